This design comes from an exercise in tuning for small area, a short achievable clock period and few clock cycles per item on the open sky130 flow, not from production work. At most, simulation tests tie the RTL to the original design; equivalence was not proved. Order is by start time. A run may have started before the one above it ended, and the first run may already hold edits. Not every run is shown, and edits may drop behaviour that the tests do not exercise. No functional check of the RTL was part of runs 6 and 7. No activity file was given, so power comes from the tool's default toggle rates.

==> flow/design.v <==
package swls_pkg;
  localparam logic [1:0] ACT_PUSH   = 2'd0;
  localparam logic [1:0] ACT_POP    = 2'd1;
  localparam logic [1:0] ACT_SEARCH = 2'd2;
  localparam logic [1:0] STAT_OK    = 2'd0;
  localparam logic [1:0] STAT_EMPTY = 2'd1;
  localparam logic [1:0] STAT_FULL  = 2'd2;
  typedef struct packed {
    logic [1:0]         action;
    logic signed [31:0] value;
  } req_t;
  typedef struct packed {
    logic [1:0]         status;
    logic signed [31:0] popped_value;
    logic               found;
    logic [3:0]         found_index;
    logic signed [31:0] top_value;
    logic [4:0]         entry_count;
    logic               is_empty;
  } rsp_t;
  typedef struct packed {
    logic push;    
    logic pop;     
    logic walk;    
    logic flush;   
  } cell_ctrl_t;
  typedef enum logic {
    ST_IDLE,
    ST_SEARCH
  } state_e;
endpackage
module swls_cell #(
  parameter int DATA_WIDTH = 32
) (
  input  logic                   clk_i,
  input  logic                   rst_ni,
  input  swls_pkg::cell_ctrl_t   ctrl_i,
  input  logic [DATA_WIDTH-1:0]  key_i,
  input  logic [DATA_WIDTH-1:0]  up_word_i,
  input  logic [DATA_WIDTH-1:0]  down_word_i,
  input  logic                   token_i,
  output logic [DATA_WIDTH-1:0]  word_o,
  output logic                   token_o,
  output logic                   hit_o
);
  logic [DATA_WIDTH-1:0] word_q, word_d;
  logic                  token_q, token_d;
  always_comb begin
    word_d = word_q;
    if (ctrl_i.push) begin
      word_d = up_word_i;
    end else if (ctrl_i.pop) begin
      word_d = down_word_i;
    end
  end
  always_ff @(posedge clk_i) begin
    word_q <= word_d;
  end
  always_comb begin
    token_d = token_q;
    if (ctrl_i.flush) begin
      token_d = 1'b0;
    end else if (ctrl_i.walk) begin
      token_d = token_i;
    end
  end
  always_ff @(posedge clk_i or negedge rst_ni) begin
    if (!rst_ni) begin
      token_q <= 1'b0;
    end else begin
      token_q <= token_d;
    end
  end
  assign word_o  = word_q;
  assign token_o = token_q;
  assign hit_o   = token_q & (word_q == key_i);
endmodule
module stack_with_linear_search #(
  parameter int DEPTH      = 16,
  parameter int DATA_WIDTH = 32
) (
  input  logic           clk_i,
  input  logic           rst_ni,
  input  logic           start,
  output logic           busy,
  input  swls_pkg::req_t req_i,
  output logic           rsp_valid_o,
  output swls_pkg::rsp_t rsp_o
);
  localparam int CW = $clog2(DEPTH + 1);
  localparam int IW = (DEPTH > 1) ? $clog2(DEPTH) : 1;
  swls_pkg::state_e      state_q, state_d;
  logic [CW-1:0]         count_q, count_d;
  logic [IW-1:0]         step_q, step_d;
  logic [DATA_WIDTH-1:0] key_q, key_d;
  swls_pkg::rsp_t        rsp_q, rsp_d;
  logic                  rsp_valid_q, rsp_valid_d;
  swls_pkg::cell_ctrl_t  ctrl;
  logic                  seed;
  logic                  accept;
  logic                  full;
  logic                  hit_any;
  logic [DATA_WIDTH-1:0] in_word;
  logic [CW-1:0]         match_idx;
  logic [DATA_WIDTH-1:0] words [DEPTH+1];
  logic                  tokens [DEPTH+1];
  logic [DEPTH-1:0]      hits;
  assign in_word = DATA_WIDTH'(req_i.value);
  function automatic logic signed [31:0] out_word(input logic [DATA_WIDTH-1:0] w);
    logic signed [DATA_WIDTH-1:0] s;
    s = w;
    out_word = s;
  endfunction
  assign tokens[0]    = seed;
  assign words[DEPTH] = '0;
  for (genvar i = 0; i < DEPTH; i++) begin : g_cell
    logic [DATA_WIDTH-1:0] up_word;
    if (i == 0) begin : g_top
      assign up_word = in_word;
    end else begin : g_inner
      assign up_word = words[i-1];
    end
    swls_cell #(
      .DATA_WIDTH (DATA_WIDTH)
    ) u_cell (
      .clk_i       (clk_i),
      .rst_ni      (rst_ni),
      .ctrl_i      (ctrl),
      .key_i       (key_q),
      .up_word_i   (up_word),
      .down_word_i (words[i+1]),
      .token_i     (tokens[i]),
      .word_o      (words[i]),
      .token_o     (tokens[i+1]),
      .hit_o       (hits[i])
    );
  end
  assign hit_any   = |hits;
  assign accept    = start & (state_q == swls_pkg::ST_IDLE);
  assign busy      = (state_q != swls_pkg::ST_IDLE);
  assign full      = (count_q == CW'(DEPTH));
  assign match_idx = count_q - CW'(1) - CW'(step_q);
  always_comb begin
    state_d     = state_q;
    count_d     = count_q;
    step_d      = step_q;
    key_d       = key_q;
    rsp_d       = rsp_q;
    rsp_valid_d = 1'b0;
    ctrl        = '0;
    seed        = 1'b0;
    unique case (state_q)
      swls_pkg::ST_IDLE: begin
        if (accept) begin
          rsp_d              = '0;
          rsp_d.status       = swls_pkg::STAT_OK;
          rsp_d.top_value    = (count_q != '0) ? out_word(words[0]) : '0;
          rsp_valid_d        = 1'b1;
          unique case (req_i.action)
            swls_pkg::ACT_PUSH: begin
              if (full) begin
                rsp_d.status = swls_pkg::STAT_FULL;
              end else begin
                ctrl.push       = 1'b1;
                count_d         = count_q + CW'(1);
                rsp_d.top_value = out_word(in_word);
              end
            end
            swls_pkg::ACT_POP: begin
              if (count_q == '0) begin
                rsp_d.status = swls_pkg::STAT_EMPTY;
              end else begin
                ctrl.pop           = 1'b1;
                count_d            = count_q - CW'(1);
                rsp_d.popped_value = out_word(words[0]);
                rsp_d.top_value    = (count_q > CW'(1)) ? out_word(words[1]) : '0;
              end
            end
            swls_pkg::ACT_SEARCH: begin
              if (count_q != '0) begin
                rsp_valid_d = 1'b0;
                seed        = 1'b1;
                ctrl.walk   = 1'b1;
                key_d       = in_word;
                step_d      = '0;
                state_d     = swls_pkg::ST_SEARCH;
              end
            end
            default: begin
            end
          endcase
          rsp_d.entry_count = 5'(count_d);
          rsp_d.is_empty    = (count_d == '0);
        end
      end
      swls_pkg::ST_SEARCH: begin
        priority if (hit_any) begin
          rsp_d             = '0;
          rsp_d.found       = 1'b1;
          rsp_d.found_index = 4'(match_idx);
          rsp_d.top_value   = out_word(words[0]);
          rsp_d.entry_count = 5'(count_q);
          rsp_valid_d       = 1'b1;
          ctrl.flush        = 1'b1;
          state_d           = swls_pkg::ST_IDLE;
        end else if (CW'(step_q) == count_q - CW'(1)) begin
          rsp_d             = '0;
          rsp_d.top_value   = out_word(words[0]);
          rsp_d.entry_count = 5'(count_q);
          rsp_valid_d       = 1'b1;
          ctrl.flush        = 1'b1;
          state_d           = swls_pkg::ST_IDLE;
        end else begin
          ctrl.walk = 1'b1;
          step_d    = step_q + IW'(1);
        end
      end
      default: begin
        state_d = swls_pkg::ST_IDLE;
      end
    endcase
  end
  always_ff @(posedge clk_i or negedge rst_ni) begin
    if (!rst_ni) begin
      state_q     <= swls_pkg::ST_IDLE;
      count_q     <= '0;
      step_q      <= '0;
      rsp_valid_q <= 1'b0;
    end else begin
      state_q     <= state_d;
      count_q     <= count_d;
      step_q      <= step_d;
      rsp_valid_q <= rsp_valid_d;
    end
  end
  always_ff @(posedge clk_i) begin
    key_q <= key_d;
    rsp_q <= rsp_d;
  end
  assign rsp_valid_o = rsp_valid_q;
  assign rsp_o       = rsp_q;
endmodule
module swls_top (
  input  logic        clk_i,
  input  logic        rst_ni,
  input  logic        start,
  output logic        busy,
  input  logic [1:0]  req_action,
  input  logic [31:0] req_value,
  output logic        rsp_valid_o,
  output logic [1:0]  rsp_status,
  output logic [31:0] rsp_popped_value,
  output logic        rsp_found,
  output logic [3:0]  rsp_found_index,
  output logic [31:0] rsp_top_value,
  output logic [4:0]  rsp_entry_count,
  output logic        rsp_is_empty
);
  swls_pkg::req_t req;
  swls_pkg::rsp_t rsp;
  assign req.action = req_action;
  assign req.value  = req_value;
  stack_with_linear_search #(
    .DEPTH      (16),
    .DATA_WIDTH (32)
  ) u_stack (
    .clk_i       (clk_i),
    .rst_ni      (rst_ni),
    .start       (start),
    .busy        (busy),
    .req_i       (req),
    .rsp_valid_o (rsp_valid_o),
    .rsp_o       (rsp)
  );
  assign rsp_status       = rsp.status;
  assign rsp_popped_value = rsp.popped_value;
  assign rsp_found        = rsp.found;
  assign rsp_found_index  = rsp.found_index;
  assign rsp_top_value    = rsp.top_value;
  assign rsp_entry_count  = rsp.entry_count;
  assign rsp_is_empty     = rsp.is_empty;
endmodule
==> flow/run.sh <==
#!/bin/bash
# synth_recipe.tcl (not shown) runs the flow's synth.tcl, then flattens the netlist and writes it again
# the make line also repeats each setting of config.mk as NAME=value (left out here)
make -C /OpenROAD-flow-scripts/flow DESIGN_CONFIG=/design/flow/config.mk WORK_HOME=/design/flow/orfs CLKGATE_MAP_FILE= SYNTH_SCRIPT=/design/flow/synth_recipe.tcl finish
==> flow/config.mk <==
export PLATFORM = sky130hd
export DESIGN_NAME = swls_top
export DESIGN_NICKNAME = swls_top
export VERILOG_FILES = /design/flow/design.v
export SDC_FILE = /design/flow/constraint.sdc
export NUM_CORES = 4
export LEC_CHECK = 0
export CAP_MARGIN = 20
export CORE_MARGIN = 2
export CORE_UTILIZATION = 45
export SLEW_MARGIN = 20
==> flow/constraint.sdc <==
create_clock -name core_clock -period 5.0 [get_ports {clk_i}]
set_input_delay 1.0000 -clock core_clock [delete_from_list [all_inputs] [get_ports {clk_i}]]
set_output_delay 1.0000 -clock core_clock [all_outputs]
set_load 0.01 [all_outputs]
==> flow_summary.json, run 1 <==
{
  "fin_total_pwr_uw": 17570,
  "utilization_pct": 51.08,
  "via_count": 20182,
  "fillers": 6307,
  "io_pins": 116,
  "ctsResizeCount": 0,
  "syn_area_um2": 33640,
  "period_needed_ns": 4.033,
  "synth_fp_nets": 2387,
  "r2r_slack_ns": 0.97,
  "first_pass_iters": 6,
  "crit_path_start": "u_stack.key_q[2]",
  "port_buffers": 115,
  "crit_type": "reg -> reg",
  "outcome": "finished clean",
  "dp_hpwl_mm": 71.32,
  "p_leak_uw": 0.01246,
  "core_area_um2": 74200,
  "post-route-drc-count": 0,
  "synth-edff-count": 621,
  "antenna_found_initial": 3,
  "synth-warning-count": 6,
  "ant_nets": 0,
  "pwr-share-clk_pct": 29.3,
  "nNetsFinal": 2493,
  "cts_htree_levels": 3,
  "clk_latency_ns": 0.63,
  "yosysUniqueCellTypes": 59,
  "post_cts_buffers": 0,
  "peakVddDrop_uv": 214.7,
  "syn-instance-count": 2341,
  "start_util_pct": 45.34,
  "max_freq_ghz": 0.2479,
  "die_y_um": 277.4,
  "first_iter_violations": 2128,
  "syn_avg_cell_area_um2": 14.37,
  "arrival_ns": 4.34,
  "die_area_um2": 76960,
  "rsz0062_at_grt": "false",
  "yosysSeqAreaShare_pct": 57.44,
  "flow.area_growth_from_synthesis_pct": 12.64,
  "wire_per_inst_um": 27.89,
  "hold_ws_ns": 0.5797,
  "synth_top_flop_cell": "edfxtp_1",
  "postSynth.asyncResetShare_pct": 4.167,
  "power.internal_uw": 12130,
  "gr-total-overflow": 0,
  "period_share_pct": 80.67,
  "cts_max_path_buffers": 3,
  "holdBufCountCts": 0,
  "setup_slack_ns": 0.9666,
  "track_usage_pct": 24.63,
  "power_frac_seq_pct": 46.8,
  "grt_pass1_wl_mm": 140.0,
  "maxSlewHeadroom_pct": 33.50,
  "diodes": 0,
  "grt_max_degree": 121,
  "cts_buffers": 72,
  "die_w_um": 277.4,
  "grt_pass1_vias": 20305,
  "root_buffer": "clkbuf_16",
  "place_congestion": 0.9201,
  "clkSinkCount": 648,
  "drv_cap": 0,
  "tightest_slew_ns": 0.9975,
  "avgViaCountPerCell": 5.825,
  "wl_mm": 96.64,
  "min_from": "u_stack.step_q[1]",
  "worst-endpoint-required_ns": 5.30,
  "switchingPower_uw": 5448,
  "p_per_area_nw_per_um2": 463.8,
  "finish.instance_area_um2": 37900,
  "drive_above_1_share_pct": 26.96,
  "slew_viol_final": 0,
  "setup_viol": 0,
  "skew_ns": 0.03371,
  "multi_input_area_um2": 13230,
  "path_max_fanout": 29,
  "combPwrFrac_pct": 23.8,
  "path_clk_slew_ns": 0.06,
  "place_area_um2": 35700,
  "startpoint_type": "flop",
  "hold_path_class": "reg -> reg",
  "p_sw_share_pct": 31.00,
  "rows": 100,
  "r2r-start": "u_stack.key_q[2]",
  "ys_ff_latch": 648,
  "cts_tree": "built",
  "seq_area_um2": 19320,
  "crit_path_end_kind": "flop",
  "dp_slack_ns": 1.090,
  "finalHoldViolCount": 0
}
==> critical path: stages (launching register included) <==
cell       delay (ns)
edfxtp_1         0.91
buf_4            0.30
xor2_1           0.16
nor4_1           0.70
nand4_1          0.17
or3_1            0.43
o2111ai_1        0.18
nor4_4           0.13
nand2_2          0.11
a21o_4           0.33
buf_12           0.24
==> cell usage after synthesis, drive strengths merged (2+ instances only) <==
library cell / number / area share [%]
o2111ai: 2 / 0.052
a21oi: 7 / 0.10
o22ai: 16 / 0.30
or3: 5 / 0.093
a21o: 3 / 0.067
nor4: 56 / 1.1
a22oi: 33 / 0.74
and2: 3 / 0.056
clkbuf: 37 / 0.41
buf: 120 / 2.8
a211o: 2 / 0.052
nor2b: 2 / 0.037
nand2: 75 / 0.84
nand3: 31 / 0.54
nor3b: 2 / 0.074
a31oi: 3 / 0.056
nand2b: 3 / 0.078
ha: 8 / 0.30
nand4: 82 / 1.6
edfxtp: 621 / 55
nor2: 15 / 0.17
xnor2: 336 / 8.7
mux2: 480 / 16
inv: 17 / 0.19
o311ai: 3 / 0.078
nor3: 21 / 0.31
mux2i: 16 / 0.48
dfrtp: 27 / 2.0
xor2: 182 / 4.8
and3: 78 / 1.5
o21ai: 43 / 0.64
==> metrics by stage <==
stage	std cells	TNS [ns]
floorplan	2341	-2205.18
CTS	3465	0
global route	3465	0
global placement	3342	0
detailed placement	3342	0
finish	3465	0
==> final cells by class <==
cell class              count  area share, %
multi-input cells        1519          34.91
well taps                 969          3.199
repair buffers            189          4.933
inverters                  17         0.1750
flip-flops and latches    648          50.99
clock inverters            31         0.8353
clock buffers              92          4.952
==> path summary, 6_finish.rpt <==
path	depth (start not counted)	to
worst max-delay path	10	u_stack.rsp_q[14]
worst min-delay path	1	u_stack.step_q[1]
worst max register to register	10	u_stack.rsp_q[14]
worst min register to register	1	u_stack.step_q[1]
max in group asynchronous	2	u_stack.g_cell[9].u_cell.token_q
min in group asynchronous	2	u_stack.count_q[3]
==> kinds of logic after synthesis <==
family	share of synthesized area [%]
xor gates and xnor gates	13.55
DFF	57.44
adders and majority gates	0.3571
AOI/OAI and AO/OA	2.321
muxes	16.54
buffers and inverters	3.403
and+or+nand+nor	6.386
==> registers in the layout, summed over array words and instances (netlist names) <==
| register | count |
|---|---|
| u_stack.key_q | 32 |
| u_stack.rsp_valid_q | 1 |
| u_stack.step_q | 4 |
| u_stack.g_cell.u_cell.token_q | 16 |
| u_stack.count_q | 5 |
| u_stack.rsp_q | 77 |
| u_stack.state_q | 1 |
| u_stack.g_cell.u_cell.word_q | 512 |
==> layout by cell type (no fill, tap or decap), types with 55 or more instances in the layout <==
master | Yosys | layout
and3_1 | 77 | 77
buf_4 | 27 | 61
clkbuf_16 | 0 | 72
clkdlybuf4s50_1 | 0 | 115
edfxtp_1 | 621 | 621
mux2_2 | 480 | 480
nand2_1 | 74 | 72
nand4_1 | 80 | 80
nor4_1 | 55 | 55
xnor2_1 | 336 | 336
xor2_1 | 179 | 179
==> power by group through the flow <==
stage | Clock, uW | Combinational, uW | Sequential [uW]
2_1_floorplan | 0 | 2610 | 8160
3_3_place_gp | 0 | 4050 | 8310
3_5_place_dp | 0 | 4130 | 8330
4_1_cts | 5240 | 4150 | 8220
5_1_grt | 5430 | 4490 | 8320
6_report | 5160 | 4190 | 8230
==> metal layers <==
metal	up-vias	GRT usage [%]	wire, um
met1	10495	35.85	43720
li1	8931	-	-
met5	-	0	0
met3	91	5.096	7176
met2	665	38.37	44690
met4	0	4.487	1045
Testbench counts, summed over its fixed seeds: cycles 41,210, items 16,000.
==> run 2: changes to the inputs <==
==> flow/design.v (replaced) <==
package swls_pkg;
  localparam logic [1:0] ACT_PUSH   = 2'd0;
  localparam logic [1:0] ACT_POP    = 2'd1;
  localparam logic [1:0] ACT_SEARCH = 2'd2;
  localparam logic [1:0] STAT_OK    = 2'd0;
  localparam logic [1:0] STAT_EMPTY = 2'd1;
  localparam logic [1:0] STAT_FULL  = 2'd2;
endpackage
module swls_cell #(
  parameter int DATA_WIDTH = 32
) (
  input  logic                  clk_i,
  input  logic                  push_i,
  input  logic                  pop_i,
  input  logic                  hold_i,
  input  logic [DATA_WIDTH-1:0] up_word_i,
  input  logic [DATA_WIDTH-1:0] down_word_i,
  output logic [DATA_WIDTH-1:0] word_o
);
  logic [DATA_WIDTH-1:0] word_q;
  always_ff @(posedge clk_i) begin
    word_q <= ({DATA_WIDTH{push_i}} & up_word_i)
            | ({DATA_WIDTH{pop_i}}  & down_word_i)
            | ({DATA_WIDTH{hold_i}} & word_q);
  end
  assign word_o = word_q;
endmodule
module stack_with_linear_search #(
  parameter int DEPTH      = 16,
  parameter int DATA_WIDTH = 32
) (
  input  logic                  clk_i,
  input  logic                  rst_ni,
  input  logic                  start,
  output logic                  busy,
  input  logic [1:0]            req_action,
  input  logic [DATA_WIDTH-1:0] req_value,
  output logic                  rsp_valid_o,
  output logic [1:0]            rsp_status,
  output logic [DATA_WIDTH-1:0] rsp_popped_value,
  output logic                  rsp_found,
  output logic [3:0]            rsp_found_index,
  output logic [DATA_WIDTH-1:0] rsp_top_value,
  output logic [4:0]            rsp_entry_count,
  output logic                  rsp_is_empty
);
  logic                  v1_q;
  logic [1:0]            act1_q;
  logic [DATA_WIDTH-1:0] val1_q;
  assign busy = 1'b0;
  always_ff @(posedge clk_i or negedge rst_ni) begin
    if (!rst_ni) v1_q <= 1'b0;
    else         v1_q <= start;
  end
  always_ff @(posedge clk_i) begin
    act1_q <= req_action;
    val1_q <= req_value;
  end
  logic [DEPTH-1:0]      vld_q;       
  logic [DATA_WIDTH-1:0] words [DEPTH+1];
  logic                  push, pop, hold;
  logic                  is_push, is_pop, is_search;
  logic [DEPTH-1:0]      match;
  assign is_push   = v1_q & (act1_q == swls_pkg::ACT_PUSH);
  assign is_pop    = v1_q & (act1_q == swls_pkg::ACT_POP);
  assign is_search = v1_q & (act1_q == swls_pkg::ACT_SEARCH);
  assign push      = is_push & ~vld_q[DEPTH-1];
  assign pop       = is_pop & vld_q[0];
  assign hold      = ~(push | pop);
  assign words[DEPTH] = '0;
  for (genvar i = 0; i < DEPTH; i++) begin : g_cell
    logic [DATA_WIDTH-1:0] up_word;
    if (i == 0) begin : g_top
      assign up_word = val1_q;
    end else begin : g_inner
      assign up_word = words[i-1];
    end
    swls_cell #(
      .DATA_WIDTH (DATA_WIDTH)
    ) u_cell (
      .clk_i       (clk_i),
      .push_i      (push),
      .pop_i       (pop),
      .hold_i      (hold),
      .up_word_i   (up_word),
      .down_word_i (words[i+1]),
      .word_o      (words[i])
    );
    assign match[i] = (words[i] == val1_q) & vld_q[i] & is_search;
  end
  always_ff @(posedge clk_i or negedge rst_ni) begin
    if (!rst_ni) begin
      vld_q <= '0;
    end else if (push) begin
      vld_q <= {vld_q[DEPTH-2:0], 1'b1};
    end else if (pop) begin
      vld_q <= {1'b0, vld_q[DEPTH-1:1]};
    end
  end
  logic                  v2_q;
  logic [1:0]            status2_q;
  logic                  pop2_q;
  logic [DATA_WIDTH-1:0] popped2_q;
  logic [DEPTH-1:0]      match2_q;
  always_ff @(posedge clk_i or negedge rst_ni) begin
    if (!rst_ni) v2_q <= 1'b0;
    else         v2_q <= v1_q;
  end
  always_ff @(posedge clk_i) begin
    status2_q <= (is_push & vld_q[DEPTH-1]) ? swls_pkg::STAT_FULL  :
                 (is_pop & ~vld_q[0])       ? swls_pkg::STAT_EMPTY :
                                              swls_pkg::STAT_OK;
    pop2_q    <= pop;
    popped2_q <= words[0];
    match2_q  <= match;
  end
  logic [4:0] count;
  logic [3:0] first;      
  logic       found;
  always_comb begin
    count = '0;
    for (int i = 0; i < DEPTH; i++) count = count + 5'(vld_q[i]);
  end
  always_comb begin
    first = '0;
    for (int i = DEPTH - 1; i >= 0; i--) begin
      if (match2_q[i]) first = 4'(i);
    end
  end
  assign found = |match2_q;
  logic                  rsp_valid_q;
  logic [1:0]            rsp_status_q;
  logic [DATA_WIDTH-1:0] rsp_popped_q;
  logic                  rsp_found_q;
  logic [3:0]            rsp_index_q;
  logic [DATA_WIDTH-1:0] rsp_top_q;
  logic [4:0]            rsp_count_q;
  logic                  rsp_empty_q;
  always_ff @(posedge clk_i or negedge rst_ni) begin
    if (!rst_ni) rsp_valid_q <= 1'b0;
    else         rsp_valid_q <= v2_q;
  end
  always_ff @(posedge clk_i) begin
    rsp_status_q <= status2_q;
    rsp_popped_q <= pop2_q ? popped2_q : '0;
    rsp_found_q  <= found;
    rsp_index_q  <= found ? (count[3:0] + ~first) : '0;
    rsp_top_q    <= vld_q[0] ? words[0] : '0;
    rsp_count_q  <= count;
    rsp_empty_q  <= ~vld_q[0];
  end
  assign rsp_valid_o      = rsp_valid_q;
  assign rsp_status       = rsp_status_q;
  assign rsp_popped_value = rsp_popped_q;
  assign rsp_found        = rsp_found_q;
  assign rsp_found_index  = rsp_index_q;
  assign rsp_top_value    = rsp_top_q;
  assign rsp_entry_count  = rsp_count_q;
  assign rsp_is_empty     = rsp_empty_q;
endmodule
module swls_top (
  input  logic        clk_i,
  input  logic        rst_ni,
  input  logic        start,
  output logic        busy,
  input  logic [1:0]  req_action,
  input  logic [31:0] req_value,
  output logic        rsp_valid_o,
  output logic [1:0]  rsp_status,
  output logic [31:0] rsp_popped_value,
  output logic        rsp_found,
  output logic [3:0]  rsp_found_index,
  output logic [31:0] rsp_top_value,
  output logic [4:0]  rsp_entry_count,
  output logic        rsp_is_empty
);
  stack_with_linear_search #(
    .DEPTH      (16),
    .DATA_WIDTH (32)
  ) u_stack (
    .clk_i            (clk_i),
    .rst_ni           (rst_ni),
    .start            (start),
    .busy             (busy),
    .req_action       (req_action),
    .req_value        (req_value),
    .rsp_valid_o      (rsp_valid_o),
    .rsp_status       (rsp_status),
    .rsp_popped_value (rsp_popped_value),
    .rsp_found        (rsp_found),
    .rsp_found_index  (rsp_found_index),
    .rsp_top_value    (rsp_top_value),
    .rsp_entry_count  (rsp_entry_count),
    .rsp_is_empty     (rsp_is_empty)
  );
endmodule
==> run 2 against run 1 <==
Net effect:
- die area is 11% lower
- core utilization increased by 0.56 points
- critical path type unchanged
- synthesized cell count increased by 45%
- sequential power down 6.7%
- highest routed layer is now met5
- register-to-register slack worse by 0.79 ns
- sequential share of layout area shrank 9.8 points
- largest power group unchanged
- largest cell class is now multi-input gates
- hold slack lost 0.24 ns
- still clean
==> flow_summary.json, run 2 <==
{
  "outcome": "finished clean",
  "grt_pass1_wl_mm": 147.8,
  "crit_path_end_kind": "flop",
  "tightest_slew_ns": 1.180,
  "finish.instance_area_um2": 33950,
  "hold_path_class": "reg -> reg",
  "core_area_um2": 65750,
  "fillers": 6027,
  "worst-path-buf-inv": 2,
  "grt_max_degree": 203,
  "grt_pass1_vias": 22817,
  "clk_latency_ns": 0.63,
  "flow.area_growth_from_synthesis_pct": 13.75,
  "gr-total-overflow": 0,
  "synth_common_cells": "nand2_1 (1,034), dfxtp_1 (674), a22oi_1 (476)",
  "hold_ws_ns": 0.3384,
  "path_clk_slew_ns": 0.06,
  "die_w_um": 261.5,
  "p_leak_uw": 0.01514,
  "synth_fp_nets": 3452,
  "crit_type": "reg -> reg",
  "place_area_um2": 31470,
  "finalHoldViolCount": 0,
  "r2r_end": "u_stack.rsp_index_q[3]",
  "rsz0062_at_grt": "false",
  "crit_path_cell_trace": "ha_1 -> inv_1 -> fa_1 -> fa_1 -> fa_1 -> fa_1 -> fa_2 -> fa_1 -> inv_1 -> ha_1 -> a21o_1 -> a21oi_1 -> xnor2_1 -> mux2_2",
  "cts_buffers": 75,
  "r2r_slack_ns": 0.17,
  "skew_ns": 0.02617,
  "die_area_um2": 68390,
  "path_max_fanout": 2,
  "cts_htree_levels": 3,
  "peakVddDrop_uv": 218.8,
  "drv_cap": 0,
  "synth_top_flop_cell": "dfxtp_1",
  "drive_above_1_share_pct": 5.394,
  "switchingPower_uw": 5058,
  "combPwrFrac_pct": 16.1,
  "wl_mm": 99.46,
  "arrival_ns": 5.33,
  "yosysMostFrequentCell": "nand2_1",
  "largest_reg_flops": 512,
  "place_congestion": 0.9153,
  "p_per_area_nw_per_um2": 468.2,
  "synth-edff-count": 0,
  "dp.cells": 4184,
  "first_iter_violations": 3220,
  "nNetsFinal": 3453,
  "rr_worst_depth": 14,
  "period_needed_ns": 4.826,
  "die_y_um": 261.5,
  "cts_tree": "built",
  "diodes": 0,
  "syn-instance-count": 3396,
  "synth-warning-count": 4,
  "ys_ff_latch": 693,
  "dp_hpwl_mm": 69.05,
  "slew_viol_final": 0,
  "postSynth.asyncResetShare_pct": 2.742,
  "mostFrequentLayoutCell": "nand2_1",
  "p_sw_share_pct": 31.82,
  "wire_per_inst_um": 23.07,
  "worst-endpoint-required_ns": 5.50,
  "syn_area_um2": 29840,
  "yosysUniqueCellTypes": 46,
  "ant_nets": 0,
  "yosys.area.top_type_share_pct": 45.22,
  "slowest_stage": "fa_1",
  "dp_slack_ns": 0.1341,
  "instances_no_fill": 4312,
  "post-route-drc-count": 0,
  "via_count": 24875,
  "final_cell_mix": "nand2_1 (1,034), dfxtp_1 (669), a22oi_1 (476)",
  "root_buffer": "clkbuf_16",
  "yosysSeqAreaShare_pct": 46.81,
  "setup_viol": 0,
  "pwr-share-clk_pct": 35.6,
  "cts_max_path_buffers": 3,
  "max_freq_ghz": 0.2072,
  "r2r-start": "u_stack.vld_q[1]",
  "hold_end": "u_stack.rsp_status_q[0]",
  "setup_slack_ns": 0.1738,
  "period_share_pct": 96.52,
  "track_usage_pct": 28.50,
  "post_cts_buffers": 0,
  "top_register": "u_stack.g_cell.u_cell.word_q",
  "maxSlewHeadroom_pct": 21.22,
  "synth_largest_area_cell": "dfxtp_1",
  "tns_ns": 0,
  "antenna_found_initial": 2,
  "rows": 94,
  "min_from": "u_stack.status2_q[0]",
  "yosys-top-cells-area": "dfxtp_1 (45%), xor2_1 (14%), nand2_1 (13%)",
  "power_frac_seq_pct": 48.4,
  "startpoint_type": "flop",
  "port_buffers": 114,
  "critical-path-top-delay-family": "adder cells",
  "crit_top_cell": "fa_1",
  "first_pass_iters": 6,
  "hold-path-cell-count": 0,
  "power.internal_uw": 10840,
  "crit_path_max_incr_delay_ns": 0.57,
  "io_pins": 116,
  "avgViaCountPerCell": 5.769,
  "syn_avg_cell_area_um2": 8.787,
  "start_util_pct": 45.39,
  "clkSinkCount": 693
}
run 2: cell types whose count changed in the layout (fill, tap and decap cells not counted), moves of 73 or more:
cell / delta
edfxtp_1: -621
and3_1: -76
a22oi_1: +443
xor2_1: +296
mux2_2: -479
dfxtp_1: +669
nand2_1: +962
nor4_1: +73
xnor2_1: -303
run 2: repair_timing:
action	4_1_cts	5_1_grt
hold endpoints to repair	0	0
hold buffers	0	0
resized for setup	0	1
setup endpoints to repair	0	1
run 2: worst max path at each step:
stage                                   endpoint        startpoint  depth (start not counted)
after floorplan           u_stack.rsp_index_q[3]  u_stack.vld_q[1]                         14
after global placement    u_stack.rsp_index_q[3]  u_stack.vld_q[0]                         14
after global routing      u_stack.rsp_index_q[3]  u_stack.vld_q[0]                         14
final                     u_stack.rsp_index_q[3]  u_stack.vld_q[1]                         14
after detailed placement  u_stack.rsp_index_q[3]  u_stack.vld_q[0]                         14
after CTS                 u_stack.rsp_index_q[3]  u_stack.vld_q[1]                         14
run 2: power groups by stage:
stage	sequential, uW	combinational [uW]	clock (uW)
global placement	7720	2480	0
detailed placement	7740	2520	0
finish	7680	2560	5650
floorplan	7200	1750	0
global route	7760	2840	5930
CTS	7630	2540	5720
run 2: layout make-up:
cell class                      instances  area (um^2)  area share (%)
Inverter                               38        150.1          0.4423
Sequential cell                       693        13970           41.17
Clock inverter                         24        315.3          0.9289
Multi-Input combinational cell       2418        14570           42.93
Clock buffer                          104         2157           6.355
Timing Repair Buffer                  171         1694           4.991
Tap cell                              864         1081           3.185
run 2: through the flow:
step | power (uW) | utilization (%)
after CTS | 15890 | 51.63
after global routing | 16530 | 51.63
after floorplan | 8948 | -
after detailed placement | 10260 | 47.87
after global placement | 10200 | 47.87
final | 15890 | 51.63
run 2: cell families (layout without fill, tap and decap cells):
kind of cell	Yosys count	count (layout)	share of synthesized area [%]
simple gates	1319	1319	18.77
flops	693	693	46.81
compound gates	558	558	13.60
xor+xnor	508	508	14.91
buf+inv	285	337	4.382
fa+ha+maj	19	19	1.073
mux	13	13	0.4403
other cells	1	1	0.01257
run 2: per-layer routing:
metal	vias to the layer above	global-route usage (%)	wire (um)
met3	168	6.194	9165
li1	11491	-	-
met5	-	0	27
met4	4	8.033	2198
met1	12080	41.18	44620
met2	1132	42.69	43460
Testbench counts for the RTL of run 2, summed over its fixed seeds: cycles 16,016, items 16,000.
==> run 3: changes to the inputs <==
--- a/flow/design.v
+++ b/flow/design.v
@@ -57,23 +57,31 @@
     val1_q <= req_value;
   end
-  logic [DEPTH-1:0]      vld_q;       
+  logic [4:0]            count_q;
+  logic                  empty_q;
+  logic [DEPTH-1:0]      vld;         
   logic [DATA_WIDTH-1:0] words [DEPTH+1];
   logic                  push, pop, hold;
   logic                  is_push, is_pop, is_search;
   logic [DEPTH-1:0]      match;
+  for (genvar i = 0; i < DEPTH; i++) begin : g_vld
+    assign vld[i] = (count_q > 5'(i));
+  end
   assign is_push   = v1_q & (act1_q == swls_pkg::ACT_PUSH);
   assign is_pop    = v1_q & (act1_q == swls_pkg::ACT_POP);
   assign is_search = v1_q & (act1_q == swls_pkg::ACT_SEARCH);
-  assign push      = is_push & ~vld_q[DEPTH-1];
-  assign pop       = is_pop & vld_q[0];
+  assign push      = is_push & ~count_q[4];
+  assign pop       = is_pop & ~empty_q;
   assign hold      = ~(push | pop);
   assign words[DEPTH] = '0;
-  for (genvar i = 0; i < DEPTH; i++) begin : g_cell
-    logic [DATA_WIDTH-1:0] up_word;
-    if (i == 0) begin : g_top
-      assign up_word = val1_q;
-    end else begin : g_inner
-      assign up_word = words[i-1];
-    end
+  logic [DATA_WIDTH-1:0] top_q, top_d;
+  assign top_d = ({DATA_WIDTH{push}} & val1_q)
+               | ({DATA_WIDTH{pop & vld[1]}} & words[1])
+               | ({DATA_WIDTH{hold}} & top_q);
+  always_ff @(posedge clk_i or negedge rst_ni) begin
+    if (!rst_ni) top_q <= '0;
+    else         top_q <= top_d;
+  end
+  assign words[0] = top_q;
+  for (genvar i = 1; i < DEPTH; i++) begin : g_cell
     swls_cell #(
       .DATA_WIDTH (DATA_WIDTH)
@@ -83,50 +91,38 @@
       .pop_i       (pop),
       .hold_i      (hold),
-      .up_word_i   (up_word),
+      .up_word_i   (words[i-1]),
       .down_word_i (words[i+1]),
       .word_o      (words[i])
     );
-    assign match[i] = (words[i] == val1_q) & vld_q[i] & is_search;
   end
+  for (genvar i = 0; i < DEPTH; i++) begin : g_match
+    assign match[i] = (words[i] == val1_q) & vld[i] & is_search;
+  end
+  logic [DEPTH-1:0] first;
+  logic [3:0]       index;
+  logic             found;
+  always_comb begin
+    logic seen;
+    seen  = 1'b0;
+    index = '0;
+    for (int i = 0; i < DEPTH; i++) begin
+      first[i] = match[i] & ~seen;
+      seen     = seen | match[i];
+      index    = index | ({4{first[i]}} & (count_q[3:0] - 4'(i + 1)));
+    end
+  end
+  assign found = |match;
   always_ff @(posedge clk_i or negedge rst_ni) begin
     if (!rst_ni) begin
-      vld_q <= '0;
+      count_q <= '0;
+      empty_q <= 1'b1;
     end else if (push) begin
-      vld_q <= {vld_q[DEPTH-2:0], 1'b1};
+      count_q <= count_q + 5'd1;
+      empty_q <= 1'b0;
     end else if (pop) begin
-      vld_q <= {1'b0, vld_q[DEPTH-1:1]};
+      count_q <= count_q - 5'd1;
+      empty_q <= (count_q == 5'd1);
     end
   end
-  logic                  v2_q;
-  logic [1:0]            status2_q;
-  logic                  pop2_q;
-  logic [DATA_WIDTH-1:0] popped2_q;
-  logic [DEPTH-1:0]      match2_q;
-  always_ff @(posedge clk_i or negedge rst_ni) begin
-    if (!rst_ni) v2_q <= 1'b0;
-    else         v2_q <= v1_q;
-  end
-  always_ff @(posedge clk_i) begin
-    status2_q <= (is_push & vld_q[DEPTH-1]) ? swls_pkg::STAT_FULL  :
-                 (is_pop & ~vld_q[0])       ? swls_pkg::STAT_EMPTY :
-                                              swls_pkg::STAT_OK;
-    pop2_q    <= pop;
-    popped2_q <= words[0];
-    match2_q  <= match;
-  end
-  logic [4:0] count;
-  logic [3:0] first;      
-  logic       found;
-  always_comb begin
-    count = '0;
-    for (int i = 0; i < DEPTH; i++) count = count + 5'(vld_q[i]);
-  end
-  always_comb begin
-    first = '0;
-    for (int i = DEPTH - 1; i >= 0; i--) begin
-      if (match2_q[i]) first = 4'(i);
-    end
-  end
-  assign found = |match2_q;
   logic                  rsp_valid_q;
   logic [1:0]            rsp_status_q;
@@ -134,19 +130,15 @@
   logic                  rsp_found_q;
   logic [3:0]            rsp_index_q;
-  logic [DATA_WIDTH-1:0] rsp_top_q;
-  logic [4:0]            rsp_count_q;
-  logic                  rsp_empty_q;
   always_ff @(posedge clk_i or negedge rst_ni) begin
     if (!rst_ni) rsp_valid_q <= 1'b0;
-    else         rsp_valid_q <= v2_q;
+    else         rsp_valid_q <= v1_q;
   end
   always_ff @(posedge clk_i) begin
-    rsp_status_q <= status2_q;
-    rsp_popped_q <= pop2_q ? popped2_q : '0;
+    rsp_status_q <= (is_push & count_q[4]) ? swls_pkg::STAT_FULL  :
+                    (is_pop & empty_q)     ? swls_pkg::STAT_EMPTY :
+                                             swls_pkg::STAT_OK;
+    rsp_popped_q <= {DATA_WIDTH{pop}} & words[0];
     rsp_found_q  <= found;
-    rsp_index_q  <= found ? (count[3:0] + ~first) : '0;
-    rsp_top_q    <= vld_q[0] ? words[0] : '0;
-    rsp_count_q  <= count;
-    rsp_empty_q  <= ~vld_q[0];
+    rsp_index_q  <= index;
   end
   assign rsp_valid_o      = rsp_valid_q;
@@ -155,7 +147,7 @@
   assign rsp_found        = rsp_found_q;
   assign rsp_found_index  = rsp_index_q;
-  assign rsp_top_value    = rsp_top_q;
-  assign rsp_entry_count  = rsp_count_q;
-  assign rsp_is_empty     = rsp_empty_q;
+  assign rsp_top_value    = top_q;
+  assign rsp_entry_count  = count_q;
+  assign rsp_is_empty     = empty_q;
 endmodule
 module swls_top (
==> run 3 against run 2 <==
Net effect:
- cell area down 6.0%
- still clean on timing, DRC and antenna
- die area fell by 6.5%
- critical endpoint is now u_stack.rsp_index_q[2]
- cell count down 5.2%
==> flow_summary.json, run 3 <==
{
  "syn_area_um2": 27870,
  "rsz0062_at_grt": "false",
  "mostFrequentLayoutCell": "nand2_1",
  "syn-instance-count": 3225,
  "tightest_slew_ns": 1.120,
  "maxSlewHeadroom_pct": 25.35,
  "yosysSeqAreaShare_pct": 43.32,
  "syn_avg_cell_area_um2": 8.642,
  "start_util_pct": 45.33,
  "p_leak_uw": 0.01357,
  "drv_cap": 0,
  "ctsResizeCount": 0,
  "synth-warning-count": 4,
  "wire_per_inst_um": 26.05,
  "worst-endpoint-required_ns": 5.51,
  "hold_path_class": "reg -> reg",
  "multi_input_area_um2": 14520,
  "grt_pass1_vias": 22777,
  "via_count": 24631,
  "p_per_area_nw_per_um2": 425.8,
  "path_clk_slew_ns": 0.06,
  "place_congestion": 0.9834,
  "met2_usage_pct": 49.51,
  "crit_type": "reg -> reg",
  "ant_nets": 0,
  "antenna_found_initial": 4,
  "slew_viol_final": 0,
  "grt.busiest_layer": "met2",
  "startpoint_type": "flop",
  "synth_top_flop_cell": "dfxtp_1",
  "tns_ns": 0,
  "synth-edff-count": 0,
  "grt_pass1_wl_mm": 155.8,
  "path_max_fanout": 8,
  "wl_mm": 106.5,
  "crit_path_end_kind": "flop",
  "yosysMostFrequentCell": "nand2_1",
  "post-route-drc-count": 0,
  "drive_above_1_share_pct": 6.191,
  "period_needed_ns": 4.007,
  "place_area_um2": 29600,
  "postSynth.asyncResetShare_pct": 6.745,
  "die_y_um": 252.9,
  "p_sw_share_pct": 32.49,
  "skew_ns": 0.04685,
  "core_area_um2": 61480,
  "finish.instance_area_um2": 31900,
  "root_buffer": "clkbuf_16",
  "nNetsFinal": 3298,
  "first_iter_violations": 3930,
  "max_freq_ghz": 0.2496,
  "largest_reg_flops": 480,
  "power.internal_uw": 9170,
  "fillers": 5773,
  "cts_htree_levels": 3,
  "grt_max_degree": 195,
  "switchingPower_uw": 4414,
  "ys_ff_latch": 593,
  "cts_max_path_buffers": 3,
  "clkSinkCount": 593,
  "pwr-share-clk_pct": 38.0,
  "die_w_um": 252.9,
  "avgViaCountPerCell": 6.027,
  "synth_common_cells": "nand2_1 (930), dfxtp_1 (553), a22oi_1 (450)",
  "period_share_pct": 80.13,
  "gr-total-overflow": 0,
  "yosys-top-cells-area": "dfxtp_1 (40%), nand2_1 (13%), a22oi_1 (12%)",
  "post_cts_buffers": 0,
  "finalHoldViolCount": 0,
  "outcome": "finished clean",
  "synth_largest_area_cell": "dfxtp_1",
  "setup_viol": 0,
  "grt_use_met1_pct": 46.30,
  "die_area_um2": 63940,
  "seq_area_um2": 12070,
  "power_frac_seq_pct": 42.0,
  "cts_buffers": 67,
  "peakVddDrop_uv": 295.3,
  "rows": 91,
  "setup_slack_ns": 0.9935,
  "yosys.area.top_type_share_pct": 39.72,
  "cts_tree": "built",
  "yosysUniqueCellTypes": 67,
  "met3_usage_pct": 7.586,
  "first_pass_iters": 9,
  "flow.area_growth_from_synthesis_pct": 14.46,
  "final_cell_mix": "nand2_1 (930), dfxtp_1 (553), a22oi_1 (450)",
  "track_usage_pct": 32.76,
  "dp_slack_ns": 1.018,
  "top_register": "u_stack.g_cell.u_cell.word_q",
  "io_pins": 116,
  "arrival_ns": 4.52,
  "combPwrFrac_pct": 19.9,
  "holdBufCountCts": 0,
  "port_buffers": 114,
  "dp_hpwl_mm": 77.02,
  "clk_latency_ns": 0.63,
  "synth_fp_nets": 3278
}
## run 3: layout make-up
class	count	share of cell area, %
Timing Repair Buffer	199	5.836
Antenna cell	2	0.01569
Clock buffer	96	6.036
Sequential cell	593	37.84
Multi-Input combinational cell	2341	45.51
Tap cell	790	3.098
Clock inverter	23	1.153
Inverter	43	0.5059
## run 3: worst paths after layout
path / start / endpoint / slack, ns / cells after the start
worst max-delay path: u_stack.val1_q[21] / u_stack.rsp_index_q[2] / 0.99 / 11
worst min-delay path: u_stack.v1_q / u_stack.rsp_valid_q / 0.41 / 0
worst max register to register: u_stack.val1_q[21] / u_stack.rsp_index_q[2] / 0.99 / 11
worst min register to register: u_stack.v1_q / u_stack.rsp_valid_q / 0.41 / 0
max in group asynchronous: rst_ni / u_stack.count_q[3] / 3.99 / 2
min in group asynchronous: rst_ni / u_stack.top_q[13] / 0.49 / 2
## run 3: logic make-up (layout without fill, tap and decap cells)
family | count (synthesis) | in the layout | share of synthesized area [%]
AND/OR/NAND/NOR | 1212 | 1212 | 18.67
AO/OA/AOI/OAI | 597 | 597 | 16.37
flip-flops | 593 | 593 | 43.32
XOR/XNOR | 514 | 514 | 16.15
buffers and inverters | 291 | 361 | 4.718
adder cells (fa/ha/maj) | 16 | 16 | 0.7183
other | 1 | 3 | 0.01345
multiplexers | 1 | 1 | 0.04040
## run 3: critical path, stage by stage, from the launching register on
cell and delay, ns:
dfxtp_1 0.77, buf_4 0.29, xor2_1 0.17, a221o_1 0.30, nor4_1 0.54, nand4_1 0.45, nand3_1 0.45, nor4_1 0.11
buf_4 0.16, a31oi_1 0.18, o2111ai_1 0.14, a221o_1 0.33
## run 3: power groups by stage
stage | sequential, uW | clock, uW | combinational (uW)
2_1_floorplan | 5610 | 0 | 1440
6_report | 5710 | 5170 | 2710
3_3_place_gp | 5780 | 0 | 2690
4_1_cts | 5690 | 5230 | 2680
5_1_grt | 5750 | 5420 | 2870
3_5_place_dp | 5790 | 0 | 2670
## run 3: layer usage
metal  wire length [um]  share of wire [%]
met4               2974                2.8
met2              46950                 44
met1              45070                 42
met5                 18              0.017
met3              11440                 11
## run 3: stage by stage
step	total power [uW]	util, %	hold WS, ns	instances
finish	13580	51.89	0.4129	4087
global route	14050	51.88	0.4521	4085
CTS	13600	51.87	0.4099	4085
detailed placement	8457	48.14	0.4005	3966
global placement	8468	48.14	0.3920	3966
floorplan	7044	-	0.3807	3225
Testbench counts for the RTL of run 3, summed over its fixed seeds: cycles 16,008, items 16,000.
==> run 4: changes to the inputs <==
--- a/flow/config.mk
+++ b/flow/config.mk
@@ -6,6 +6,8 @@
 export NUM_CORES = 4
 export LEC_CHECK = 0
+export ABC_CLOCK_PERIOD_IN_PS = 2400
 export CAP_MARGIN = 20
 export CORE_MARGIN = 2
 export CORE_UTILIZATION = 45
+export SETUP_SLACK_MARGIN = 2.6
 export SLEW_MARGIN = 20
==> run 4 against run 3 <==
Net effect:
- clock-buffer cell count increased by 11
- highest routed layer unchanged
- sequential share of layout area decreased by 1.9 points
- largest power group unchanged
- area after synthesis did not move
- setup slack improved by 0.85 ns
- cell count is 2.9% higher
- die area did not move
- register-to-register slack better by 0.85 ns
- hold slack lost 0.0058 ns
- largest cell class unchanged
- synthesized cell count unchanged
==> flow_summary.json, run 4 <==
{
  "crit_path_cell_trace": "buf_12 -> xnor2_1 -> nand4_1 -> nor3_1 -> nand4_1 -> buf_6 -> nand4_4 -> or2_4 -> o32ai_1 -> a2111oi_2 -> nand4b_1",
  "wire_per_inst_um": 27.07,
  "postSynth.asyncResetShare_pct": 6.745,
  "largest_reg_flops": 480,
  "drive_above_1_share_pct": 15.02,
  "max_freq_ghz": 0.3172,
  "first_pass_iters": 9,
  "skew_ns": 0.01900,
  "period_needed_ns": 3.152,
  "grt_pass1_wl_mm": 160.6,
  "synth_common_cells": "nand2_1 (930), dfxtp_1 (553), a22oi_1 (450)",
  "avgViaCountPerCell": 6.100,
  "antenna_found_initial": 6,
  "rows": 91,
  "path_max_fanout": 16,
  "fillers": 5599,
  "grt_pass1_vias": 23071,
  "crit_type": "reg -> reg",
  "clk_latency_ns": 0.62,
  "maxSlewHeadroom_pct": 50.88,
  "startpoint_type": "flop",
  "r2r-start": "u_stack.val1_q[17]",
  "slew_viol_final": 0,
  "worst-endpoint-required_ns": 5.46,
  "die_w_um": 252.9,
  "instances_no_fill": 4206,
  "ys_ff_latch": 593,
  "cts_buffers": 67,
  "utilization_pct": 55.24,
  "via_count": 25655,
  "drv_cap": 0,
  "multi_input_area_um2": 15320,
  "r2r_slack_ns": 1.85,
  "synth_fp_nets": 3278,
  "crit_top_cell": "nand4_1",
  "io_pins": 116,
  "period_share_pct": 63.05,
  "fin_total_pwr_uw": 14290,
  "hold_path_class": "reg -> reg",
  "cts_tree": "built",
  "yosys-top-cells-area": "dfxtp_1 (40%), nand2_1 (13%), a22oi_1 (12%)",
  "p_per_area_nw_per_um2": 420.6,
  "track_usage_pct": 34.10,
  "crit_path_max_incr_delay_ns": 0.45,
  "syn_avg_cell_area_um2": 8.642,
  "root_buffer": "clkbuf_16",
  "yosys.area.top_type_share_pct": 39.72,
  "seq_area_um2": 12200,
  "diodes": 0,
  "yosysSeqAreaShare_pct": 43.32,
  "min_from": "u_stack.v1_q",
  "synth-warning-count": 4,
  "finalHoldViolCount": 0,
  "path_clk_slew_ns": 0.06,
  "hold_ws_ns": 0.4071,
  "yosysMostFrequentCell": "nand2_1",
  "cts_htree_levels": 3,
  "slowest_stage": "xnor2_1",
  "tightest_slew_ns": 0.7343,
  "post-route-drc-count": 0,
  "hold-path-cell-count": 0,
  "yosysUniqueCellTypes": 67,
  "synth_largest_area_cell": "dfxtp_1",
  "first_iter_violations": 3560,
  "gr-total-overflow": 0,
  "dp.cells": 3941,
  "ant_nets": 0,
  "synth_top_flop_cell": "dfxtp_1",
  "die_area_um2": 63940,
  "core_area_um2": 61480,
  "place_congestion": 0.9836,
  "syn_area_um2": 27870,
  "tns_ns": 0,
  "start_util_pct": 45.33,
  "top_register": "u_stack.g_cell.u_cell.word_q",
  "arrival_ns": 3.61,
  "syn-instance-count": 3225,
  "grt_max_degree": 215,
  "flow.area_growth_from_synthesis_pct": 21.86,
  "crit_path_end_kind": "flop",
  "outcome": "finished clean",
  "die_y_um": 252.9,
  "p_leak_uw": 0.01470,
  "r2r_end": "u_stack.rsp_index_q[3]",
  "wl_mm": 113.9,
  "cts_max_path_buffers": 3,
  "mostFrequentLayoutCell": "nand2_1",
  "rr_worst_depth": 11,
  "peakVddDrop_uv": 346.2,
  "hold_end": "u_stack.rsp_valid_q",
  "nNetsFinal": 3417,
  "dp_hpwl_mm": 79.03,
  "setup_viol": 0,
  "rsz0062_at_grt": "true",
  "synth-edff-count": 0,
  "port_buffers": 114,
  "clkSinkCount": 593,
  "final_cell_mix": "nand2_1 (926), dfxtp_1 (528), a22oi_1 (449)"
}
run 4: cell count changes in the layout (fill, tap and decap cells not counted), moves of 13 or more:
cell,change
dfxtp_4,+18
nor4_2,+17
buf_6,+35
dfxtp_1,-25
buf_2,+16
buf_4,+66
clkdlybuf4s50_1,-78
dfrtp_2,+30
dfrtp_1,-33
xnor2_1,-13
dlygate4sd2_1,+49
nor4_4,+14
nor4_1,-31
run 4: worst max-delay path: cells and delay by family, from the launching register on:
family | cells | cell delay (ns)
simple gates | 6 | 1.25
flops | 1 | 0.38
compound gates | 2 | 0.53
buf+inv | 2 | 0.36
xor+xnor | 1 | 0.45
run 4: worst max path at each step:
stage / startpoint / end / slack, ns / cells after the start
finish: u_stack.val1_q[17] / u_stack.rsp_index_q[3] / 1.85 / 11
global route: u_stack.count_q[2] / u_stack.rsp_index_q[3] / 1.85 / 13
CTS: u_stack.count_q[2] / u_stack.rsp_index_q[3] / 1.91 / 11
detailed placement: u_stack.count_q[4] / u_stack.rsp_index_q[3] / 0.70 / 9
global placement: u_stack.count_q[1] / u_stack.rsp_index_q[1] / 0.62 / 11
floorplan: u_stack.count_q[2] / u_stack.rsp_index_q[1] / 2.21 / 14
run 4: cell type report:
class | count | area share, %
tap | 790 | 2.910
multi-input combinational | 2341 | 45.10
inverter | 43 | 0.6041
clock inverter | 14 | 0.4826
sequential | 593 | 35.91
clock buffer | 107 | 6.005
timing repair buffer | 318 | 8.988
run 4: per-layer routing:
metal	vias up	track usage (%)	share of wire [%]
li1	11417	-	-
met2	1427	50.75	43
met5	-	0	0.014
met3	196	8.326	11
met1	12613	48.59	42
met4	2	10.16	3.2
run 4: stage by stage:
stage / cell area (um^2) / worst slack (ns)
2_1_floorplan: 27990 / 2.210
3_5_place_dp: 29480 / 0.6969
5_1_grt: 33970 / 1.855
4_1_cts: 33170 / 1.908
3_3_place_gp: 29470 / 0.6250
6_report: 33970 / 1.848
run 4: cells by family after synthesis:
family | count (synthesis) | share of synthesized area (%)
xor+xnor | 514 | 16.15
compound gates | 597 | 16.37
mux | 1 | 0.04040
fa+ha+maj | 16 | 0.7183
flops | 593 | 43.32
simple gates | 1212 | 18.67
other cells | 1 | 0.01345
buf+inv | 291 | 4.718
run 4: power breakdown:
part	internal [uW]	switching (uW)
logic	1480	2230
registers	5120	484
clock network	2910	2060
run 4: what timing repair did:
item | 4_1_cts | 5_1_grt
pin swaps | 31 | 31
setup endpoints to repair | 471 | 408
resized for setup | 382 | 74
gates cloned | 1 | 4
hold buffers | 0 | 0
setup buffers | 85 | 54
hold endpoints to repair | 0 | 0
==> run 5: changes to the inputs <==
--- a/flow/config.mk
+++ b/flow/config.mk
@@ -6,8 +6,8 @@
 export NUM_CORES = 4
 export LEC_CHECK = 0
-export ABC_CLOCK_PERIOD_IN_PS = 2400
+export ABC_CLOCK_PERIOD_IN_PS = 2000
 export CAP_MARGIN = 20
 export CORE_MARGIN = 2
 export CORE_UTILIZATION = 45
-export SETUP_SLACK_MARGIN = 2.6
+export SETUP_SLACK_MARGIN = 3.0
 export SLEW_MARGIN = 20
==> run 5 against run 4 <==
Net effect:
- clock-buffer cell count unchanged
- area after synthesis unchanged
- via count up 6.4%
- cell count up 2.2%
- largest cell class unchanged
- highest routed layer is now met4
- non-clock buffer count up 90
- critical path depth unchanged
==> flow_summary.json, run 5 <==
{
  "finish.instance_area_um2": 36450,
  "place_area_um2": 29480,
  "avgViaCountPerCell": 6.353,
  "top_register": "u_stack.g_cell.u_cell.word_q",
  "gr-total-overflow": 0,
  "port_buffers": 114,
  "grt.busiest_layer": "met2",
  "wl_mm": 132.4,
  "met3_usage_pct": 9.848,
  "r2r_end": "u_stack.rsp_index_q[3]",
  "core_area_um2": 61480,
  "rows": 91,
  "yosysSeqAreaShare_pct": 43.32,
  "post-route-drc-count": 0,
  "syn_area_um2": 27870,
  "dp.cells": 3941,
  "largest_reg_flops": 480,
  "antenna_found_initial": 4,
  "outcome": "finished clean",
  "rr_worst_depth": 11,
  "finalHoldViolCount": 0,
  "worst-endpoint-required_ns": 5.47,
  "path_clk_slew_ns": 0.06,
  "clkSinkCount": 593,
  "skew_ns": 0.01914,
  "dp_hpwl_mm": 79.03,
  "slew_viol_final": 0,
  "met2_usage_pct": 54.14,
  "p_per_area_nw_per_um2": 415.8,
  "mostFrequentLayoutCell": "nand2_1",
  "grt_pass1_wl_mm": 168.8,
  "period_share_pct": 63.93,
  "hold_end": "u_stack.rsp_valid_q",
  "first_pass_iters": 8,
  "ys_ff_latch": 593,
  "die_area_um2": 63940,
  "drive_above_1_share_pct": 21.27,
  "p_leak_uw": 0.01557,
  "maxSlewHeadroom_pct": 49.97,
  "path_max_fanout": 16,
  "cts_tree": "built",
  "syn-instance-count": 3225,
  "drv_cap": 0,
  "yosysMostFrequentCell": "nand2_1",
  "ant_nets": 0,
  "postSynth.asyncResetShare_pct": 6.745,
  "min_from": "u_stack.v1_q",
  "grt_use_met1_pct": 50.17,
  "r2r-start": "u_stack.val1_q[17]",
  "cts_htree_levels": 3,
  "yosysUniqueCellTypes": 67,
  "setup_viol": 0,
  "synth_fp_nets": 3278,
  "synth-edff-count": 0,
  "period_needed_ns": 3.196,
  "yosys-top-cells-area": "dfxtp_1 (40%), nand2_1 (13%), a22oi_1 (12%)",
  "yosys.area.top_type_share_pct": 39.72,
  "fin_total_pwr_uw": 15150,
  "flow.area_growth_from_synthesis_pct": 30.76,
  "grt_pass1_vias": 23754,
  "track_usage_pct": 36.02,
  "arrival_ns": 3.67,
  "root_buffer": "clkbuf_16",
  "hold_path_class": "reg -> reg",
  "synth_top_flop_cell": "dfxtp_1",
  "nNetsFinal": 3508,
  "syn_avg_cell_area_um2": 8.642,
  "clk_latency_ns": 0.63,
  "synth_largest_area_cell": "dfxtp_1",
  "crit_path_end_kind": "flop",
  "r2r_slack_ns": 1.80,
  "cts_max_path_buffers": 3,
  "wire_per_inst_um": 30.80,
  "instances_no_fill": 4298,
  "rsz0062_at_grt": "true",
  "hold-path-cell-count": 0,
  "first_iter_violations": 4462,
  "max_freq_ghz": 0.3129,
  "tns_ns": 0,
  "grt_max_degree": 141,
  "synth_common_cells": "nand2_1 (930), dfxtp_1 (553), a22oi_1 (450)",
  "via_count": 27306,
  "crit_path_start": "u_stack.val1_q[17]",
  "utilization_pct": 59.28,
  "crit_type": "reg -> reg",
  "cts_buffers": 67,
  "place_congestion": 0.9836,
  "synth-warning-count": 4,
  "startpoint_type": "flop",
  "die_w_um": 252.9,
  "fillers": 5209,
  "start_util_pct": 45.33,
  "io_pins": 116,
  "die_y_um": 252.9,
  "tightest_slew_ns": 0.7505,
  "peakVddDrop_uv": 390.5,
  "final_cell_mix": "nand2_1 (927), dfxtp_1 (515), a22oi_1 (367)"
}
==> run 5: cell counts after synthesis <==
No cell type changed its count.
==> run 5: cells by family after synthesis <==
logic type	Yosys count	synth area share, %
xor+xnor	514	16.15
buf+inv	291	4.718
flops	593	43.32
mux	1	0.04040
compound gates	597	16.37
simple gates	1212	18.67
other cells	1	0.01345
fa+ha+maj	16	0.7183
==> run 5: area by class of cell <==
class / count / area (um^2) / area share (%)
repair inverters: 1 / 11.26 / 0.03090
inverters: 43 / 205.2 / 0.5630
well taps: 790 / 988.4 / 2.712
repair buffers: 408 / 5092 / 13.97
flip-flops and latches: 593 / 12210 / 33.50
clock inverters: 14 / 163.9 / 0.4497
clock buffers: 107 / 2039 / 5.596
diodes: 1 / 2.502 / 0.006866
multi-input cells: 2341 / 15730 / 43.17
==> run 5: report_power, final <==
part           internal, uW  switching (uW)  total [uW]
sequential             5120             492        5620
combinational          1940            2600        4540
clock                  2910            2090        5000
total                  9970            5180       15200
==> run 5: how the worst max path moves through the flow <==
stage	to	cells past startpoint
2_1_floorplan	u_stack.rsp_index_q[1]	14
3_3_place_gp	u_stack.rsp_index_q[1]	11
3_5_place_dp	u_stack.rsp_index_q[3]	9
4_1_cts	u_stack.rsp_index_q[3]	11
5_1_grt	u_stack.rsp_index_q[2]	10
6_report	u_stack.rsp_index_q[3]	11
==> run 5: metal layers <==
layer | part of all wire (%) | vias to the layer above
met5 | 0 | -
met4 | 5.6 | 0
met3 | 14 | 431
met2 | 43 | 1990
met1 | 38 | 13247
li1 | - | 11638
==> run 5: through the flow <==
| step | setup WS, ns | hold slack, ns |
|---|---|---|
| finish | 1.804 | 0.4181 |
| global route | 1.762 | 0.4434 |
| CTS | 1.908 | 0.4219 |
| detailed placement | 0.6969 | 0.3985 |
| global placement | 0.6250 | 0.3961 |
| floorplan | 2.210 | 0.3807 |
==> run 5: worst max-delay path: stages (launching register included) <==
cell and delay (ns):
dfxtp_2 0.37, buf_8 0.19, xnor2_1 0.48, nand4_1 0.17
nor3_1 0.42, nand4_1 0.15, buf_4 0.22, nand4_4 0.18
or2_4 0.18, o32ai_1 0.10, a2111oi_2 0.41, nand4b_1 0.15
==> run 5: repair_timing <==
| action | 4_1_cts | 5_1_grt |
|---|---|---|
| hold buffers | 0 | 0 |
| resized for setup | 619 | 227 |
| setup buffers | 118 | 41 |
| endpoints found under the setup margin | 633 | 549 |
| pin swaps | 34 | 116 |
| cloned | 12 | 64 |
==> run 6: changes to the inputs <==
--- a/flow/design.v
+++ b/flow/design.v
@@ -45,36 +45,47 @@
   output logic                  rsp_is_empty
 );
-  logic                  v1_q;
-  logic [1:0]            act1_q;
+  logic [DEPTH-1:0]      vld_q;       
+  logic [DATA_WIDTH-1:0] words [DEPTH+1];
+  logic                  push, pop, hold;
+  logic                  v1_q, push1_q, pop1_q, srch1_q;
   logic [DATA_WIDTH-1:0] val1_q;
+  logic [DEPTH-1:0]      eq, match_d, match1_q;
+  logic                  eq_new;
   assign busy = 1'b0;
   always_ff @(posedge clk_i or negedge rst_ni) begin
-    if (!rst_ni) v1_q <= 1'b0;
-    else         v1_q <= start;
+    if (!rst_ni) begin
+      v1_q    <= 1'b0;
+      push1_q <= 1'b0;
+      pop1_q  <= 1'b0;
+      srch1_q <= 1'b0;
+    end else begin
+      v1_q    <= start;
+      push1_q <= start & (req_action == swls_pkg::ACT_PUSH);
+      pop1_q  <= start & (req_action == swls_pkg::ACT_POP);
+      srch1_q <= start & (req_action == swls_pkg::ACT_SEARCH);
+    end
   end
   always_ff @(posedge clk_i) begin
-    act1_q <= req_action;
-    val1_q <= req_value;
+    val1_q   <= req_value;
+    match1_q <= match_d;
   end
-  logic [4:0]            count_q;
-  logic                  empty_q;
-  logic [DEPTH-1:0]      vld;         
-  logic [DATA_WIDTH-1:0] words [DEPTH+1];
-  logic                  push, pop, hold;
-  logic                  is_push, is_pop, is_search;
-  logic [DEPTH-1:0]      match;
-  for (genvar i = 0; i < DEPTH; i++) begin : g_vld
-    assign vld[i] = (count_q > 5'(i));
+  assign eq_new = (val1_q == req_value);
+  for (genvar i = 0; i < DEPTH; i++) begin : g_eq
+    assign eq[i] = (words[i] == req_value);
   end
-  assign is_push   = v1_q & (act1_q == swls_pkg::ACT_PUSH);
-  assign is_pop    = v1_q & (act1_q == swls_pkg::ACT_POP);
-  assign is_search = v1_q & (act1_q == swls_pkg::ACT_SEARCH);
-  assign push      = is_push & ~count_q[4];
-  assign pop       = is_pop & ~empty_q;
-  assign hold      = ~(push | pop);
+  always_comb begin
+    if (push)     match_d = {eq[DEPTH-2:0], eq_new};
+    else if (pop) match_d = {1'b0, eq[DEPTH-1:1]};
+    else          match_d = eq;
+  end
+  logic [4:0] count_q;
+  logic       empty_q;
+  assign push = push1_q & ~vld_q[DEPTH-1];
+  assign pop  = pop1_q & vld_q[0];
+  assign hold = ~(push | pop);
   assign words[DEPTH] = '0;
   logic [DATA_WIDTH-1:0] top_q, top_d;
   assign top_d = ({DATA_WIDTH{push}} & val1_q)
-               | ({DATA_WIDTH{pop & vld[1]}} & words[1])
+               | ({DATA_WIDTH{pop & vld_q[1]}} & words[1])
                | ({DATA_WIDTH{hold}} & top_q);
   always_ff @(posedge clk_i or negedge rst_ni) begin
@@ -96,10 +107,23 @@
     );
   end
-  for (genvar i = 0; i < DEPTH; i++) begin : g_match
-    assign match[i] = (words[i] == val1_q) & vld[i] & is_search;
+  always_ff @(posedge clk_i or negedge rst_ni) begin
+    if (!rst_ni) begin
+      vld_q   <= '0;
+      count_q <= '0;
+      empty_q <= 1'b1;
+    end else if (push) begin
+      vld_q   <= {vld_q[DEPTH-2:0], 1'b1};
+      count_q <= count_q + 5'd1;
+      empty_q <= 1'b0;
+    end else if (pop) begin
+      vld_q   <= {1'b0, vld_q[DEPTH-1:1]};
+      count_q <= count_q - 5'd1;
+      empty_q <= ~vld_q[1];
+    end
   end
-  logic [DEPTH-1:0] first;
+  logic [DEPTH-1:0] match;
   logic [3:0]       index;
   logic             found;
+  assign match = match1_q & vld_q & {DEPTH{srch1_q}};
   always_comb begin
     logic seen;
@@ -107,22 +131,9 @@
     index = '0;
     for (int i = 0; i < DEPTH; i++) begin
-      first[i] = match[i] & ~seen;
-      seen     = seen | match[i];
-      index    = index | ({4{first[i]}} & (count_q[3:0] - 4'(i + 1)));
+      index = index | ({4{match[i] & ~seen}} & (count_q[3:0] - 4'(i + 1)));
+      seen  = seen | match[i];
     end
   end
   assign found = |match;
-  always_ff @(posedge clk_i or negedge rst_ni) begin
-    if (!rst_ni) begin
-      count_q <= '0;
-      empty_q <= 1'b1;
-    end else if (push) begin
-      count_q <= count_q + 5'd1;
-      empty_q <= 1'b0;
-    end else if (pop) begin
-      count_q <= count_q - 5'd1;
-      empty_q <= (count_q == 5'd1);
-    end
-  end
   logic                  rsp_valid_q;
   logic [1:0]            rsp_status_q;
@@ -135,7 +146,7 @@
   end
   always_ff @(posedge clk_i) begin
-    rsp_status_q <= (is_push & count_q[4]) ? swls_pkg::STAT_FULL  :
-                    (is_pop & empty_q)     ? swls_pkg::STAT_EMPTY :
-                                             swls_pkg::STAT_OK;
+    rsp_status_q <= (push1_q & vld_q[DEPTH-1]) ? swls_pkg::STAT_FULL  :
+                    (pop1_q & ~vld_q[0])       ? swls_pkg::STAT_EMPTY :
+                                                 swls_pkg::STAT_OK;
     rsp_popped_q <= {DATA_WIDTH{pop}} & words[0];
     rsp_found_q  <= found;
--- a/flow/config.mk
+++ b/flow/config.mk
@@ -6,8 +6,7 @@
 export NUM_CORES = 4
 export LEC_CHECK = 0
-export ABC_CLOCK_PERIOD_IN_PS = 2000
 export CAP_MARGIN = 20
 export CORE_MARGIN = 2
 export CORE_UTILIZATION = 45
-export SETUP_SLACK_MARGIN = 3.0
+export SETUP_SLACK_MARGIN = 2.6
 export SLEW_MARGIN = 20
==> run 6 against run 5 <==
Net effect:
- critical path depth fell by 3
- hold slack got worse by 0.065 ns
- clock skew fell by 0.0042 ns
- cell count rose by 2.1%
- cell area fell by 5.3%
- flip-flop and latch count rose by 33
- clock power rose by 14%
- die area rose by 4.8%
- clock-buffer cell count fell by 9
- maximum frequency rose by 32%
- register-to-register slack improved by 0.85 ns
- critical endpoint is now u_stack.match1_q[0]
==> flow_summary.json, run 6 <==
{
  "cts_tree": "built",
  "synth-edff-count": 0,
  "synth_common_cells": "nand2_1 (1,041), dfxtp_1 (567), xor2_1 (536)",
  "rsz0062_at_grt": "true",
  "slew_viol_final": 0,
  "arrival_ns": 2.97,
  "crit_path_start": "req_value[9]",
  "rows": 93,
  "die_y_um": 258.9,
  "die_w_um": 258.9,
  "syn_area_um2": 29230,
  "grt_max_degree": 148,
  "track_usage_pct": 34.04,
  "dp_hpwl_mm": 79.27,
  "peakVddDrop_uv": 248.3,
  "cts_buffers": 71,
  "gr-total-overflow": 0,
  "mostFrequentLayoutCell": "nand2_1",
  "nNetsFinal": 3524,
  "max_freq_ghz": 0.4142,
  "period_needed_ns": 2.414,
  "wire_per_inst_um": 26.75,
  "p_per_area_nw_per_um2": 484.7,
  "hold_end": "u_stack.rsp_valid_q",
  "place_congestion": 0.9685,
  "drv_cap": 0,
  "io_pins": 116,
  "hold_ws_ns": 0.3529,
  "r2r_slack_ns": 2.65,
  "root_buffer": "clkbuf_16",
  "fin_total_pwr_uw": 16740,
  "grt_pass1_wl_mm": 168.8,
  "yosys-top-cells-area": "dfxtp_1 (39%), xor2_1 (16%), nand2_1 (13%)",
  "largest_reg_flops": 480,
  "dp_slack_ns": 0.9985,
  "drive_above_1_share_pct": 10.99,
  "via_count": 26159,
  "die_area_um2": 67010,
  "first_pass_iters": 6,
  "yosys.area.top_type_share_pct": 38.84,
  "startpoint_type": "input port",
  "avgViaCountPerCell": 5.960,
  "crit_path_end_kind": "flop",
  "clkSinkCount": 626,
  "final_cell_mix": "nand2_1 (1,040), dfxtp_1 (567), xor2_1 (535)",
  "hold-path-cell-count": 0,
  "antenna_found_initial": 5,
  "wl_mm": 117.4,
  "flow.area_growth_from_synthesis_pct": 18.13,
  "first_iter_violations": 3044,
  "yosysUniqueCellTypes": 62,
  "syn-instance-count": 3416,
  "p_leak_uw": 0.01609,
  "start_util_pct": 45.42,
  "tightest_slew_ns": 0.8669,
  "port_buffers": 114,
  "r2r-start": "u_stack.pop1_q",
  "ys_ff_latch": 626,
  "synth_fp_nets": 3464,
  "cts_max_path_buffers": 3,
  "postSynth.asyncResetShare_pct": 9.425,
  "synth_top_flop_cell": "dfxtp_1",
  "synth-warning-count": 4,
  "cts_htree_levels": 3,
  "syn_avg_cell_area_um2": 8.556,
  "yosysMostFrequentCell": "nand2_1",
  "setup_slack_ns": 2.586,
  "outcome": "finished clean",
  "yosysSeqAreaShare_pct": 43.89,
  "setup_viol": 0,
  "utilization_pct": 53.66,
  "crit_type": "in -> reg",
  "period_share_pct": 48.29,
  "seq_area_um2": 12870,
  "top_register": "u_stack.g_cell.u_cell.word_q",
  "worst-endpoint-required_ns": 5.55,
  "r2r_end": "u_stack.count_q[1]",
  "post-route-drc-count": 0,
  "path_clk_slew_ns": 0.06,
  "multi_input_area_um2": 15580,
  "path_max_fanout": 13,
  "clk_latency_ns": 0.63,
  "core_area_um2": 64350,
  "tns_ns": 0,
  "hold_path_class": "reg -> reg",
  "min_from": "u_stack.v1_q",
  "maxSlewHeadroom_pct": 42.00,
  "fillers": 5933,
  "finalHoldViolCount": 0,
  "grt_pass1_vias": 24430,
  "ant_nets": 0,
  "synth_largest_area_cell": "dfxtp_1",
  "skew_ns": 0.01496,
  "rr_worst_depth": 4
}
==> run 6: worst max path at each step <==
stage	endpoint	slack [ns]	depth (start not counted)
after CTS	u_stack.match1_q[9]	2.59	9
after global placement	u_stack.match1_q[9]	1.0	7
after global routing	u_stack.g_cell[6].u_cell.word_q[24]	2.56	5
after floorplan	u_stack.match1_q[0]	2.59	8
after detailed placement	u_stack.match1_q[8]	1.0	8
final	u_stack.match1_q[0]	2.59	8
==> run 6: logic make-up (layout without fill, tap and decap cells) <==
logic type,after synthesis,count (layout),share of synthesized area (%)
AO/OA/AOI/OAI,598,598,15.32
XOR/XNOR,552,552,16.54
adder cells (fa/ha/maj),11,11,0.4966
buffers and inverters,269,383,3.874
flip-flops,626,626,43.89
multiplexers,4,4,0.1455
other,1,3,0.01283
AND/OR/NAND/NOR,1355,1357,19.72
==> run 6: report_power, final <==
part | internal, uW | total (uW) | switching (uW)
registers | 5860 | 7140 | 1290
logic | 1450 | 3890 | 2430
clock network | 3440 | 5710 | 2270
total | 10700 | 16700 | 5990
==> run 6: area by class of cell <==
cell class,count,share of cell area (%)
flip-flops and latches,626,37.28
clock inverters,31,1.363
diodes,2,0.01449
repair buffers,245,7.016
clock buffers,98,5.997
well taps,855,3.098
multi-input cells,2523,45.13
inverters,9,0.09784
==> run 6: worst max-delay path: stages <==
cell and delay (ns):
clkdlybuf4s15_2 0.39, buf_6 0.29, xor2_1 0.16, nor4_1 0.46
nand4_1 0.19, nor2_2 0.18, mux2i_1 0.09, o21ai_0 0.18
==> run 6: per-stage QoR <==
step	std cells	cell area (um^2)
2_1_floorplan	3416	29270
6_report	4389	34530
3_3_place_gp	4194	30960
4_1_cts	4366	34200
5_1_grt	4388	34530
3_5_place_dp	4194	30950
==> run 6: timing repair <==
action,in CTS,in global routing
pin swaps,16,28
hold buffers,0,0
endpoints found under the hold margin,0,0
cloned,6,1
setup endpoints to repair,623,347
setup buffers,37,20
resized for setup,266,70
==> run 6: metal layers <==
layer	up-vias	track usage, %	share of wire (%)
met5	-	0	0.0094
met3	331	5.047	6.5
li1	11936	-	-
met2	1219	52.99	45
met1	12671	43.18	40
met4	2	24.52	7.8
==> run 7: changes to the inputs <==
--- a/flow/config.mk
+++ b/flow/config.mk
@@ -9,4 +9,5 @@
 export CORE_MARGIN = 2
 export CORE_UTILIZATION = 45
+export CTS_BUF_LIST = sky130_fd_sc_hd__clkbuf_4 sky130_fd_sc_hd__clkbuf_8
 export SETUP_SLACK_MARGIN = 2.6
 export SLEW_MARGIN = 20
==> run 7 against run 6 <==
Net effect:
- critical endpoint is now u_stack.match1_q[12]
- clock power fell by 11%
- sequential power barely moved
- clock skew rose by 0.036 ns
- core utilization fell by 0.40 points
- still clean
==> flow_summary.json, run 7 <==
{
  "outcome": "finished clean",
  "tns_ns": 0,
  "ys_ff_latch": 626,
  "grt_pass1_wl_mm": 169.5,
  "first_iter_violations": 3080,
  "core_area_um2": 64350,
  "first_pass_iters": 6,
  "syn_area_um2": 29230,
  "crit_path_end_kind": "flop",
  "finalHoldViolCount": 0,
  "max_freq_ghz": 0.4102,
  "yosysMostFrequentCell": "nand2_1",
  "clkSinkCount": 626,
  "flow.area_growth_from_synthesis_pct": 17.25,
  "yosys.area.top_type_share_pct": 38.84,
  "synth-warning-count": 4,
  "rsz0062_at_grt": "true",
  "path_max_fanout": 18,
  "wl_mm": 116.7,
  "synth_comb_area_leader": "simple AND/OR/NAND/NOR gates",
  "root_buffer": "clkbuf_8",
  "drv_cap": 0,
  "synth_top_flop_cell": "dfxtp_1",
  "critical-path-top-delay-family": "simple AND/OR/NAND/NOR gates",
  "io_pins": 116,
  "slowest_stage": "clkdlybuf4s50_1",
  "grt_pass1_vias": 24851,
  "yosys-top-cells-area": "dfxtp_1 (39%), xor2_1 (16%), nand2_1 (13%)",
  "synth_common_cells": "nand2_1 (1,041), dfxtp_1 (567), xor2_1 (536)",
  "p_per_area_nw_per_um2": 471.1,
  "worst-path-buf-inv": 2,
  "cp.depth": 8,
  "syn_avg_cell_area_um2": 8.556,
  "cts_tree": "built",
  "hold_path_class": "in -> async",
  "clk_latency_ns": 0.73,
  "place_congestion": 0.9685,
  "synth-adder-area-share_pct": 0.4966,
  "crit_type": "in -> reg",
  "synth_fp_nets": 3464,
  "holdBufCountCts": 0,
  "setup_slack_ns": 2.562,
  "via_count": 26415,
  "grt_max_degree": 148,
  "dp_slack_ns": 0.9985,
  "post-route-drc-count": 0,
  "fillers": 6001,
  "ant_nets": 0,
  "gr-total-overflow": 0,
  "avgViaCountPerCell": 5.923,
  "die_y_um": 258.9,
  "synth_simple_gate_area_share_pct": 19.72,
  "top_register": "u_stack.g_cell.u_cell.word_q",
  "final_cell_mix": "nand2_1 (1,040), dfxtp_1 (567), xor2_1 (535)",
  "mostFrequentLayoutCell": "nand2_1",
  "cts_buffers": 109,
  "start_util_pct": 45.42,
  "peakVddDrop_uv": 203.5,
  "worst-endpoint-required_ns": 5.63,
  "yosysSeqAreaShare_pct": 43.89,
  "startpoint_type": "input port",
  "rr_worst_depth": 5,
  "cts_htree_levels": 3,
  "utilization_pct": 53.26,
  "yosysUniqueCellTypes": 62,
  "dp_hpwl_mm": 79.27,
  "largest_reg_flops": 480,
  "postSynth.asyncResetShare_pct": 9.425,
  "syn-instance-count": 3416,
  "cts_max_path_buffers": 3,
  "p_leak_uw": 0.01601,
  "die_area_um2": 67010,
  "arrival_ns": 3.06,
  "yosys-mux-area-fraction_pct": 0.1455,
  "synth_largest_area_cell": "dfxtp_1",
  "port_buffers": 114,
  "setup_viol": 0,
  "tightest_slew_ns": 0.8606,
  "skew_ns": 0.05140,
  "seq_area_um2": 12870,
  "path_clk_slew_ns": 0.06,
  "antenna_found_initial": 2,
  "slew_viol_final": 0,
  "synth_xor_area_share_pct": 16.54,
  "drive_above_1_share_pct": 13.60,
  "synth-edff-count": 0,
  "track_usage_pct": 34.04,
  "synth-compound-area-share_pct": 15.32,
  "maxSlewHeadroom_pct": 42.10,
  "nNetsFinal": 3564,
  "crit_path_cell_trace": "clkdlybuf4s50_1 -> buf_8 -> xor2_1 -> nor4_2 -> nand4_1 -> nor2_2 -> nand2_1 -> a31oi_1",
  "multi_input_area_um2": 15580,
  "rows": 93,
  "die_w_um": 258.9,
  "period_share_pct": 48.75,
  "period_needed_ns": 2.438,
  "wire_per_inst_um": 26.17,
  "crit_path_max_incr_delay_ns": 0.50
}
run 7: logic make-up after synthesis:
logic type,count (synthesis)
mux,4
xor+xnor,552
compound gates,598
buf+inv,269
flops,626
fa+ha+maj,11
other cells,1
simple gates,1355
run 7: final cells by class:
type	count	area share, %
diodes	2	0.01460
multi-input cells	2524	45.47
flip-flops and latches	626	37.57
clock inverters	13	0.2519
inverters	9	0.09858
well taps	855	3.122
repair buffers	246	6.806
clock buffers	185	6.663
run 7: layer usage:
layer / global-route usage [%] / up-vias / share of wire, %
li1: - / 12030 / -
met1: 43.05 / 12709 / 40
met2: 53.90 / 1337 / 45
met3: 4.656 / 339 / 6.6
met4: 23.52 / 0 / 7.7
met5: 0 / - / 0
run 7: what timing repair did:
action                                  4_1_cts  5_1_grt
resized for setup                           324       62
cloned                                        6        1
endpoints found under the setup margin      623      367
pin swaps                                     6       13
setup buffers                                48       11
run 7: worst paths after layout:
| kind | to | start | slack [ns] |
|---|---|---|---|
| min in group core_clock | u_stack.rsp_valid_q | u_stack.v1_q | 0.35 |
| max in group asynchronous | u_stack.top_q[25] | rst_ni | 3.64 |
| max | u_stack.match1_q[12] | req_value[14] | 2.56 |
| max reg2reg | u_stack.top_q[13] | u_stack.pop1_q | 2.63 |
| min | u_stack.count_q[3] | rst_ni | 0.35 |
| min reg2reg | u_stack.rsp_valid_q | u_stack.v1_q | 0.35 |
run 7: report_power, final:
part           internal (uW)  leakage (uW)  switching (uW)
Combinational           1500       0.00945            2470
Clock                   2860       0.00127            2200
Sequential              5860       0.00528            1260
Total                  10200        0.0160            5930
run 7: worst register-to-register path: stages, from the launching register on:
cell,delay [ns]
dfrtp_4,0.64
and2_4,0.36
nor2_4,0.42
buf_12,0.44
a22oi_1,0.31
nand2_1,0.12
run 7: metrics by stage:
step | instance area [um^2] | power, uW | cells | hold slack (ns)
finish | 34270 | 16140 | 4460 | 0.3465
global route | 34270 | 16790 | 4460 | 0.3802
CTS | 33970 | 16030 | 4446 | 0.3297
detailed placement | 30950 | 10670 | 4194 | 0.3397
global placement | 30960 | 10590 | 4194 | 0.3395
floorplan | 29270 | 8876 | 3416 | 0.3312
==> run 8: changes to the inputs <==
--- a/flow/design.v
+++ b/flow/design.v
@@ -47,21 +47,40 @@
   logic [DEPTH-1:0]      vld_q;       
   logic [DATA_WIDTH-1:0] words [DEPTH+1];
-  logic                  push, pop, hold;
-  logic                  v1_q, push1_q, pop1_q, srch1_q;
+  logic                  v1_q, push_q, pop_q, hold_q, keep_q, srch1_q;
+  logic [1:0]            status1_q;
   logic [DATA_WIDTH-1:0] val1_q;
   logic [DEPTH-1:0]      eq, match_d, match1_q;
   logic                  eq_new;
+  logic [DEPTH-1:0]      vld_n;
+  logic                  req_push, req_pop, push_d, pop_d;
   assign busy = 1'b0;
+  always_comb begin
+    if (push_q)     vld_n = {vld_q[DEPTH-2:0], 1'b1};
+    else if (pop_q) vld_n = {1'b0, vld_q[DEPTH-1:1]};
+    else            vld_n = vld_q;
+  end
+  assign req_push = start & (req_action == swls_pkg::ACT_PUSH);
+  assign req_pop  = start & (req_action == swls_pkg::ACT_POP);
+  assign push_d   = req_push & ~vld_n[DEPTH-1];
+  assign pop_d    = req_pop & vld_n[0];
   always_ff @(posedge clk_i or negedge rst_ni) begin
     if (!rst_ni) begin
-      v1_q    <= 1'b0;
-      push1_q <= 1'b0;
-      pop1_q  <= 1'b0;
-      srch1_q <= 1'b0;
+      v1_q      <= 1'b0;
+      push_q    <= 1'b0;
+      pop_q     <= 1'b0;
+      hold_q    <= 1'b0;
+      keep_q    <= 1'b0;
+      srch1_q   <= 1'b0;
+      status1_q <= swls_pkg::STAT_OK;
     end else begin
-      v1_q    <= start;
-      push1_q <= start & (req_action == swls_pkg::ACT_PUSH);
-      pop1_q  <= start & (req_action == swls_pkg::ACT_POP);
-      srch1_q <= start & (req_action == swls_pkg::ACT_SEARCH);
+      v1_q      <= start;
+      push_q    <= push_d;
+      pop_q     <= pop_d;
+      hold_q    <= ~(push_d | pop_d);
+      keep_q    <= pop_d & vld_n[1];
+      srch1_q   <= start & (req_action == swls_pkg::ACT_SEARCH);
+      status1_q <= (req_push & vld_n[DEPTH-1]) ? swls_pkg::STAT_FULL  :
+                   (req_pop & ~vld_n[0])       ? swls_pkg::STAT_EMPTY :
+                                                 swls_pkg::STAT_OK;
     end
   end
@@ -75,21 +94,17 @@
   end
   always_comb begin
-    if (push)     match_d = {eq[DEPTH-2:0], eq_new};
-    else if (pop) match_d = {1'b0, eq[DEPTH-1:1]};
-    else          match_d = eq;
+    if (push_q)     match_d = {eq[DEPTH-2:0], eq_new};
+    else if (pop_q) match_d = {1'b0, eq[DEPTH-1:1]};
+    else            match_d = eq;
   end
   logic [4:0] count_q;
   logic       empty_q;
-  assign push = push1_q & ~vld_q[DEPTH-1];
-  assign pop  = pop1_q & vld_q[0];
-  assign hold = ~(push | pop);
   assign words[DEPTH] = '0;
-  logic [DATA_WIDTH-1:0] top_q, top_d;
-  assign top_d = ({DATA_WIDTH{push}} & val1_q)
-               | ({DATA_WIDTH{pop & vld_q[1]}} & words[1])
-               | ({DATA_WIDTH{hold}} & top_q);
+  logic [DATA_WIDTH-1:0] top_q;
   always_ff @(posedge clk_i or negedge rst_ni) begin
     if (!rst_ni) top_q <= '0;
-    else         top_q <= top_d;
+    else         top_q <= ({DATA_WIDTH{push_q}} & val1_q)
+                        | ({DATA_WIDTH{keep_q}} & words[1])
+                        | ({DATA_WIDTH{hold_q}} & top_q);
   end
   assign words[0] = top_q;
@@ -99,7 +114,7 @@
     ) u_cell (
       .clk_i       (clk_i),
-      .push_i      (push),
-      .pop_i       (pop),
-      .hold_i      (hold),
+      .push_i      (push_q),
+      .pop_i       (pop_q),
+      .hold_i      (hold_q),
       .up_word_i   (words[i-1]),
       .down_word_i (words[i+1]),
@@ -112,12 +127,13 @@
       count_q <= '0;
       empty_q <= 1'b1;
-    end else if (push) begin
-      vld_q   <= {vld_q[DEPTH-2:0], 1'b1};
-      count_q <= count_q + 5'd1;
-      empty_q <= 1'b0;
-    end else if (pop) begin
-      vld_q   <= {1'b0, vld_q[DEPTH-1:1]};
-      count_q <= count_q - 5'd1;
-      empty_q <= ~vld_q[1];
+    end else begin
+      vld_q <= vld_n;
+      if (push_q) begin
+        count_q <= count_q + 5'd1;
+        empty_q <= 1'b0;
+      end else if (pop_q) begin
+        count_q <= count_q - 5'd1;
+        empty_q <= ~vld_q[1];
+      end
     end
   end
@@ -146,8 +162,6 @@
   end
   always_ff @(posedge clk_i) begin
-    rsp_status_q <= (push1_q & vld_q[DEPTH-1]) ? swls_pkg::STAT_FULL  :
-                    (pop1_q & ~vld_q[0])       ? swls_pkg::STAT_EMPTY :
-                                                 swls_pkg::STAT_OK;
-    rsp_popped_q <= {DATA_WIDTH{pop}} & words[0];
+    rsp_status_q <= status1_q;
+    rsp_popped_q <= {DATA_WIDTH{pop_q}} & words[0];
     rsp_found_q  <= found;
     rsp_index_q  <= index;
--- a/flow/config.mk
+++ b/flow/config.mk
@@ -9,5 +9,4 @@
 export CORE_MARGIN = 2
 export CORE_UTILIZATION = 45
-export CTS_BUF_LIST = sky130_fd_sc_hd__clkbuf_4 sky130_fd_sc_hd__clkbuf_8
-export SETUP_SLACK_MARGIN = 2.6
+export SETUP_SLACK_MARGIN = 2.9
 export SLEW_MARGIN = 20
==> run 8 against run 7 <==
Net effect:
- still clean on timing, DRC and antenna
- die area fell by 2.1%
- combinational power down 18%
- power is 5.4% lower
- critical path type is now reg -> out
==> flow_summary.json, run 8 <==
{
  "avgViaCountPerCell": 6.340,
  "die_w_um": 256.1,
  "grt_pass1_wl_mm": 153.9,
  "cts_htree_levels": 3,
  "top_layer": "met4",
  "max_freq_ghz": 0.4385,
  "wl_mm": 108.2,
  "yosys-top-cells-area": "dfxtp_1 (40%), a222oi_1 (17%), xor2_1 (14%)",
  "critical-path-top-delay-family": "flip-flops",
  "min_from": "u_stack.status1_q[0]",
  "holdBufCountCts": 0,
  "seq_area_um2": 13000,
  "yosysSeqAreaShare_pct": 45.21,
  "path_clk_slew_ns": 0.06,
  "synth-adder-area-share_pct": 0.5075,
  "synth_fp_nets": 2958,
  "tightest_slew_ns": 0.9201,
  "root_buffer": "clkbuf_16",
  "synth_common_cells": "dfxtp_1 (567), inv_1 (493), a222oi_1 (483)",
  "r2r_end": "u_stack.match1_q[0]",
  "setup_slack_ns": 2.720,
  "worst-endpoint-required_ns": 4.00,
  "crit_path_end_kind": "output port",
  "core_area_um2": 62970,
  "rows": 92,
  "synth_simple_gate_area_share_pct": 6.584,
  "via_count": 24694,
  "arrival_ns": 1.28,
  "slowest_stage": "dfstp_2",
  "outcome": "finished clean",
  "wl_met1_mm": 42.95,
  "die_y_um": 256.1,
  "rsz0062_at_grt": "true",
  "cts_buffers": 71,
  "drv_cap": 0,
  "crit_type": "reg -> out",
  "top_register": "u_stack.g_cell.u_cell.word_q",
  "dp_hpwl_mm": 72.33,
  "yosys.area.top_type_share_pct": 39.69,
  "startpoint_type": "flop",
  "mostFrequentLayoutCell": "dfxtp_1",
  "synth-compound-area-share_pct": 20.12,
  "yosysUniqueCellTypes": 55,
  "finalHoldViolCount": 0,
  "synth_xor_area_share_pct": 16.84,
  "track_usage_pct": 31.15,
  "skew_ns": 0.02281,
  "syn_avg_cell_area_um2": 9.828,
  "setup_viol": 0,
  "period_needed_ns": 2.280,
  "tns_ns": 0,
  "die_area_um2": 65580,
  "hold_path_class": "reg -> reg",
  "rr_worst_depth": 7,
  "place_congestion": 0.9674,
  "grt_pass1_vias": 22801,
  "peakVddDrop_uv": 231.1,
  "p_per_area_nw_per_um2": 444.5,
  "largest_reg_flops": 480,
  "first_iter_violations": 5214,
  "syn-instance-count": 2910,
  "yosys-mux-area-fraction_pct": 0.6738,
  "slew_viol_final": 0,
  "syn_area_um2": 28600,
  "final_cell_mix": "dfxtp_1 (564), inv_1 (491), a222oi_1 (483)",
  "drive_above_1_share_pct": 17.36,
  "port_buffers": 114,
  "synth_largest_area_cell": "dfxtp_1",
  "fillers": 5655,
  "place_area_um2": 30330,
  "worst-path-buf-inv": 1,
  "crit_path_cell_trace": "buf_6",
  "wl_met3_mm": 8.137,
  "dp_slack_ns": 0.9746,
  "hold_end": "u_stack.rsp_status_q[0]",
  "antenna_found_initial": 0,
  "post-route-drc-count": 0,
  "postSynth.asyncResetShare_pct": 10.00,
  "ant_nets": 0,
  "first_pass_iters": 17,
  "r2r_slack_ns": 2.88,
  "crit_path_max_incr_delay_ns": 0.56,
  "instances_no_fill": 3895,
  "grt_max_degree": 214,
  "wire_per_inst_um": 27.78,
  "p_leak_uw": 0.01684,
  "path_max_fanout": 2,
  "start_util_pct": 45.42,
  "maxSlewHeadroom_pct": 38.66,
  "cts_max_path_buffers": 3,
  "met2WireLength_mm": 49.44,
  "yosysMostFrequentCell": "dfxtp_1",
  "flow.area_growth_from_synthesis_pct": 20.16,
  "ys_ff_latch": 630,
  "cts_tree": "built",
  "synth_comb_area_leader": "compound AO/OA/AOI/OAI gates",
  "synth-warning-count": 4,
  "clk_latency_ns": 0.62,
  "hold-path-cell-count": 0,
  "multi_input_area_um2": 13550,
  "synth-edff-count": 0,
  "clkSinkCount": 630,
  "gr-total-overflow": 0,
  "period_share_pct": 45.61,
  "finish.instance_area_um2": 34360,
  "nNetsFinal": 3043,
  "synth_top_flop_cell": "dfxtp_1",
  "r2r-start": "u_stack.top_q[6]",
  "dp.cells": 3678,
  "cp.depth": 1,
  "io_pins": 116
}
-- run 8: cell types whose count changed after synthesis, moves of 34 or more --
cell      delta
nand2_1    -981
a22oi_1    -480
and3_1      -34
xor2_1      -83
inv_1      +484
xnor2_1     +81
a222oi_1   +481
-- run 8: layer usage --
metal / vias to the layer above / track usage [%]
met4: 0 / 19.72
met1: 12148 / 40.38
met5: - / 0
met3: 274 / 4.565
met2: 1389 / 48.76
li1: 10883 / -
-- run 8: where the power goes --
| part | switching, uW | internal, uW | total (uW) |
|---|---|---|---|
| registers | 1040 | 5730 | 6770 |
| clock network | 2150 | 3090 | 5240 |
| logic | 1810 | 1460 | 3270 |
| total | 5000 | 10300 | 15300 |
-- run 8: cell families (layout without fill, tap and decap cells) --
group                      after synthesis  count (layout)
DFF                                    630             630
other                                    1               2
and+or+nand+nor                        339             339
buffers and inverters                  746             884
adders and majority gates               11              11
muxes                                   19              19
AOI/OAI and AO/OA                      614             614
xor gates and xnor gates               550             550
-- run 8: worst max-delay path by stage --
stage | from | endpoint | slack (ns)
finish | u_stack.empty_q | rsp_is_empty | 2.72
global route | u_stack.empty_q | rsp_is_empty | 2.68
CTS | u_stack.empty_q | rsp_is_empty | 2.69
detailed placement | req_value[23] | u_stack.match1_q[13] | 0.97
global placement | req_value[7] | u_stack.match1_q[11] | 0.96
floorplan | req_value[9] | u_stack.match1_q[3] | 2.78
-- run 8: through the flow --
step	util (%)	power, uW	hold WS [ns]
CTS	53.59	15130	0.3447
finish	54.57	15280	0.3427
global route	54.57	15840	0.3494
global placement	48.18	9545	0.3310
detailed placement	48.17	9606	0.3306
floorplan	-	8361	0.3242
-- run 8: what timing repair did --
item / in CTS / in global routing
pin swaps: 52 / 72
setup buffers: 64 / 19
endpoints found under the setup margin: 166 / 379
resized for setup: 676 / 95
gates cloned: 4 / 3
-- run 8: layout make-up --
type                    count  area share, %
multi-input cells        1534          39.42
repair buffers            265          7.504
clock buffers             106          6.146
well taps                 846          3.080
flip-flops and latches    630          37.82
diodes                      1       0.007282
clock inverters            20         0.6154
inverters                 493          5.407
Testbench counts for the RTL of run 8, summed over its fixed seeds: cycles 16,008, items 16,000.
==> run 9: changes to the inputs <==
--- a/flow/design.v
+++ b/flow/design.v
@@ -47,5 +47,5 @@
   logic [DEPTH-1:0]      vld_q;       
   logic [DATA_WIDTH-1:0] words [DEPTH+1];
-  logic                  v1_q, push_q, pop_q, hold_q, keep_q, srch1_q;
+  logic                  v1_q, push_q, pop_q, hold_q, keep_q;
   logic [1:0]            status1_q;
   logic [DATA_WIDTH-1:0] val1_q;
@@ -53,5 +53,7 @@
   logic                  eq_new;
   logic [DEPTH-1:0]      vld_n;
-  logic                  req_push, req_pop, push_d, pop_d;
+  logic                  req_push, req_pop, req_search, push_d, pop_d;
+  logic [4:0]            count_n;     
+  logic [3:0]            last1_q;     
   assign busy = 1'b0;
   always_comb begin
@@ -64,4 +66,5 @@
   assign push_d   = req_push & ~vld_n[DEPTH-1];
   assign pop_d    = req_pop & vld_n[0];
+  assign req_search = start & (req_action == swls_pkg::ACT_SEARCH);
   always_ff @(posedge clk_i or negedge rst_ni) begin
     if (!rst_ni) begin
@@ -71,5 +74,4 @@
       hold_q    <= 1'b0;
       keep_q    <= 1'b0;
-      srch1_q   <= 1'b0;
       status1_q <= swls_pkg::STAT_OK;
     end else begin
@@ -79,5 +81,4 @@
       hold_q    <= ~(push_d | pop_d);
       keep_q    <= pop_d & vld_n[1];
-      srch1_q   <= start & (req_action == swls_pkg::ACT_SEARCH);
       status1_q <= (req_push & vld_n[DEPTH-1]) ? swls_pkg::STAT_FULL  :
                    (req_pop & ~vld_n[0])       ? swls_pkg::STAT_EMPTY :
@@ -87,5 +88,6 @@
   always_ff @(posedge clk_i) begin
     val1_q   <= req_value;
-    match1_q <= match_d;
+    match1_q <= match_d & vld_n & {DEPTH{req_search}};
+    last1_q  <= count_n[3:0] - 4'd1;
   end
   assign eq_new = (val1_q == req_value);
@@ -100,11 +102,16 @@
   logic [4:0] count_q;
   logic       empty_q;
+  always_comb begin
+    count_n = '0;
+    for (int i = 0; i < DEPTH; i++) begin
+      if (vld_n[i]) count_n = 5'(i + 1);
+    end
+  end
   assign words[DEPTH] = '0;
   logic [DATA_WIDTH-1:0] top_q;
-  always_ff @(posedge clk_i or negedge rst_ni) begin
-    if (!rst_ni) top_q <= '0;
-    else         top_q <= ({DATA_WIDTH{push_q}} & val1_q)
-                        | ({DATA_WIDTH{keep_q}} & words[1])
-                        | ({DATA_WIDTH{hold_q}} & top_q);
+  always_ff @(posedge clk_i) begin
+    top_q <= ({DATA_WIDTH{push_q}} & val1_q)
+           | ({DATA_WIDTH{keep_q}} & words[1])
+           | ({DATA_WIDTH{hold_q}} & top_q);
   end
   assign words[0] = top_q;
@@ -123,23 +130,15 @@
   end
   always_ff @(posedge clk_i or negedge rst_ni) begin
-    if (!rst_ni) begin
-      vld_q   <= '0;
-      count_q <= '0;
-      empty_q <= 1'b1;
-    end else begin
-      vld_q <= vld_n;
-      if (push_q) begin
-        count_q <= count_q + 5'd1;
-        empty_q <= 1'b0;
-      end else if (pop_q) begin
-        count_q <= count_q - 5'd1;
-        empty_q <= ~vld_q[1];
-      end
-    end
+    if (!rst_ni) vld_q <= '0;
+    else         vld_q <= vld_n;
+  end
+  always_ff @(posedge clk_i) begin
+    empty_q <= ~vld_n[0];
+    count_q <= count_n;
   end
   logic [DEPTH-1:0] match;
   logic [3:0]       index;
   logic             found;
-  assign match = match1_q & vld_q & {DEPTH{srch1_q}};
+  assign match = match1_q;
   always_comb begin
     logic seen;
@@ -147,5 +146,5 @@
     index = '0;
     for (int i = 0; i < DEPTH; i++) begin
-      index = index | ({4{match[i] & ~seen}} & (count_q[3:0] - 4'(i + 1)));
+      index = index | ({4{match[i] & ~seen}} & (last1_q - 4'(i)));
       seen  = seen | match[i];
     end
--- a/flow/config.mk
+++ b/flow/config.mk
@@ -7,6 +7,9 @@
 export LEC_CHECK = 0
 export CAP_MARGIN = 20
+export CELL_PAD_IN_SITES_DETAIL_PLACEMENT = 1
 export CORE_MARGIN = 2
 export CORE_UTILIZATION = 45
+export CTS_CLUSTER_DIAMETER = 100
+export CTS_CLUSTER_SIZE = 24
 export SETUP_SLACK_MARGIN = 2.9
 export SLEW_MARGIN = 20
==> run 9 against run 8 <==
Net effect:
- clock power fell by 44%
- clock-buffer cell count fell by 68
- cell area increased by 3.4%
- global-route usage is 5.4 points higher
- cell count decreased by 0.23%
- critical path depth is 7 higher
- die area is 0.11% higher
- power shrank 8.1%
- clock skew is 0.0095 ns higher
- critical path type is now reg -> reg
- largest power group unchanged
==> flow_summary.json, run 9 <==
{
  "largest_reg_flops": 480,
  "drv_cap": 0,
  "postSynth.asyncResetShare_pct": 3.791,
  "root_buffer": "clkbuf_16",
  "yosysSeqAreaShare_pct": 44.68,
  "period_share_pct": 48.22,
  "outcome": "finished clean",
  "max_freq_ghz": 0.4148,
  "mostFrequentLayoutCell": "dfxtp_1",
  "crit_path_cell_trace": "buf_8 -> mux2i_2 -> o21ai_2 -> nor2b_1 -> a211o_1 -> a21oi_4 -> o21ai_2 -> xnor2_1",
  "critical-path-top-delay-family": "compound AO/OA/AOI/OAI gates",
  "place_area_um2": 30920,
  "nNetsFinal": 3074,
  "clkSinkCount": 633,
  "first_pass_iters": 14,
  "track_usage_pct": 36.54,
  "first_iter_violations": 5520,
  "synth-edff-count": 0,
  "ys_ff_latch": 633,
  "tightest_slew_ns": 0.8273,
  "syn_avg_cell_area_um2": 9.781,
  "crit_type": "reg -> reg",
  "skew_ns": 0.03233,
  "hold_ws_ns": 0.3520,
  "p_leak_uw": 0.01614,
  "synth_fp_nets": 2972,
  "setup_slack_ns": 2.589,
  "slowest_stage": "dfrtp_4",
  "r2r-start": "u_stack.pop_q",
  "cts_htree_levels": 1,
  "wire_per_inst_um": 34.13,
  "die_w_um": 256.2,
  "cts_max_path_buffers": 3,
  "yosysUniqueCellTypes": 57,
  "period_needed_ns": 2.411,
  "worst-path-buf-inv": 1,
  "synth_top_flop_cell": "dfxtp_1",
  "finalHoldViolCount": 0,
  "die_y_um": 256.2,
  "yosysMostFrequentCell": "dfxtp_1",
  "worst-endpoint-required_ns": 5.51,
  "finish.instance_area_um2": 35550,
  "arrival_ns": 2.92,
  "die_area_um2": 65660,
  "slew_viol_final": 0,
  "tns_ns": 0,
  "avgViaCountPerCell": 6.848,
  "synth-warning-count": 4,
  "syn_area_um2": 28630,
  "path_clk_slew_ns": 0.10,
  "grt_pass1_vias": 25425,
  "flow.area_growth_from_synthesis_pct": 24.16,
  "fin_total_pwr_uw": 14030,
  "grt_pass1_wl_mm": 179.5,
  "path_max_fanout": 6,
  "maxSlewHeadroom_pct": 44.45,
  "cts_buffers": 31,
  "core_area_um2": 62970,
  "synth_largest_area_cell": "dfxtp_1",
  "hold_path_class": "reg -> reg",
  "crit_top_cell": "o21ai_2",
  "start_util_pct": 45.47,
  "antenna_found_initial": 3,
  "top_register": "u_stack.g_cell.u_cell.word_q",
  "dp_slack_ns": 0.9160,
  "ant_nets": 0,
  "yosys-top-cells-area": "dfxtp_1 (43%), a222oi_1 (17%), xnor2_1 (15%)",
  "rsz0062_at_grt": "true",
  "cts_tree": "built",
  "syn-instance-count": 2927,
  "fillers": 6609,
  "crit_path_end_kind": "flop",
  "clk_latency_ns": 0.66,
  "setup_viol": 0,
  "io_pins": 116,
  "port_buffers": 114,
  "min_from": "u_stack.status1_q[0]",
  "yosys.area.top_type_share_pct": 42.58,
  "drive_above_1_share_pct": 21.56,
  "via_count": 26611,
  "peakVddDrop_uv": 266.8,
  "startpoint_type": "flop",
  "seq_area_um2": 12960,
  "rows": 92,
  "synth_common_cells": "dfxtp_1 (609), inv_1 (494), xnor2_1 (485)",
  "final_cell_mix": "dfxtp_1 (550), inv_1 (490), a222oi_1 (480)",
  "crit_path_max_incr_delay_ns": 0.57,
  "grt_max_degree": 154,
  "wl_mm": 132.6,
  "post-route-drc-count": 0,
  "multi_input_area_um2": 14990,
  "gr-total-overflow": 0,
  "dp_hpwl_mm": 81.27,
  "p_per_area_nw_per_um2": 394.8,
  "crit_path_start": "u_stack.pop_q",
  "place_congestion": 0.9684
}
## run 9: cell types whose count changed after synthesis, moves of 12 or more
cell / before / now
o21ai_0: 39 / 27
xor2_1: 453 / 66
clkbuf_1: 178 / 203
nand4_1: 57 / 124
buf_2: 57 / 37
o2111a_1: 0 / 14
dfrtp_1: 62 / 24
nor4_1: 119 / 49
dfxtp_1: 567 / 609
xnor2_1: 97 / 485
nor3_1: 18 / 3
## run 9: cell families after synthesis
family,share of synthesized area [%]
AO/OA/AOI/OAI,20.28
multiplexers,0.8391
other,0.01310
XOR/XNOR,16.86
adder cells (fa/ha/maj),0.3496
AND/OR/NAND/NOR,7.001
flip-flops,44.68
buffers and inverters,9.982
## run 9: per-layer routing
layer / vias up / track usage, % / share of wire [%] / wire length (um)
li1: 11004 / - / - / -
met1: 13303 / 44.92 / 36 / 47700
met2: 1838 / 58.51 / 45 / 59660
met3: 464 / 5.091 / 9.8 / 13040
met4: 2 / 27.21 / 9.2 / 12200
met5: - / 0 / 0.0098 / 13
## run 9: metrics by stage
step	instances	util (%)
floorplan	2927	-
global placement	3700	49.12
detailed placement	3700	49.11
CTS	3837	54.23
global route	3884	56.45
finish	3886	56.45
## run 9: report_power, final
| part | leakage (uW) | switching [uW] | internal (uW) |
|---|---|---|---|
| sequential | 0.00530 | 1260 | 5780 |
| clock | 0.000425 | 1780 | 1170 |
| combinational | 0.0104 | 2170 | 1860 |
| total | 0.0161 | 5220 | 8820 |
## run 9: cell type report
| type | count | area share [%] |
|---|---|---|
| Multi-Input combinational cell | 1547 | 42.16 |
| Sequential cell | 633 | 36.46 |
| Timing Repair Buffer | 322 | 10.71 |
| Inverter | 494 | 5.231 |
| Tap cell | 846 | 2.978 |
| Clock buffer | 38 | 2.313 |
| Clock inverter | 4 | 0.1302 |
| Antenna cell | 2 | 0.01408 |
## run 9: timing repair
action / in CTS / in global routing
gates cloned: 14 / 9
resized for setup: 849 / 170
pin swaps: 56 / 80
endpoints found under the setup margin: 649 / 216
setup buffers: 81 / 38
hold buffers: 0 / 0
## run 9: worst paths after layout
| kind | slack, ns | to | depth (start not counted) |
|---|---|---|---|
| max | 2.59 | u_stack.last1_q[3] | 8 |
| min | 0.35 | u_stack.rsp_status_q[0] | 0 |
| max in group asynchronous | 4.17 | u_stack.push_q | 1 |
| min reg2reg | 0.35 | u_stack.rsp_status_q[0] | 0 |
| min in group asynchronous | 0.36 | u_stack.keep_q | 1 |
| max reg2reg | 2.59 | u_stack.last1_q[3] | 8 |
Testbench counts for the RTL of run 9, summed over its fixed seeds: cycles 16,008, items 16,000.
==> run 10: changes to the inputs <==
--- a/flow/design.v
+++ b/flow/design.v
@@ -47,5 +47,5 @@
   logic [DEPTH-1:0]      vld_q;       
   logic [DATA_WIDTH-1:0] words [DEPTH+1];
-  logic                  v1_q, push_q, pop_q, hold_q, keep_q;
+  logic                  v1_q, push_q, pop_q, hold_q, keep_q, srch1_q;
   logic [1:0]            status1_q;
   logic [DATA_WIDTH-1:0] val1_q;
@@ -53,7 +53,5 @@
   logic                  eq_new;
   logic [DEPTH-1:0]      vld_n;
-  logic                  req_push, req_pop, req_search, push_d, pop_d;
-  logic [4:0]            count_n;     
-  logic [3:0]            last1_q;     
+  logic                  req_push, req_pop, push_d, pop_d;
   assign busy = 1'b0;
   always_comb begin
@@ -66,5 +64,4 @@
   assign push_d   = req_push & ~vld_n[DEPTH-1];
   assign pop_d    = req_pop & vld_n[0];
-  assign req_search = start & (req_action == swls_pkg::ACT_SEARCH);
   always_ff @(posedge clk_i or negedge rst_ni) begin
     if (!rst_ni) begin
@@ -74,4 +71,5 @@
       hold_q    <= 1'b0;
       keep_q    <= 1'b0;
+      srch1_q   <= 1'b0;
       status1_q <= swls_pkg::STAT_OK;
     end else begin
@@ -81,4 +79,5 @@
       hold_q    <= ~(push_d | pop_d);
       keep_q    <= pop_d & vld_n[1];
+      srch1_q   <= start & (req_action == swls_pkg::ACT_SEARCH);
       status1_q <= (req_push & vld_n[DEPTH-1]) ? swls_pkg::STAT_FULL  :
                    (req_pop & ~vld_n[0])       ? swls_pkg::STAT_EMPTY :
@@ -88,6 +87,5 @@
   always_ff @(posedge clk_i) begin
     val1_q   <= req_value;
-    match1_q <= match_d & vld_n & {DEPTH{req_search}};
-    last1_q  <= count_n[3:0] - 4'd1;
+    match1_q <= match_d;
   end
   assign eq_new = (val1_q == req_value);
@@ -102,16 +100,11 @@
   logic [4:0] count_q;
   logic       empty_q;
-  always_comb begin
-    count_n = '0;
-    for (int i = 0; i < DEPTH; i++) begin
-      if (vld_n[i]) count_n = 5'(i + 1);
-    end
-  end
   assign words[DEPTH] = '0;
   logic [DATA_WIDTH-1:0] top_q;
-  always_ff @(posedge clk_i) begin
-    top_q <= ({DATA_WIDTH{push_q}} & val1_q)
-           | ({DATA_WIDTH{keep_q}} & words[1])
-           | ({DATA_WIDTH{hold_q}} & top_q);
+  always_ff @(posedge clk_i or negedge rst_ni) begin
+    if (!rst_ni) top_q <= '0;
+    else         top_q <= ({DATA_WIDTH{push_q}} & val1_q)
+                        | ({DATA_WIDTH{keep_q}} & words[1])
+                        | ({DATA_WIDTH{hold_q}} & top_q);
   end
   assign words[0] = top_q;
@@ -130,15 +123,20 @@
   end
   always_ff @(posedge clk_i or negedge rst_ni) begin
-    if (!rst_ni) vld_q <= '0;
-    else         vld_q <= vld_n;
+    if (!rst_ni) begin
+      vld_q   <= '0;
+      count_q <= '0;
+    end else begin
+      vld_q <= vld_n;
+      if (push_q)     count_q <= count_q + 5'd1;
+      else if (pop_q) count_q <= count_q - 5'd1;
+    end
   end
   always_ff @(posedge clk_i) begin
     empty_q <= ~vld_n[0];
-    count_q <= count_n;
   end
   logic [DEPTH-1:0] match;
   logic [3:0]       index;
   logic             found;
-  assign match = match1_q;
+  assign match = match1_q & vld_q & {DEPTH{srch1_q}};
   always_comb begin
     logic seen;
@@ -146,5 +144,5 @@
     index = '0;
     for (int i = 0; i < DEPTH; i++) begin
-      index = index | ({4{match[i] & ~seen}} & (last1_q - 4'(i)));
+      index = index | ({4{match[i] & ~seen}} & (count_q[3:0] - 4'(i + 1)));
       seen  = seen | match[i];
     end
--- a/flow/config.mk
+++ b/flow/config.mk
@@ -7,9 +7,8 @@
 export LEC_CHECK = 0
 export CAP_MARGIN = 20
-export CELL_PAD_IN_SITES_DETAIL_PLACEMENT = 1
 export CORE_MARGIN = 2
 export CORE_UTILIZATION = 45
 export CTS_CLUSTER_DIAMETER = 100
-export CTS_CLUSTER_SIZE = 24
+export CTS_CLUSTER_SIZE = 30
 export SETUP_SLACK_MARGIN = 2.9
 export SLEW_MARGIN = 20
==> run 10 against run 9 <==
Net effect:
- critical endpoint is now rsp_entry_count[2]
- sequential share of layout area is 3.2 points higher
- global-route usage is 5.2 points lower
- wire length fell by 18%
- register-to-register slack better by 0.16 ns
- clock power down 2%
- clock skew fell by 0.0097 ns
- combinational power decreased by 18%
- non-clock buffer count decreased by 59
- hold slack better by 0.0038 ns
- area after synthesis increased by 0.10%
==> flow_summary.json, run 10 <==
{
  "fin_total_pwr_uw": 13040,
  "setup_viol": 0,
  "startpoint_type": "flop",
  "hold_path_class": "reg -> reg",
  "dp_hpwl_mm": 73.83,
  "path_max_fanout": 2,
  "syn_avg_cell_area_um2": 9.896,
  "first_iter_violations": 5067,
  "grt_use_met1_pct": 40.75,
  "io_pins": 116,
  "place_congestion": 0.9201,
  "synth_largest_area_cell": "dfxtp_1",
  "wl_mm": 109.3,
  "largest_reg_flops": 480,
  "ant_nets": 0,
  "worst-path-buf-inv": 1,
  "mostFrequentLayoutCell": "dfxtp_1",
  "crit_path_cell_trace": "buf_6",
  "clkSinkCount": 630,
  "port_buffers": 114,
  "p_per_area_nw_per_um2": 398.0,
  "combPwrFrac_pct": 25.5,
  "power.internal_uw": 8354,
  "synth_fp_nets": 2944,
  "switchingPower_uw": 4682,
  "die_w_um": 256.4,
  "peakVddDrop_uv": 217.8,
  "gr-total-overflow": 0,
  "start_util_pct": 45.52,
  "grt.busiest_layer": "met2",
  "flow.area_growth_from_synthesis_pct": 14.27,
  "grt_pass1_wl_mm": 155.3,
  "synth_common_cells": "dfxtp_1 (568), xor2_1 (527), inv_1 (491)",
  "power_frac_seq_pct": 52.3,
  "drv_cap": 0,
  "post-route-drc-count": 0,
  "yosysMostFrequentCell": "dfxtp_1",
  "maxSlewHeadroom_pct": 40.53,
  "die_y_um": 256.4,
  "finalHoldViolCount": 0,
  "drive_above_1_share_pct": 15.40,
  "skew_ns": 0.02267,
  "arrival_ns": 1.30,
  "outcome": "finished clean",
  "cts_buffers": 28,
  "crit_path_max_incr_delay_ns": 0.53,
  "slowest_stage": "dfrtp_4",
  "ys_ff_latch": 630,
  "period_needed_ns": 2.296,
  "met3_usage_pct": 3.292,
  "syn-instance-count": 2896,
  "tns_ns": 0,
  "yosys-top-cells-area": "dfxtp_1 (40%), a222oi_1 (17%), xor2_1 (16%)",
  "synth-edff-count": 0,
  "clk_latency_ns": 0.64,
  "slew_viol_final": 0,
  "p_leak_uw": 0.01634,
  "crit_type": "reg -> out",
  "first_pass_iters": 17,
  "antenna_found_initial": 1,
  "yosysSeqAreaShare_pct": 45.09,
  "max_freq_ghz": 0.4355,
  "die_area_um2": 65720,
  "yosysUniqueCellTypes": 58,
  "rsz0062_at_grt": "true",
  "crit_path_end_kind": "output port",
  "grt_pass1_vias": 22559,
  "synth_top_flop_cell": "dfxtp_1",
  "cts_max_path_buffers": 3,
  "root_buffer": "clkbuf_16",
  "period_share_pct": 45.93,
  "path_clk_slew_ns": 0.12,
  "track_usage_pct": 31.39,
  "final_cell_mix": "dfxtp_1 (552), xor2_1 (522), inv_1 (487)",
  "via_count": 24257,
  "avgViaCountPerCell": 6.380,
  "p_sw_share_pct": 35.92,
  "tightest_slew_ns": 0.8921,
  "core_area_um2": 62970,
  "nNetsFinal": 2987,
  "rows": 92,
  "syn_area_um2": 28660,
  "grt_max_degree": 245,
  "top_register": "u_stack.g_cell.u_cell.word_q",
  "wire_per_inst_um": 28.75,
  "postSynth.asyncResetShare_pct": 9.841,
  "critical-path-top-delay-family": "flip-flops",
  "yosys.area.top_type_share_pct": 39.68,
  "met2_usage_pct": 49.62,
  "synth-warning-count": 4,
  "cts_tree": "built",
  "holdBufCountCts": 0,
  "worst-endpoint-required_ns": 4.00,
  "pwr-share-clk_pct": 22.3,
  "cts_htree_levels": 1
}
## run 10: cell count changes after synthesis, sizes merged, moves of 41 or more
cell | before | now
nand4 | 124 | 47
dfxtp | 609 | 568
nor4 | 49 | 133
xor2 | 66 | 527
clkbuf | 203 | 161
xnor2 | 485 | 24
## run 10: worst register-to-register path, cell delays in order, from the launching register on
cell	delay, ns
dfrtp_4	0.53
buf_12	0.15
clkinvlp_4	0.13
ha_1	0.25
o21ai_2	0.08
xnor2_1	0.12
a31oi_1	0.18
o2111ai_1	0.17
or4_1	0.52
## run 10: power by group through the flow
| stage | Sequential (uW) | Combinational, uW | Clock [uW] |
|---|---|---|---|
| 6_report | 6810 | 3320 | 2900 |
| 2_1_floorplan | 6500 | 1890 | 0 |
| 5_1_grt | 6880 | 3540 | 3130 |
| 3_5_place_dp | 6990 | 2680 | 0 |
| 3_3_place_gp | 6960 | 2640 | 0 |
| 4_1_cts | 6760 | 3150 | 2940 |
## run 10: repair_timing
| action | 4_1_cts | 5_1_grt |
|---|---|---|
| gates resized for setup | 639 | 81 |
| setup endpoints to repair | 472 | 129 |
| setup buffers | 63 | 19 |
| pin swaps | 28 | 26 |
| gates cloned | 0 | 2 |
## run 10: worst paths after layout
| check | from | cells past startpoint | slack [ns] | to |
|---|---|---|---|---|
| min in group asynchronous | rst_ni | 1 | 0.42 | u_stack.top_q[4] |
| max in group asynchronous | rst_ni | 2 | 3.53 | u_stack.count_q[2] |
| worst max-delay path | u_stack.count_q[2] | 1 | 2.70 | rsp_entry_count[2] |
| worst max register to register | u_stack.count_q[2] | 8 | 2.75 | u_stack.rsp_index_q[3] |
| worst min-delay path | u_stack.status1_q[1] | 0 | 0.36 | u_stack.rsp_status_q[1] |
| worst min register to register | u_stack.status1_q[1] | 0 | 0.36 | u_stack.rsp_status_q[1] |
## run 10: stage by stage
stage | hold WS (ns) | worst slack, ns | cell area (um^2) | utilization, % | cells
after floorplan | 0.3242 | 2.801 | 29330 | - | 2896
after global placement | 0.3284 | 0.9225 | 30400 | 48.28 | 3670
after detailed placement | 0.3277 | 0.9635 | 30400 | 48.28 | 3670
after CTS | 0.3557 | 2.682 | 32220 | 51.18 | 3779
after global routing | 0.3793 | 2.667 | 32750 | 52.01 | 3802
final | 0.3558 | 2.704 | 32750 | 52.01 | 3802
## run 10: layout make-up
cell class                      count  area, um^2
Antenna cell                        1       2.502
Clock buffer                       33       740.7
Clock inverter                     13       146.4
Fill cell                        5796       30220
Inverter                          491        1857
Multi-Input combinational cell   1525       13430
Sequential cell                   630       13000
Tap cell                          846        1059
Timing Repair Buffer              263        2521
## run 10: cells by family (layout without fill, tap and decap cells)
| family | after synthesis | after routing | share of synthesized area [%] |
|---|---|---|---|
| multiplexers | 32 | 32 | 1.131 |
| other | 1 | 2 | 0.01308 |
| AO/OA/AOI/OAI | 600 | 600 | 19.81 |
| flip-flops | 630 | 630 | 45.09 |
| AND/OR/NAND/NOR | 330 | 330 | 6.557 |
| buffers and inverters | 741 | 800 | 10.05 |
| XOR/XNOR | 551 | 551 | 16.84 |
| adder cells (fa/ha/maj) | 11 | 11 | 0.5064 |
## run 10: metal layers
metal	vias up	share of wire, %
li1	10715	-
met1	12081	39
met2	1208	46
met3	253	7.1
met4	0	7.8
met5	-	0
Testbench counts for the RTL of run 10, summed over its fixed seeds: cycles 16,008, items 16,000.
==> run 11: changes to the inputs <==
--- a/flow/config.mk
+++ b/flow/config.mk
@@ -10,5 +10,5 @@
 export CORE_UTILIZATION = 45
 export CTS_CLUSTER_DIAMETER = 100
-export CTS_CLUSTER_SIZE = 30
+export CTS_CLUSTER_SIZE = 24
 export SETUP_SLACK_MARGIN = 2.9
 export SLEW_MARGIN = 20
==> run 11 against run 10 <==
Net effect:
- clock skew down 0.0049 ns
- cell area shrank 0.52%
- sequential share of layout area up 0.20 points
- via count about the same
- power is 0.69% lower
- clock power barely moved
- combinational power down 3%
- first-iteration DRC count is 0.14% lower
- critical path depth unchanged
- die area did not move
- largest cell class unchanged
- highest routed layer unchanged
==> flow_summary.json, run 11 <==
{
  "cp.depth": 1,
  "largest_reg_flops": 480,
  "worst-path-buf-inv": 1,
  "skew_ns": 0.01772,
  "outcome": "finished clean",
  "p_leak_uw": 0.01628,
  "nNetsFinal": 2982,
  "r2r-start": "u_stack.count_q[2]",
  "holdBufCountCts": 0,
  "rows": 92,
  "wire_per_inst_um": 28.66,
  "via_count": 24235,
  "antenna_found_initial": 1,
  "synth_common_cells": "dfxtp_1 (568), xor2_1 (527), inv_1 (491)",
  "cts_tree": "built",
  "tightest_slew_ns": 1.293,
  "port_buffers": 114,
  "grt_pass1_vias": 22376,
  "crit_path_end_kind": "output port",
  "crit_type": "reg -> out",
  "cts_htree_levels": 1,
  "cts_max_path_buffers": 3,
  "min_from": "u_stack.status1_q[1]",
  "p_per_area_nw_per_um2": 397.4,
  "crit_path_cell_trace": "buf_6",
  "first_iter_violations": 5060,
  "synth-edff-count": 0,
  "mostFrequentLayoutCell": "dfxtp_1",
  "combPwrFrac_pct": 24.9,
  "startpoint_type": "flop",
  "power_frac_seq_pct": 52.6,
  "postSynth.asyncResetShare_pct": 9.841,
  "die_y_um": 256.4,
  "syn-instance-count": 2896,
  "synth_top_flop_cell": "dfxtp_1",
  "yosys.area.top_type_share_pct": 39.68,
  "dp_hpwl_mm": 73.83,
  "wl_mm": 108.9,
  "peakVddDrop_uv": 238.4,
  "crit_path_max_incr_delay_ns": 0.53,
  "path_max_fanout": 2,
  "ant_nets": 0,
  "finish.instance_area_um2": 32580,
  "yosysUniqueCellTypes": 58,
  "clkSinkCount": 630,
  "place_congestion": 0.9201,
  "avgViaCountPerCell": 6.381,
  "synth-warning-count": 4,
  "yosysMostFrequentCell": "dfxtp_1",
  "arrival_ns": 1.30,
  "flow.area_growth_from_synthesis_pct": 13.68,
  "post-route-drc-count": 0,
  "yosysSeqAreaShare_pct": 45.09,
  "period_needed_ns": 2.299,
  "top_register": "u_stack.g_cell.u_cell.word_q",
  "drv_cap": 0,
  "place_area_um2": 30400,
  "syn_area_um2": 28660,
  "hold_path_class": "reg -> reg",
  "critical-path-top-delay-family": "flip-flops",
  "power.internal_uw": 8364,
  "ys_ff_latch": 630,
  "slew_viol_final": 0,
  "pwr-share-clk_pct": 22.5,
  "setup_viol": 0,
  "path_clk_slew_ns": 0.10,
  "track_usage_pct": 31.29,
  "p_sw_share_pct": 35.40,
  "first_pass_iters": 17,
  "yosys-top-cells-area": "dfxtp_1 (40%), a222oi_1 (17%), xor2_1 (16%)",
  "worst-endpoint-required_ns": 4.00,
  "gr-total-overflow": 0,
  "grt_pass1_wl_mm": 154.6,
  "tns_ns": 0,
  "root_buffer": "clkbuf_16",
  "cts_buffers": 31,
  "rsz0062_at_grt": "true",
  "syn_avg_cell_area_um2": 9.896,
  "finalHoldViolCount": 0,
  "maxSlewHeadroom_pct": 13.83,
  "synth_largest_area_cell": "dfxtp_1",
  "clk_latency_ns": 0.65,
  "switchingPower_uw": 4582,
  "crit_path_start": "u_stack.count_q[2]",
  "max_freq_ghz": 0.4351,
  "grt_max_degree": 245,
  "io_pins": 116,
  "slowest_stage": "dfrtp_4",
  "core_area_um2": 62970,
  "rr_worst_depth": 8,
  "drive_above_1_share_pct": 14.84,
  "die_w_um": 256.4,
  "hold-path-cell-count": 0,
  "start_util_pct": 45.52,
  "synth_fp_nets": 2944,
  "period_share_pct": 45.97,
  "die_area_um2": 65720,
  "final_cell_mix": "dfxtp_1 (552), xor2_1 (523), inv_1 (487)"
}
run 11: path summary, 6_finish.rpt:
check                                               end  slack (ns)
worst min-delay path            u_stack.rsp_status_q[1]        0.35
worst max-delay path                 rsp_entry_count[2]        2.70
max in group asynchronous             u_stack.top_q[12]        3.52
worst max register to register   u_stack.rsp_index_q[3]        2.77
min in group asynchronous              u_stack.top_q[5]        0.44
worst min register to register  u_stack.rsp_status_q[1]        0.35
run 11: area by class of cell:
class                   count  area [um^2]
fillers                  5804        30390
repair buffers            255         2402
diodes                      1        2.502
inverters                 491         1854
clock buffers              44        844.6
flip-flops and latches    630        13000
well taps                 846         1059
clock inverters             6        51.30
multi-input cells        1525        13370
run 11: cell families after synthesis:
family                     count (synthesis)  share of synthesized area, %
DFF                                      630                         45.09
xor gates and xnor gates                 551                         16.84
AOI/OAI and AO/OA                        600                         19.81
other                                      1                       0.01308
and+or+nand+nor                          330                         6.557
adders and majority gates                 11                        0.5064
buffers and inverters                    741                         10.05
muxes                                     32                         1.131
run 11: metal layers:
| metal | global-route usage (%) | share of wire, % | up-vias |
|---|---|---|---|
| met5 | 0 | 0 | - |
| met4 | 20.92 | 7.9 | 0 |
| met3 | 3.312 | 7.4 | 257 |
| met2 | 49.14 | 45 | 1315 |
| met1 | 40.80 | 40 | 11973 |
| li1 | - | - | 10690 |
run 11: power by group through the flow:
| stage | clock, uW | sequential, uW | combinational, uW |
|---|---|---|---|
| 6_report | 2910 | 6810 | 3230 |
| 5_1_grt | 3150 | 6880 | 3440 |
| 4_1_cts | 2960 | 6760 | 3080 |
| 3_5_place_dp | 0 | 6990 | 2680 |
| 3_3_place_gp | 0 | 6960 | 2640 |
| 2_1_floorplan | 0 | 6500 | 1890 |
run 11: per-stage QoR:
step | hold WS [ns] | setup slack, ns | util, % | total power, uW | instances
global route | 0.3743 | 2.675 | 51.74 | 13470 | 3798
detailed placement | 0.3277 | 0.9635 | 48.28 | 9666 | 3670
floorplan | 0.3242 | 2.801 | - | 8396 | 2896
CTS | 0.3488 | 2.681 | 50.92 | 12800 | 3774
finish | 0.3487 | 2.701 | 51.74 | 12950 | 3798
global placement | 0.3284 | 0.9225 | 48.28 | 9596 | 3670
run 11: timing repair:
item | in CTS | in global routing
setup endpoints to repair | 474 | 91
cloned | 1 | 1
pin swaps | 11 | 24
resized for setup | 624 | 80
setup buffers | 53 | 22

[re-timing with driven ports]
No port has a modelled driver above. Below, the same layouts with a new extraction and two added sets of constraints.
Step 1, drivers: a clkbuf_16 drives clk_i and a buf_2 each remaining input, both assumed.
Step 2 adds t to the input delays and takes it off the output delays; t is the mean of the earliest and latest rising clock arrival at the registers after step 1. Input paths then give back, and output paths get back, about the clock's delay inside the block.
Three values: ideal, step 1, step 2; two values: the first two.
run	t, ns	setup slack, ns	slew at the worst register clock pin (ns)	worst slew at a driven data input, ns	cell pins on the clock port's net
run 1	0.672	0.967 / 0.967 / 0.967	0.06 / 0.06	0.05	1
run 2	0.684	0.174 / 0.174 / 0.174	0.06 / 0.06	0.06	1
run 3	0.673	0.993 / 0.993 / 0.993	0.06 / 0.06	0.04	1
run 4	0.673	1.848 / 1.848 / 1.848	0.06 / 0.06	0.09	1
run 5	0.679	1.804 / 1.804 / 1.804	0.06 / 0.06	0.08	1
run 6	0.689	2.586 / 2.562 / 1.937	0.07 / 0.07	0.08	1
run 7	0.772	2.562 / 2.529 / 1.818	0.07 / 0.07	0.09	1
run 8	0.667	2.720 / 2.660 / 2.196	0.06 / 0.06	0.10	1
run 9	0.710	2.589 / 2.589 / 1.913	0.11 / 0.11	0.12	1
run 10	0.696	2.704 / 2.641 / 2.225	0.12 / 0.12	0.08	1
run 11	0.709	2.701 / 2.635 / 2.239	0.10 / 0.10	0.08	1
After both steps setup and hold are still met in every run listed. For run 7, which loses most, drivers alone change the setup slack by -0.033 ns; drivers and shift together by -0.744 ns.
